Background: an optimization exercise with open tools, aiming at small area. Do not read the settings as production practice.
RTL that was checked went through simulation tests only; none was proved equivalent to the original.
Runs are listed by start time; runs that overlapped did not see each other's results, and the first one shown may already differ from the original design.
Some runs may be left out. An edit can pass the tests and still lose a function that they never use.
The RTL of runs 7 and 8 was laid out without a check of its function.
Power and IR drop assume default switching activity.

File: flow/config.mk
export PLATFORM = sky130hd
export DESIGN_NAME = rs485_line_receiver_select_top
export DESIGN_NICKNAME = rs485_line_receiver_select_top
export VERILOG_FILES = /design/flow/design.v
export SDC_FILE = /design/flow/constraint.sdc
export NUM_CORES = 4
export LEC_CHECK = 0
export CAP_MARGIN = 20
export CORE_MARGIN = 2
export CORE_UTILIZATION = 40
export SLEW_MARGIN = 20
File: flow/constraint.sdc
create_clock -name core_clock -period 5.0 [get_ports {clk_i}]
set_input_delay 1.0000 -clock core_clock [delete_from_list [all_inputs] [get_ports {clk_i}]]
set_output_delay 1.0000 -clock core_clock [all_outputs]
set_load 0.01 [all_outputs]
File: flow/design.v
package rlrs_pkg;
  localparam int unsigned LINE_DEPTH = 64;
  localparam int unsigned LINE_AW    = $clog2(LINE_DEPTH);
  localparam int unsigned PREFIX_LEN = 7;
  localparam int unsigned TEXT_LEN   = 9;
  localparam int unsigned IDENT_MAX  = 8;
  localparam logic [8*PREFIX_LEN-1:0] SEL_PREFIX = 56'h20_54_43_45_4C_45_53;
  localparam logic [7:0] CHAR_LF = 8'h0A;
  localparam logic [7:0] CHAR_CR = 8'h0D;
  typedef enum logic [1:0] {
    OP_BYTE = 2'd0,
    OP_ACK  = 2'd1,
    OP_READ = 2'd2
  } op_e;
  typedef enum logic [0:0] {
    CFG_UNIT_IDENT = 1'b0,
    CFG_IDENT_LEN  = 1'b1
  } cfg_idx_e;
  typedef enum logic [2:0] {
    MODE_RECV    = 3'b001,
    MODE_HELD    = 3'b010,
    MODE_DISCARD = 3'b100
  } mode_e;
  typedef struct packed {
    logic [1:0] operation;
    logic [7:0] byte_value;
    logic [5:0] read_index;
  } in_word_t;
  typedef struct packed {
    logic       line_ready;
    logic [5:0] line_length;
    logic       transmit_off;
    logic       discarding;
    logic [7:0] read_data;
  } out_word_t;
  typedef struct packed {
    logic                  prefix_ok;
    logic [LINE_AW-1:0]    length;
    logic [TEXT_LEN*8-1:0] text;
  } sel_line_t;
endpackage
module rlrs_select_cmp
(
  input  rlrs_pkg::sel_line_t   line_i,
  input  logic [63:0] unit_ident_i,
  input  logic [3:0]  ident_length_i,
  output logic        other_o
);
  logic [3:0] n_chars;
  logic       done;
  logic       res;
  logic [7:0] tc;
  logic [7:0] ic;
  assign n_chars = (ident_length_i > 4'(rlrs_pkg::IDENT_MAX)) ? 4'(rlrs_pkg::IDENT_MAX) : ident_length_i;
  always_comb begin
    done = 1'b0;
    res  = 1'b1;
    tc   = '0;
    ic   = '0;
    for (int k = 0; k < rlrs_pkg::TEXT_LEN; k++) begin
      tc = (rlrs_pkg::LINE_AW'(rlrs_pkg::PREFIX_LEN + k) < line_i.length) ? line_i.text[8*k +: 8] : 8'h00;
      ic = (k < rlrs_pkg::IDENT_MAX && 4'(k) < n_chars) ? unit_ident_i[8*(k % rlrs_pkg::IDENT_MAX) +: 8] : 8'h00;
      if (!done) begin
        if (tc != ic) begin
          res  = 1'b1;
          done = 1'b1;
        end else if (tc == 8'h00) begin
          res  = 1'b0;
          done = 1'b1;
        end
      end
    end
    other_o = (line_i.length >= rlrs_pkg::LINE_AW'(rlrs_pkg::PREFIX_LEN)) && line_i.prefix_ok && res;
  end
endmodule
module rs485_line_receiver_select_top
(
  input  logic        clk_i,
  input  logic        rst_ni,
  input  logic        cfg_we_i,
  input  logic [0:0]  cfg_index_i,
  input  logic [63:0] cfg_data_i,
  input  logic        in_valid_i,
  output logic        in_ready_o,
  input  rlrs_pkg::in_word_t    in_word_i,
  output logic        out_valid_o,
  input  logic        out_ready_i,
  output rlrs_pkg::out_word_t   out_word_o
);
  logic [63:0]        unit_ident_q;
  logic [3:0]         ident_length_q;
  rlrs_pkg::mode_e              mode_q, mode_d;
  logic [rlrs_pkg::LINE_AW-1:0] wp_q, wp_d;
  logic               prefix_ok_q, prefix_ok_d;
  logic [7:0]         text_q [rlrs_pkg::TEXT_LEN];
  logic [7:0]         line_mem_q [rlrs_pkg::LINE_DEPTH];
  logic [7:0]         rdata_q;
  logic               rd_en_q, rd_en_d;
  logic               out_valid_q;
  rlrs_pkg::out_word_t          res_q, res_d;
  logic               accept;
  logic               eol;
  logic               mem_we;
  logic               mem_re;
  logic [rlrs_pkg::LINE_AW:0]   wp_inc;
  logic               toff;
  rlrs_pkg::sel_line_t          sel_line;
  assign accept     = in_valid_i && in_ready_o;
  assign in_ready_o = !out_valid_q || out_ready_i;
  assign eol        = (in_word_i.byte_value == rlrs_pkg::CHAR_LF) || (in_word_i.byte_value == rlrs_pkg::CHAR_CR);
  assign wp_inc     = {1'b0, wp_q} + (rlrs_pkg::LINE_AW + 1)'(1);
  always_comb begin
    sel_line.prefix_ok = prefix_ok_q;
    sel_line.length    = wp_q;
    for (int k = 0; k < rlrs_pkg::TEXT_LEN; k++) begin
      sel_line.text[8*k +: 8] = text_q[k];
    end
  end
  rlrs_select_cmp u_sel (
    .line_i         (sel_line),
    .unit_ident_i   (unit_ident_q),
    .ident_length_i (ident_length_q),
    .other_o        (toff)
  );
  always_comb begin
    mode_d      = mode_q;
    wp_d        = wp_q;
    prefix_ok_d = prefix_ok_q;
    mem_we      = 1'b0;
    mem_re      = 1'b0;
    rd_en_d     = 1'b0;
    res_d       = '0;
    case (in_word_i.operation)
      rlrs_pkg::OP_BYTE: begin
        case (mode_q)
          rlrs_pkg::MODE_DISCARD: begin
            if (eol) begin
              mode_d = rlrs_pkg::MODE_RECV;
              wp_d   = '0;
            end
          end
          rlrs_pkg::MODE_RECV: begin
            if (eol) begin
              mode_d             = rlrs_pkg::MODE_HELD;
              res_d.transmit_off = toff;
            end else begin
              mem_we      = 1'b1;
              prefix_ok_d = ((wp_q == '0) ? 1'b1 : prefix_ok_q) &&
                            ((wp_q >= rlrs_pkg::LINE_AW'(rlrs_pkg::PREFIX_LEN)) ||
                             (in_word_i.byte_value == rlrs_pkg::SEL_PREFIX[8*wp_q[2:0] +: 8]));
              if (wp_inc == (rlrs_pkg::LINE_AW + 1)'(rlrs_pkg::LINE_DEPTH)) begin
                mode_d = rlrs_pkg::MODE_DISCARD;
                wp_d   = '0;
              end else begin
                wp_d = wp_inc[rlrs_pkg::LINE_AW-1:0];
              end
            end
          end
          default: ;
        endcase
      end
      rlrs_pkg::OP_ACK: begin
        mode_d = rlrs_pkg::MODE_RECV;
        wp_d   = '0;
      end
      rlrs_pkg::OP_READ: begin
        if (mode_q == rlrs_pkg::MODE_HELD && in_word_i.read_index < wp_q) begin
          mem_re  = 1'b1;
          rd_en_d = 1'b1;
        end
      end
      default: ;
    endcase
    res_d.line_ready  = (mode_d == rlrs_pkg::MODE_HELD);
    res_d.line_length = (mode_d == rlrs_pkg::MODE_HELD) ? 6'(wp_d) : 6'd0;
    res_d.discarding  = (mode_d == rlrs_pkg::MODE_DISCARD);
  end
  always_ff @(posedge clk_i or negedge rst_ni) begin
    if (!rst_ni) begin
      unit_ident_q   <= '0;
      ident_length_q <= '0;
    end else if (cfg_we_i) begin
      case (cfg_index_i)
        rlrs_pkg::CFG_UNIT_IDENT: unit_ident_q   <= cfg_data_i;
        rlrs_pkg::CFG_IDENT_LEN:  ident_length_q <= cfg_data_i[3:0];
        default: ;
      endcase
    end
  end
  always_ff @(posedge clk_i or negedge rst_ni) begin
    if (!rst_ni) begin
      mode_q      <= rlrs_pkg::MODE_RECV;
      wp_q        <= '0;
      prefix_ok_q <= 1'b0;
      out_valid_q <= 1'b0;
      rd_en_q     <= 1'b0;
    end else begin
      if (accept) begin
        mode_q      <= mode_d;
        wp_q        <= wp_d;
        prefix_ok_q <= prefix_ok_d;
        rd_en_q     <= rd_en_d;
        out_valid_q <= 1'b1;
      end else if (out_ready_i) begin
        out_valid_q <= 1'b0;
      end
    end
  end
  always_ff @(posedge clk_i) begin
    if (accept) begin
      res_q <= res_d;
      for (int k = 0; k < rlrs_pkg::TEXT_LEN; k++) begin
        if (mem_we && wp_q == rlrs_pkg::LINE_AW'(rlrs_pkg::PREFIX_LEN + k)) begin
          text_q[k] <= in_word_i.byte_value;
        end
      end
    end
  end
  always_ff @(posedge clk_i) begin
    if (accept && mem_we) begin
      line_mem_q[wp_q] <= in_word_i.byte_value;
    end
    if (accept && mem_re) begin
      rdata_q <= line_mem_q[in_word_i.read_index];
    end
  end
  always_comb begin
    out_word_o           = res_q;
    out_word_o.read_data = rd_en_q ? rdata_q : 8'h00;
  end
  assign out_valid_o = out_valid_q;
endmodule
File: flow/run.sh
#!/bin/bash
# synth_recipe.tcl (not shown) runs the flow's synth.tcl, then flattens the netlist and writes it again
# the make line also repeats each setting of config.mk as NAME=value (left out here)
make -C /OpenROAD-flow-scripts/flow DESIGN_CONFIG=/design/flow/config.mk WORK_HOME=/design/flow/orfs CLKGATE_MAP_FILE= SYNTH_SCRIPT=/design/flow/synth_recipe.tcl finish
==> results of run 1 <==
## power groups by stage
stage	registers [uW]	logic (uW)	clock network, uW
2_1_floorplan	6520	793	0
3_3_place_gp	6620	1160	0
3_5_place_dp	6620	1180	0
4_1_cts	6500	1190	5240
5_1_grt	6520	1290	5460
6_report	6510	1180	5150
## logic make-up after synthesis
kind of cell | Yosys count
fa+ha+maj | 9
compound gates | 177
flops | 681
xor+xnor | 36
simple gates | 292
buf+inv | 78
mux | 241
## path summary, 6_finish.rpt
check	start	endpoint	slack [ps]
max in group asynchronous	rst_ni	unit_ident_q[25]	3590
min in group core_clock	out_valid_q	out_valid_q	550
worst max-delay path	mode_q[0]	line_mem_q[2][3]	1350
worst min-delay path	rst_ni	unit_ident_q[19]	410
worst min register to register	out_valid_q	out_valid_q	550
worst max register to register	mode_q[0]	line_mem_q[2][3]	1350
## layer usage
metal  GRT usage  vias to the layer above
met5           0                        -
met4      0.0631                        2
met3      0.0388                      105
met2       0.330                      516
met1       0.262                     7913
li1            -                     6587
## flip-flops by register name (all words and copies together) (netlist names)
signal and count:
ident_length_q 4, line_mem_q 512, mode_q 3, out_valid_q 1, prefix_ok_q 1, rd_en_q 1, rdata_q 8, res_q 9
text_q 72, unit_ident_q 64, wp_q 6
## critical path, stage by stage (launching register included)
cell	delay (ps)
dfstp_2	620
or3b_1	450
or4_1	600
nor3_2	270
nand2_1	530
nor2_1	800
## cells in the final DEF (no fill, tap or decap), types with 9 or more instances in the layout
cell type,n
nand2_1,21
a31oi_1,35
clkinv_1,12
mux2_2,70
dfrtp_1,79
clkbuf_16,72
clkdlybuf4s50_1,91
mux4_2,168
clkbuf_1,11
nand3_1,16
ha_1,9
or3_1,9
clkinv_2,13
inv_1,13
o22ai_1,30
buf_2,10
nor2_1,154
buf_4,77
and2_1,9
edfxtp_1,601
xnor2_1,35
a21oi_1,24
o21ai_0,39
a21o_1,9
nor4bb_1,33
## stage by stage
step                hold WS [ps]  cells  power (uW)  instance area, sq um
finish                       407   2696       12800                 32900
global route                 439   2695       13300                 32800
CTS                          410   2695       12900                 32800
detailed placement           537   2574        7800                 30600
global placement             546   2574        7780                 30600
floorplan                    523   1514        7310                 28100
## final cells by class
class	count	area share
repair buffers	183	0.0497
clock inverters	37	0.0115
flip-flops and latches	681	0.610
multi-input cells	755	0.234
clock buffers	84	0.0565
well taps	940	0.0358
diodes	1	0.0000762
inverters	15	0.00171
==> results.py, run 1 <==
metrics = {
    "synthesis": {
        "seq_area_frac_synth": 0.714,
        "synthMuxAreaShare": 0.164,
        "synth_xor_area_frac": 0.0112,
        "avgSynthCellArea_sq_um": 18.5,
        "syn-num-nets": 1609,
        "synth_flop_cell": "edfxtp_1",
        "synthAdderAreaFrac": 0.00401,
        "synth_top_area_cell": "edfxtp_1",
        "synth_area_sq_um": 28100,
        "synth.distinct_cells": 66,
        "yosys.area_share.simple": 0.0540,
        "synth_compound_area_frac": 0.0408,
        "synth_comb_area_leader": "multiplexers",
        "syn-instance-count": 1514,
        "ys_warn_count": 3,
        "synth-seq-cells": 681,
        "synth_top_area_share": 0.643,
        "synthTopCellsByCount": "edfxtp_1 (601), mux4_2 (168), nor2_1 (154), dfrtp_1 (79), mux2_2 (70)",
        "synth_edf_count": 601,
        "async_flop_share": 0.117,
        "synth.most_common_cell": "edfxtp_1",
        "synthTopCellsByArea": "edfxtp_1 (64%), mux4_2 (13%), dfrtp_1 (7.0%)",
    },
    "power_and_ir_drop": {
        "p_leak_uw": 0.0106,
        "power_frac_seq": 0.507,
        "p_switching_uw": 2980,
        "p_sw_frac": 0.232,
        "p_int_uw": 9850,
        "p_comb_frac": 0.092,
        "powerDensity_nw_per_um2": 391,
        "ir_drop_mv": 0.230,
        "p_clk_frac": 0.401,
    },
    "floorplanning": {
        "initial_core_util": 0.402,
        "die_w_um": 269,
        "ioPinCount": 105,
        "dieArea_sq_um": 72300,
        "core_area_sq_um": 69800,
        "die_h_um": 269,
        "std_cell_rows": 97,
    },
    "cts": {
        "numClockSinks": 681,
        "cts_tree": "built",
        "cts_root_buf": "clkbuf_16",
        "path_clk_slew_ps": 60,
        "clk_latency_ps": 610,
        "cts_made_buffers": 70,
        "post_cts_resized": 0,
        "hold_buffers": 0,
        "h-tree-depth": 3,
        "clockBufferDepth": 3,
        "cts_setup_buffers": 0,
    },
    "drt": {
        "top_layer": "met5",
        "wl_met1_um": 28000,
        "drt_iter0_markers": 1412,
        "final_antenna_net_count": 0,
        "wirelength_um": 69900,
        "drt-vias-per-instance": 5.61,
        "first_pass_iters": 7,
        "wl_met3_um": 4950,
        "vias": 15100,
        "wl_per_cell_um": 25.9,
        "drc_errors": 0,
        "dr_wl_met2_um": 35200,
    },
    "placement": {
        "dp_slack_ps": 786,
        "dp_hpwl_um": 44600,
        "io_buffers": 104,
        "place_congestion": 0.844,
    },
    "setup_path": {
        "startpoint_type": "register",
        "arrival_ps": 3870,
        "crit_type": "reg -> reg",
        "reg2reg_depth": 5,
        "worstPathMaxFanout": 10,
        "crit_required_ps": 5220,
        "end_kind": "register",
    },
    "timing": {
        "fin_ws_ps": 1350,
        "timing.setup.tns_ps": 0,
        "rsz0062_at_grt": "no",
        "setup_violations": 0,
        "relSlewSlack": 0.357,
        "hold_viol": 0,
        "final_max_slew_viol_count": 0,
        "fmax_mhz": 274,
        "fin_crit_sh": 0.730,
        "tightest_slew_ps": 964,
        "min_period_ps": 3650,
        "finalClockSkew_ps": 16.9,
    },
    "cells_and_area": {
        "fillers": 5848,
        "seq_area_sq_um": 20100,
        "area_delta_synth_final_pct": 17.1,
        "multi_input_area_sq_um": 7700,
        "layout-drive-gt1-share": 0.252,
        "utilization": 0.471,
        "final_nets": 1801,
    },
    "global_routing": {
        "grtUsageTotal": 0.197,
        "grt_max_degree": 75,
        "grt.overflow.total": 0,
        "grt_pass1_vias": 15300,
        "antenna_found_initial": 4,
        "grt_pass1_wl_um": 103000,
    },
    "run": {
        "max_cap_viol_count": 0,
    },
    "outcome": {
        "status": "finished clean",
    },
    "worst_hold_path": {
        "min_path_type": "in -> async",
    },
}
==> inputs of run 2 (changes only) <==
==> flow/design.v (replaced) <==
package rlrs_pkg;
  localparam int unsigned LINE_DEPTH = 64;
  localparam int unsigned LINE_AW    = $clog2(LINE_DEPTH);
  localparam int unsigned PREFIX_LEN = 7;
  localparam int unsigned TEXT_LEN   = 9;
  localparam int unsigned IDENT_MAX  = 8;
  localparam logic [8*PREFIX_LEN-1:0] SEL_PREFIX = 56'h20_54_43_45_4C_45_53;
  localparam logic [7:0] CHAR_LF = 8'h0A;
  localparam logic [7:0] CHAR_CR = 8'h0D;
  typedef enum logic [1:0] {
    OP_BYTE = 2'd0,
    OP_ACK  = 2'd1,
    OP_READ = 2'd2
  } op_e;
  typedef enum logic [0:0] {
    CFG_UNIT_IDENT = 1'b0,
    CFG_IDENT_LEN  = 1'b1
  } cfg_idx_e;
  typedef enum logic [2:0] {
    MODE_RECV    = 3'b001,
    MODE_HELD    = 3'b010,
    MODE_DISCARD = 3'b100
  } mode_e;
  typedef struct packed {
    logic [1:0] operation;
    logic [7:0] byte_value;
    logic [5:0] read_index;
  } in_word_t;
  typedef struct packed {
    logic       line_ready;
    logic [5:0] line_length;
    logic       transmit_off;
    logic       discarding;
    logic [7:0] read_data;
  } out_word_t;
  typedef struct packed {
    logic                  prefix_ok;
    logic [LINE_AW-1:0]    length;
    logic [TEXT_LEN*8-1:0] text;
  } sel_line_t;
endpackage
module rlrs_select_cmp
(
  input  logic [8*rlrs_pkg::PREFIX_LEN-1:0] prefix_i,
  input  logic [8*rlrs_pkg::TEXT_LEN-1:0]   text_i,
  input  logic [rlrs_pkg::LINE_AW-1:0]      len_i,
  input  logic [63:0] unit_ident_i,
  input  logic [3:0]  n_chars_i,
  output logic        other_o
);
  logic       go;
  logic       res;
  logic       tin, iin;
  logic [7:0] tc, ic;
  always_comb begin
    go  = 1'b1;
    res = 1'b0;
    for (int k = 0; k < rlrs_pkg::TEXT_LEN; k++) begin
      tin = rlrs_pkg::LINE_AW'(rlrs_pkg::PREFIX_LEN + k) < len_i;
      iin = (k < rlrs_pkg::IDENT_MAX) && (4'(k) < n_chars_i);
      tc  = text_i[8*k +: 8];
      ic  = unit_ident_i[8*(k % rlrs_pkg::IDENT_MAX) +: 8];
      if (go) begin
        if (tin && iin) begin
          if (tc != ic)          begin res = 1'b1; go = 1'b0; end
          else if (tc == 8'h00)  begin res = 1'b0; go = 1'b0; end
        end else if (tin) begin
          res = (tc != 8'h00); go = 1'b0;
        end else if (iin) begin
          res = (ic != 8'h00); go = 1'b0;
        end else begin
          res = 1'b0; go = 1'b0;
        end
      end
    end
    other_o = (len_i >= rlrs_pkg::LINE_AW'(rlrs_pkg::PREFIX_LEN)) &&
              (prefix_i == rlrs_pkg::SEL_PREFIX) && res;
  end
endmodule
module rs485_line_receiver_select_top
(
  input  logic        clk_i,
  input  logic        rst_ni,
  input  logic        cfg_we_i,
  input  logic [0:0]  cfg_index_i,
  input  logic [63:0] cfg_data_i,
  input  logic        in_valid_i,
  output logic        in_ready_o,
  input  rlrs_pkg::in_word_t    in_word_i,
  output logic        out_valid_o,
  input  logic        out_ready_i,
  output rlrs_pkg::out_word_t   out_word_o
);
  localparam int unsigned NSTORE = rlrs_pkg::LINE_DEPTH - 1;
  logic [63:0]        unit_ident_q;
  logic               ident_set_q;
  logic [3:0]         n_chars_q;
  logic               held_q, disc_q;
  logic [rlrs_pkg::LINE_AW-1:0] wp_q, wp_d;
  logic [rlrs_pkg::LINE_AW-1:0] ridx_q, ridx_d;
  logic               toff_q, toff_d;
  logic               out_valid_q;
  logic [7:0]         line_mem_q [NSTORE];
  logic               held_d, disc_d;
  logic               accept;
  logic               eol;
  logic               wr;
  logic               toff;
  logic [NSTORE-1:0]  sel;
  logic [7:0]         rd_data;
  logic [8*rlrs_pkg::PREFIX_LEN-1:0] prefix;
  logic [8*rlrs_pkg::TEXT_LEN-1:0]   text;
  assign accept     = in_valid_i && in_ready_o;
  assign in_ready_o = !out_valid_q || out_ready_i;
  assign eol        = (in_word_i.byte_value == rlrs_pkg::CHAR_LF) || (in_word_i.byte_value == rlrs_pkg::CHAR_CR);
  always_comb begin
    for (int k = 0; k < rlrs_pkg::PREFIX_LEN; k++) prefix[8*k +: 8] = line_mem_q[k];
    for (int k = 0; k < rlrs_pkg::TEXT_LEN; k++)   text[8*k +: 8]   = line_mem_q[rlrs_pkg::PREFIX_LEN + k];
  end
  rlrs_select_cmp u_sel (
    .prefix_i     (prefix),
    .text_i       (text),
    .len_i        (wp_q),
    .unit_ident_i (unit_ident_q),
    .n_chars_i    (ident_set_q ? n_chars_q : 4'd0),
    .other_o      (toff)
  );
  always_comb begin
    held_d = held_q;
    disc_d = disc_q;
    wp_d   = wp_q;
    wr     = 1'b0;
    toff_d = 1'b0;
    ridx_d = '1;
    case (in_word_i.operation)
      rlrs_pkg::OP_BYTE: begin
        if (disc_q) begin
          if (eol) begin
            disc_d = 1'b0;
            wp_d   = '0;
          end
        end else if (!held_q) begin
          if (eol) begin
            held_d = 1'b1;
            toff_d = toff;
          end else begin
            wr = 1'b1;
            if (wp_q == '1) begin
              disc_d = 1'b1;
              wp_d   = '0;
            end else begin
              wp_d = wp_q + 1'b1;
            end
          end
        end
      end
      rlrs_pkg::OP_ACK: begin
        held_d = 1'b0;
        disc_d = 1'b0;
        wp_d   = '0;
      end
      rlrs_pkg::OP_READ: begin
        if (held_q && in_word_i.read_index < wp_q) begin
          ridx_d = in_word_i.read_index;
        end
      end
      default: ;
    endcase
  end
  always_ff @(posedge clk_i or negedge rst_ni) begin
    if (!rst_ni) begin
      ident_set_q <= 1'b0;
      n_chars_q   <= '0;
    end else if (cfg_we_i) begin
      case (cfg_index_i)
        rlrs_pkg::CFG_UNIT_IDENT: ident_set_q <= 1'b1;
        rlrs_pkg::CFG_IDENT_LEN:  n_chars_q   <= cfg_data_i[3] ? 4'd8 : {1'b0, cfg_data_i[2:0]};
        default: ;
      endcase
    end
  end
  always_ff @(posedge clk_i) begin
    if (cfg_we_i && cfg_index_i == rlrs_pkg::CFG_UNIT_IDENT) begin
      unit_ident_q <= cfg_data_i;
    end
  end
  always_ff @(posedge clk_i or negedge rst_ni) begin
    if (!rst_ni) begin
      held_q      <= 1'b0;
      disc_q      <= 1'b0;
      wp_q        <= '0;
      out_valid_q <= 1'b0;
    end else begin
      if (accept) begin
        held_q      <= held_d;
        disc_q      <= disc_d;
        wp_q        <= wp_d;
        out_valid_q <= 1'b1;
      end else if (out_ready_i) begin
        out_valid_q <= 1'b0;
      end
    end
  end
  always_ff @(posedge clk_i) begin
    if (accept) begin
      ridx_q <= ridx_d;
      toff_q <= toff_d;
    end
  end
  always_comb begin
    for (int i = 0; i < NSTORE; i++) sel[i] = (wp_q == rlrs_pkg::LINE_AW'(i));
  end
  always_ff @(posedge clk_i) begin
    for (int i = 0; i < NSTORE; i++) begin
      if (accept && wr && sel[i]) line_mem_q[i] <= in_word_i.byte_value;
    end
  end
  logic [7:0] rd_tab [rlrs_pkg::LINE_DEPTH];
  always_comb begin
    for (int i = 0; i < NSTORE; i++) rd_tab[i] = line_mem_q[i];
    rd_tab[NSTORE] = 8'h00;
  end
  assign rd_data = rd_tab[ridx_q];
  always_comb begin
    out_word_o.line_ready   = held_q;
    out_word_o.line_length  = held_q ? wp_q : '0;
    out_word_o.transmit_off = toff_q;
    out_word_o.discarding   = disc_q;
    out_word_o.read_data    = rd_data;
  end
  assign out_valid_o = out_valid_q;
endmodule
--- a/flow/config.mk
+++ b/flow/config.mk
@@ -8,4 +8,6 @@
 export CAP_MARGIN = 20
 export CORE_MARGIN = 2
 export CORE_UTILIZATION = 40
+export CTS_BUF_LIST = sky130_fd_sc_hd__clkbuf_4
+export CTS_CLUSTER_SIZE = 30
 export SLEW_MARGIN = 20
==> run 2 against run 1 <==
Against the previous run: the layout now fails its checks (negative setup slack); maximum frequency is 29% lower; hold slack worse by 82 ps; utilization is 2.8 points higher; global-route usage is 12 points higher; cell area is 13% lower; synthesized area is 18% lower; die area is 17% lower; clock skew is 43 ps higher; sequential cell count is 92 lower; register-to-register slack better by 150 ps; critical endpoint is now out_word_o[4]; highest routed layer is now met4.
==> results.py, run 2 <==
metrics = {
    "timing": {
        "tightest_slew_ps": 1260,
        "final_max_slew_viol_count": 0,
        "fin_crit_sh": 1.03,
        "fin_ws_ps": -154,
        "timing.setup.tns_ps": -281,
        "rsz0062_at_grt": "yes",
        "relSlewSlack": 0.153,
        "fmax_mhz": 194,
        "setup_violations": 3,
        "finalClockSkew_ps": 59.6,
        "min_period_ps": 5150,
        "hold_viol": 0,
        "timing.hold.ws_ps": 325,
    },
    "power_and_ir_drop": {
        "p_sw_frac": 0.232,
        "p_clk_frac": 0.422,
        "powerDensity_nw_per_um2": 362,
        "p_leak_uw": 0.00948,
        "p_comb_frac": 0.043,
        "power_frac_seq": 0.535,
        "p_int_uw": 7990,
        "ir_drop_mv": 0.207,
        "p_switching_uw": 2410,
    },
    "cells_and_area": {
        "final_nets": 1931,
        "top_register": "line_mem_q",
        "multi_input_area_sq_um": 5870,
        "layout_commonest_cell": "edfxtp_1",
        "seq_area_sq_um": 17600,
        "area_delta_synth_final_pct": 24.1,
        "final_cell_mix": "edfxtp_1 (575), clkbuf_4 (230), buf_4 (152)",
        "largest_register_ffs": 504,
        "final_cells": 2716,
        "layout-drive-gt1-share": 0.266,
        "fillers": 4928,
        "utilization": 0.499,
        "top_regs": "line_mem_q (504), unit_ident_q (64)",
    },
    "drt": {
        "vias": 17500,
        "wirelength_um": 96400,
        "first_pass_iters": 5,
        "drt-vias-per-instance": 6.44,
        "drc_errors": 0,
        "drt_iter0_markers": 3114,
        "final_antenna_net_count": 0,
        "wl_per_cell_um": 35.5,
    },
    "synthesis": {
        "synth-seq-cells": 589,
        "synth_top_area_cell": "edfxtp_1",
        "async_flop_share": 0.0238,
        "synth.distinct_cells": 60,
        "synth_top_area_share": 0.747,
        "synthMuxAreaShare": 0.000487,
        "ys_warn_count": 4,
        "synth_area_sq_um": 23100,
        "synth_compound_area_frac": 0.108,
        "yosys.area_share.simple": 0.0924,
        "synth_flop_cell": "edfxtp_1",
        "synth_comb_area_leader": "compound AO/OA/AOI/OAI gates",
        "synthAdderAreaFrac": 0.00541,
        "avgSynthCellArea_sq_um": 16.0,
        "synthTopCellsByArea": "edfxtp_1 (75%), a22oi_1 (3.8%), nor2_1 (2.4%)",
        "synth_xor_area_frac": 0.0250,
        "synth.most_common_cell": "edfxtp_1",
        "seq_area_frac_synth": 0.762,
        "synth_edf_count": 575,
        "synthTopCellsByCount": "edfxtp_1 (575), nor2_1 (145), a22oi_1 (117), a22o_1 (59), a221oi_1 (58)",
        "syn-num-nets": 1542,
        "syn-instance-count": 1446,
    },
    "placement": {
        "io_buffers": 104,
        "dp_slack_ps": 511,
        "place_congestion": 1.06,
        "dp_hpwl_um": 67500,
        "dp_cells": 2428,
    },
    "worst_hold_path": {
        "min_path_type": "in -> reg",
        "hold_start": "in_word_i[8]",
    },
    "cts": {
        "cts_made_buffers": 157,
        "numClockSinks": 589,
        "path_clk_slew_ps": 60,
        "clockBufferDepth": 3,
        "cts_tree": "built",
        "h-tree-depth": 4,
        "cts_root_buf": "clkbuf_4",
        "clk_latency_ps": 1010,
    },
    "global_routing": {
        "grtUsageTotal": 0.321,
        "grt.overflow.total": 0,
        "antenna_found_initial": 4,
        "grt_max_degree": 64,
        "grt_pass1_wl_um": 130000,
        "grt_pass1_vias": 16700,
    },
    "setup_path": {
        "cp_cell_sequence": "nor2b_2 -> nand2_2 -> nor2_1 -> buf_4 -> a22oi_2 -> nand4_1 -> nor4_4 -> buf_4 -> a21oi_1 -> clkdlybuf4s50_1",
        "slowest_delay_ps": 510,
        "worstPathMaxFanout": 7,
        "crit_required_ps": 4000,
        "startpoint": "ridx_q[2]",
        "critical_path.most_common_cell": "buf_4",
        "path_delay_family": "simple AND/OR/NAND/NOR gates",
        "regToRegStartpoint": "held_q",
        "crit_type": "reg -> out",
        "arrival_ps": 4150,
        "crit_path_top_delay_cell": "clkdlybuf4s50_1",
        "path_buf_inv": 3,
        "startpoint_type": "register",
        "end_kind": "output pin",
    },
    "floorplanning": {
        "core_area_sq_um": 57500,
        "initial_core_util": 0.402,
        "std_cell_rows": 88,
        "ioPinCount": 105,
        "dieArea_sq_um": 59800,
        "die_h_um": 244,
        "die_w_um": 244,
    },
    "outcome": {
        "check-failures": "negative setup slack",
        "status": "complete, but fails checks",
    },
    "run": {
        "max_cap_viol_count": 0,
    },
}
-- run 2: cell count changes after synthesis, sizes merged, moves of 26 or more --
cell | before | now
a221oi | 1 | 58
a22o | 1 | 59
a22oi | 6 | 117
a31oi | 35 | 4
dfrtp | 79 | 14
edfxtp | 601 | 575
mux2 | 70 | 1
mux4 | 168 | 0
nand2 | 21 | 57
nand4 | 7 | 54
nor4 | 7 | 52
nor4bb | 33 | 3
o22ai | 30 | 1
xor2 | 1 | 44
-- run 2: area by class of cell --
cell class / count / area share
clock inverter: 39 / 0.0107
antenna: 6 / 0.000523
inverter: 8 / 0.00105
multi-input combinational: 821 / 0.204
sequential: 589 / 0.614
clock buffer: 230 / 0.0602
timing repair buffer: 258 / 0.0757
tap: 765 / 0.0334
-- run 2: worst reg2reg max path, delay by kind of cell, from the launching register on --
| kind | cells | cell delay [ps] |
|---|---|---|
| DFF | 1 | 500 |
| and+or+nand+nor | 4 | 2610 |
-- run 2: cell families (layout without fill, tap and decap cells) --
| group | count (synthesis) | after routing |
|---|---|---|
| buffers and inverters | 36 | 535 |
| AO/OA/AOI/OAI | 324 | 324 |
| multiplexers | 1 | 1 |
| adder cells (fa/ha/maj) | 10 | 10 |
| XOR/XNOR | 64 | 64 |
| other | 0 | 6 |
| AND/OR/NAND/NOR | 422 | 422 |
| flip-flops | 589 | 589 |
-- run 2: per-layer routing --
layer	GRT usage	up-vias	routed length, um
met5	0	-	0
met4	0.186	0	6100
met3	0.102	316	13900
met2	0.462	1669	41200
met1	0.430	8645	35300
li1	-	6849	-
-- run 2: path summary, 6_finish.rpt --
kind                                      to  slack, ps  cells after the start
max in group asynchronous        ident_set_q       4150                      1
min                        line_mem_q[48][2]        330                      1
max reg2reg                line_mem_q[39][5]       1500                      4
min reg2reg                      out_valid_q        560                      2
max                            out_word_o[4]       -150                     10
min in group asynchronous            wp_q[2]        400                      1
-- run 2: metrics by stage --
stage          power (uW)  area, sq um
2_1_floorplan        5830        23100
3_3_place_gp         6090        26000
3_5_place_dp         6100        26000
4_1_cts             10400        28500
5_1_grt             10700        28700
6_report            10400        28700
-- run 2: power by group through the flow --
stage / combinational, uW / clock (uW) / sequential, uW
6_report: 445 / 4390 / 5560
5_1_grt: 469 / 4690 / 5570
4_1_cts: 436 / 4440 / 5560
3_5_place_dp: 433 / 0 / 5670
3_3_place_gp: 426 / 0 / 5670
2_1_floorplan: 207 / 0 / 5620
-- run 2: repair_timing --
action / 4_1_cts / 5_1_grt
pin swaps: 6 / 10
hold buffers: 0 / 0
setup buffers: 1 / 12
gates resized for setup: 88 / 24
endpoints found under the setup margin: 8 / 8
==> inputs of run 3 (changes only) <==
--- a/flow/design.v
+++ b/flow/design.v
@@ -97,7 +97,7 @@
   logic [3:0]         n_chars_q;
   logic               held_q, disc_q;
   logic [rlrs_pkg::LINE_AW-1:0] wp_q, wp_d;
-  logic [rlrs_pkg::LINE_AW-1:0] ridx_q, ridx_d;
+  logic [7:0]         rdata_q, rdata_d;
   logic               toff_q, toff_d;
   logic               out_valid_q;
   logic [7:0]         line_mem_q [NSTORE];
@@ -131,7 +131,7 @@
     wp_d   = wp_q;
     wr     = 1'b0;
     toff_d = 1'b0;
-    ridx_d = '1;
+    rdata_d = 8'h00;
     case (in_word_i.operation)
       rlrs_pkg::OP_BYTE: begin
         if (disc_q) begin
@@ -161,7 +161,7 @@
       end
       rlrs_pkg::OP_READ: begin
         if (held_q && in_word_i.read_index < wp_q) begin
-          ridx_d = in_word_i.read_index;
+          rdata_d = rd_data;
         end
       end
       default: ;
@@ -203,7 +203,7 @@
   end
   always_ff @(posedge clk_i) begin
     if (accept) begin
-      ridx_q <= ridx_d;
+      rdata_q <= rdata_d;
       toff_q <= toff_d;
     end
   end
@@ -220,13 +220,13 @@
     for (int i = 0; i < NSTORE; i++) rd_tab[i] = line_mem_q[i];
     rd_tab[NSTORE] = 8'h00;
   end
-  assign rd_data = rd_tab[ridx_q];
+  assign rd_data = rd_tab[in_word_i.read_index];
   always_comb begin
     out_word_o.line_ready   = held_q;
     out_word_o.line_length  = held_q ? wp_q : '0;
     out_word_o.transmit_off = toff_q;
     out_word_o.discarding   = disc_q;
-    out_word_o.read_data    = rd_data;
+    out_word_o.read_data    = rdata_q;
   end
   assign out_valid_o = out_valid_q;
 endmodule
--- a/flow/config.mk
+++ b/flow/config.mk
@@ -8,6 +8,4 @@
 export CAP_MARGIN = 20
 export CORE_MARGIN = 2
 export CORE_UTILIZATION = 40
-export CTS_BUF_LIST = sky130_fd_sc_hd__clkbuf_4
-export CTS_CLUSTER_SIZE = 30
 export SLEW_MARGIN = 20
==> run 3 against run 2 <==
Against the previous run: now clean on timing, DRC and antenna; clock skew decreased by 29 ps; clock power increased by 1%; setup slack better by 1400 ps; routed wire length grew 1.3%; cell area down 2.4%; synthesized area rose by 1.1%; count of clock-buffer cells in the layout shrank 153; register-to-register slack gained 220 ps; sequential share of layout area is 1.7 points higher; first-iteration DRC count is 5.7% lower; maximum frequency is 36% higher; cell count decreased by 5.7%.
==> results.py, run 3 <==
metrics = {
    "cts": {
        "cts_setup_buffers": 0,
        "cts_tree": "built",
        "cts_root_buf": "clkbuf_16",
        "hold_buffers": 0,
        "cts_made_buffers": 60,
        "h-tree-depth": 2,
        "numClockSinks": 591,
        "post_cts_resized": 0,
        "clockBufferDepth": 3,
        "path_clk_slew_ps": 60,
        "clk_latency_ps": 650,
    },
    "timing": {
        "setup_violations": 0,
        "final_max_slew_viol_count": 0,
        "relSlewSlack": 0.146,
        "fmax_mhz": 263,
        "tightest_slew_ps": 1280,
        "timing.hold.ws_ps": 543,
        "fin_crit_sh": 0.760,
        "finalClockSkew_ps": 31.1,
        "hold_viol": 0,
        "min_period_ps": 3800,
        "timing.setup.tns_ps": 0,
        "rsz0062_at_grt": "no",
        "fin_ws_ps": 1200,
    },
    "synthesis": {
        "ys_warn_count": 4,
        "synthMuxAreaShare": 0.000482,
        "synth_edf_count": 577,
        "synth-seq-cells": 591,
        "synth_comb_area_leader": "compound AO/OA/AOI/OAI gates",
        "avgSynthCellArea_sq_um": 15.7,
        "synth_flop_cell": "edfxtp_1",
        "synthAdderAreaFrac": 0.00535,
        "synth_compound_area_frac": 0.105,
        "async_flop_share": 0.0237,
        "seq_area_frac_synth": 0.756,
        "synth.most_common_cell": "edfxtp_1",
        "synth_xor_area_frac": 0.0240,
        "synth_top_area_share": 0.741,
        "synth.distinct_cells": 64,
        "yosys.area_share.simple": 0.101,
        "syn-num-nets": 1589,
        "synth_top_area_cell": "edfxtp_1",
        "synthTopCellsByArea": "edfxtp_1 (74%), a22oi_1 (7.3%), nor2_1 (2.1%)",
        "synth_area_sq_um": 23400,
        "syn-instance-count": 1493,
        "synthTopCellsByCount": "edfxtp_1 (577), a22oi_1 (226), nor2_1 (131), nand2_1 (94), xnor2_1 (55)",
    },
    "drt": {
        "wirelength_um": 97700,
        "drt-vias-per-instance": 6.53,
        "final_antenna_net_count": 0,
        "vias": 16700,
        "drc_errors": 0,
        "drt_iter0_markers": 2935,
        "first_pass_iters": 6,
        "wl_per_cell_um": 38.1,
    },
    "global_routing": {
        "antenna_found_initial": 2,
        "grt.overflow.total": 0,
        "grt_pass1_wl_um": 132000,
        "grtUsageTotal": 0.323,
        "grt_max_degree": 64,
        "grt_pass1_vias": 16000,
    },
    "setup_path": {
        "arrival_ps": 4190,
        "startpoint": "in_word_i[3]",
        "startpoint_type": "input pin",
        "end_kind": "register",
        "rr_endpoint": "line_mem_q[19][7]",
        "reg2reg_depth": 6,
        "critPathCapture": "rdata_q[0]",
        "reg2reg_slack_ps": 1720,
        "regToRegStartpoint": "held_q",
        "worstPathMaxFanout": 17,
        "crit_type": "in -> reg",
        "crit_required_ps": 5390,
    },
    "placement": {
        "io_buffers": 104,
        "dp_hpwl_um": 70100,
        "dp_slack_ps": 624,
        "place_congestion": 1.11,
    },
    "cells_and_area": {
        "layout_commonest_cell": "edfxtp_1",
        "top_register": "line_mem_q",
        "final_cell_mix": "edfxtp_1 (577), a22oi_1 (226), nor2_1 (126)",
        "largest_register_ffs": 504,
        "top_regs": "line_mem_q (504), unit_ident_q (64), rdata_q (8)",
        "final_nets": 1842,
        "area_delta_synth_final_pct": 19.8,
        "layout-drive-gt1-share": 0.136,
    },
    "power_and_ir_drop": {
        "p_leak_uw": 0.00911,
        "ir_drop_mv": 0.274,
        "powerDensity_nw_per_um2": 379,
    },
    "floorplanning": {
        "dieArea_sq_um": 60400,
        "initial_core_util": 0.405,
        "die_w_um": 246,
        "core_area_sq_um": 57700,
        "std_cell_rows": 88,
        "ioPinCount": 105,
        "die_h_um": 246,
    },
    "run": {
        "max_cap_viol_count": 0,
    },
    "outcome": {
        "status": "finished clean",
    },
    "worst_hold_path": {
        "min_path_type": "reg -> reg",
    },
}
## run 3: worst min path at each step
stage / startpoint / to / slack [ps] / depth (start not counted)
6_report: out_valid_q / out_valid_q / 540 / 2
3_5_place_dp: out_valid_q / out_valid_q / 530 / 2
2_1_floorplan: n_chars_q[0] / n_chars_q[0] / 510 / 2
4_1_cts: out_valid_q / out_valid_q / 550 / 2
3_3_place_gp: out_valid_q / out_valid_q / 520 / 2
5_1_grt: out_valid_q / out_valid_q / 580 / 2
## run 3: kinds of logic after synthesis
logic type	Yosys count
AO/OA/AOI/OAI	332
XOR/XNOR	64
AND/OR/NAND/NOR	456
adder cells (fa/ha/maj)	10
flip-flops	591
buffers and inverters	39
multiplexers	1
## run 3: area by class of cell
type	count	area, sq um
diodes	1	2.50
clock buffers	77	1590
clock inverters	35	334
fillers	4935	29700
inverters	8	30.0
multi-input cells	863	5530
flip-flops and latches	591	17700
well taps	765	957
repair buffers	222	1890
## run 3: routing by layer
layer | part of all wire | GRT usage
met2 | 0.43 | 0.470
met4 | 0.077 | 0.215
met5 | 0.00025 | 0.00163
met3 | 0.13 | 0.0883
met1 | 0.37 | 0.424
## run 3: metrics by stage
| step | total power [uW] | cell area (sq um) | util | instances |
|---|---|---|---|---|
| global placement | 6260 | 26100 | 0.452 | 2448 |
| global route | 10900 | 28000 | 0.486 | 2561 |
| CTS | 10600 | 28000 | 0.485 | 2561 |
| finish | 10600 | 28000 | 0.486 | 2562 |
| detailed placement | 6260 | 26100 | 0.452 | 2449 |
| floorplan | 5910 | 23400 | - | 1493 |
## run 3: worst max-delay path, stage by stage
cell	delay, ps
clkdlybuf4s50_1	870
nand4b_1	320
nor2_1	80
buf_4	200
a22oi_1	500
nand4_1	320
nor3_1	560
nand3_1	150
o211a_1	160
## run 3: report_power, final
group	total, uW	switching, uW	internal (uW)	leakage [uW]
logic	590	405	186	0.00277
registers	5590	89.3	5500	0.00540
clock network	4450	1940	2510	0.000938
==> inputs of run 4 (changes only) <==
--- a/flow/config.mk
+++ b/flow/config.mk
@@ -5,7 +5,9 @@
 export SDC_FILE = /design/flow/constraint.sdc
 export NUM_CORES = 4
 export LEC_CHECK = 0
-export CAP_MARGIN = 20
+export CAP_MARGIN = 0
 export CORE_MARGIN = 2
 export CORE_UTILIZATION = 40
-export SLEW_MARGIN = 20
+export CTS_CLUSTER_DIAMETER = 80
+export CTS_CLUSTER_SIZE = 25
+export SLEW_MARGIN = 0
==> run 4 against run 3 <==
Against the previous run: cell area fell by 3.4%; count of clock-buffer cells in the layout decreased by 39; the layout now fails its checks (max-capacitance violations, max-slew violations); utilization down 1.7 points; sequential power about the same; maximum frequency decreased by 9.6%; synthesized cell count unchanged; global-route usage fell by 0.31 points; synthesized area did not move.
==> results.py, run 4 <==
metrics = {
    "outcome": {
        "status": "complete, but fails checks",
        "check-failures": "max-capacitance violations, max-slew violations",
    },
    "timing": {
        "rsz0062_at_grt": "no",
        "relSlewSlack": -0.0218,
        "tightest_slew_ps": 1530,
        "fmax_mhz": 238,
        "timing.setup.tns_ps": 0,
        "fin_crit_sh": 0.841,
        "min_period_ps": 4200,
        "setup_violations": 0,
        "hold_viol": 0,
        "finalClockSkew_ps": 25.2,
        "final_max_slew_viol_count": 17,
        "fin_ws_ps": 797,
    },
    "cts": {
        "h-tree-depth": 1,
        "cts_made_buffers": 31,
        "cts_root_buf": "clkbuf_16",
        "post_cts_resized": 0,
        "hold_buffers": 0,
        "path_clk_slew_ps": 100,
        "clk_latency_ps": 650,
        "cts_tree": "built",
        "numClockSinks": 591,
        "cts_setup_buffers": 0,
        "clockBufferDepth": 3,
    },
    "setup_path": {
        "rr_endpoint": "line_mem_q[8][3]",
        "crit_type": "in -> reg",
        "crit_required_ps": 5500,
        "regToRegStartpoint": "disc_q",
        "end_kind": "register",
        "startpoint_type": "input pin",
        "arrival_ps": 4700,
        "reg2reg_depth": 5,
        "reg2reg_slack_ps": 1620,
        "worstPathMaxFanout": 17,
    },
    "cells_and_area": {
        "multi_input_area_sq_um": 5520,
        "largest_register_ffs": 504,
        "final_nets": 1812,
        "layout_commonest_cell": "edfxtp_1",
        "seq_area_sq_um": 17700,
        "fillers": 4996,
        "top_register": "line_mem_q",
        "top_regs": "line_mem_q (504), unit_ident_q (64), rdata_q (8)",
        "layout-drive-gt1-share": 0.115,
        "area_delta_synth_final_pct": 15.7,
        "final_cell_mix": "edfxtp_1 (577), a22oi_1 (226), nor2_1 (130)",
    },
    "synthesis": {
        "ys_warn_count": 4,
        "synth_flop_cell": "edfxtp_1",
        "synth_edf_count": 577,
        "syn-num-nets": 1589,
        "synth-seq-cells": 591,
        "syn-instance-count": 1493,
        "synthTopCellsByArea": "edfxtp_1 (74%), a22oi_1 (7.3%), nor2_1 (2.1%)",
        "synthTopCellsByCount": "edfxtp_1 (577), a22oi_1 (226), nor2_1 (131), nand2_1 (94), xnor2_1 (55)",
        "synth.most_common_cell": "edfxtp_1",
        "synth_top_area_share": 0.741,
        "async_flop_share": 0.0237,
        "synth_top_area_cell": "edfxtp_1",
        "synth_area_sq_um": 23400,
        "avgSynthCellArea_sq_um": 15.7,
        "synth.distinct_cells": 64,
        "seq_area_frac_synth": 0.756,
    },
    "drt": {
        "final_antenna_net_count": 0,
        "wl_per_cell_um": 38.9,
        "drc_errors": 0,
        "drt_iter0_markers": 2909,
        "first_pass_iters": 8,
        "vias": 16600,
        "drt-vias-per-instance": 6.62,
        "wirelength_um": 97500,
    },
    "floorplanning": {
        "die_w_um": 246,
        "core_area_sq_um": 57700,
        "die_h_um": 246,
        "dieArea_sq_um": 60400,
        "initial_core_util": 0.405,
        "std_cell_rows": 88,
        "ioPinCount": 105,
    },
    "power_and_ir_drop": {
        "p_comb_frac": 0.066,
        "ir_drop_mv": 0.243,
        "p_int_uw": 6900,
        "power_frac_seq": 0.616,
        "p_switching_uw": 2160,
        "p_clk_frac": 0.318,
        "powerDensity_nw_per_um2": 335,
        "p_sw_frac": 0.239,
        "p_leak_uw": 0.00864,
    },
    "worst_hold_path": {
        "hold_start": "out_valid_q",
        "holdPathEnd": "out_valid_q",
        "min_path_type": "reg -> reg",
        "whs_path_depth": 2,
    },
    "global_routing": {
        "grt_pass1_wl_um": 131000,
        "grtUsageTotal": 0.320,
        "grt_pass1_vias": 15700,
        "grt.overflow.total": 0,
        "antenna_found_initial": 2,
        "grt_max_degree": 64,
    },
    "run": {
        "max_cap_viol_count": 2,
    },
    "placement": {
        "dp_slack_ps": 556,
        "dp_hpwl_um": 70000,
        "io_buffers": 104,
        "place_congestion": 1.11,
    },
}
## run 4: cell counts after synthesis
No cell type changed its count.
## run 4: cell type report
cell class | instances | share of cell area
Inverter | 8 | 0.00111
Sequential cell | 591 | 0.654
Clock inverter | 16 | 0.00564
Antenna cell | 3 | 0.000278
Tap cell | 765 | 0.0354
Timing Repair Buffer | 221 | 0.0695
Clock buffer | 38 | 0.0304
Multi-Input combinational cell | 863 | 0.204
## run 4: cell families (layout without fill, tap and decap cells)
logic type,after synthesis,after routing,synth area share
DFF,591,591,0.756
and+or+nand+nor,456,456,0.101
AOI/OAI and AO/OA,332,332,0.105
xor gates and xnor gates,64,64,0.0240
buffers and inverters,39,283,0.00840
adders and majority gates,10,10,0.00535
muxes,1,1,0.000481
other,0,3,0
## run 4: critical path: stages
cell	delay, ps
clkdlybuf4s50_1	890
nand4bb_1	320
nor2_1	1210
a22oi_1	500
nand4_1	240
nor2_1	180
nand4_1	130
o211a_1	200
## run 4: through the flow
step                hold slack, ps  power (uW)  instances  utilization  cell area (sq um)
CTS                            565        9050       2502        0.469              27000
detailed placement             540        6260       2448        0.452              26100
global placement               525        6260       2448        0.452              26100
floorplan                      510        5910       1493            -              23400
finish                         555        9060       2505        0.469              27000
global route                   615        9270       2502        0.469              27000
## run 4: worst max path at each step
stage | start | endpoint | slack [ps] | cells past startpoint
floorplan | cfg_index_i[0] | unit_ident_q[0] | 620 | 1
global placement | in_word_i[4] | rdata_q[0] | 340 | 9
detailed placement | in_word_i[5] | rdata_q[4] | 560 | 9
CTS | in_word_i[5] | rdata_q[4] | 1210 | 9
global route | in_word_i[4] | rdata_q[4] | 970 | 9
finish | in_word_i[1] | rdata_q[4] | 800 | 8
## run 4: per-layer routing
layer,global-route usage,vias to the layer above,share of wire
met5,0,-,0
met4,0.204,0,0.078
met3,0.0789,302,0.13
met2,0.473,1521,0.43
met1,0.422,8259,0.36
li1,-,6490,-
## run 4: power groups by stage
stage	sequential [uW]	clock (uW)	combinational, uW
floorplan	5650	0	267
detailed placement	5690	0	572
finish	5580	2880	596
CTS	5580	2890	575
global placement	5690	0	566
global route	5590	3060	618
==> inputs of run 5 (changes only) <==
--- a/flow/config.mk
+++ b/flow/config.mk
@@ -10,4 +10,5 @@
 export CORE_UTILIZATION = 40
 export CTS_CLUSTER_DIAMETER = 80
 export CTS_CLUSTER_SIZE = 25
+export GPL_TIMING_DRIVEN = 0
 export SLEW_MARGIN = 0
==> run 5 against run 4 <==
Against the previous run: still fails the layout checks on max-capacitance violations, max-slew violations; global-route usage down 1.5 points; register-to-register slack worse by 470 ps; non-clock buffer count down 62; sequential share of layout area up 0.73 points; critical path type unchanged; largest power group unchanged; highest routed layer is now met5.
==> results.py, run 5 <==
metrics = {
    "cts": {
        "path_clk_slew_ps": 90,
        "cts_made_buffers": 30,
        "clockBufferDepth": 3,
        "cts_tree": "built",
        "cts_root_buf": "clkbuf_16",
        "hold_buffers": 0,
        "clk_latency_ps": 640,
        "cts_setup_buffers": 0,
        "post_cts_resized": 0,
        "numClockSinks": 591,
        "h-tree-depth": 1,
    },
    "floorplanning": {
        "die_w_um": 246,
        "initial_core_util": 0.405,
        "dieArea_sq_um": 60400,
        "ioPinCount": 105,
        "die_h_um": 246,
        "std_cell_rows": 88,
        "core_area_sq_um": 57700,
    },
    "drt": {
        "drt_iter0_markers": 2526,
        "wl_per_cell_um": 38.2,
        "drc_errors": 0,
        "drt-vias-per-instance": 6.46,
        "vias": 15700,
        "first_pass_iters": 6,
        "wirelength_um": 92700,
        "final_antenna_net_count": 0,
    },
    "outcome": {
        "check-failures": "max-capacitance violations, max-slew violations",
        "status": "complete, but fails checks",
    },
    "timing": {
        "min_period_ps": 4640,
        "fmax_mhz": 215,
        "relSlewSlack": -0.104,
        "rsz0062_at_grt": "no",
        "finalClockSkew_ps": 21.5,
        "tightest_slew_ps": 1650,
        "setup_violations": 0,
        "hold_viol": 0,
        "fin_crit_sh": 0.928,
        "final_max_slew_viol_count": 63,
    },
    "setup_path": {
        "rr_endpoint": "line_mem_q[52][6]",
        "regToRegStartpoint": "held_q",
        "crit_required_ps": 5490,
        "reg2reg_slack_ps": 1150,
        "arrival_ps": 5130,
        "crit_type": "in -> reg",
        "worstPathMaxFanout": 10,
        "end_kind": "register",
        "reg2reg_depth": 6,
        "startpoint_type": "input pin",
    },
    "synthesis": {
        "synthAdderAreaFrac": 0.00535,
        "synth_xor_area_frac": 0.0240,
        "synthTopCellsByCount": "edfxtp_1 (577), a22oi_1 (226), nor2_1 (131), nand2_1 (94), xnor2_1 (55)",
        "synth_edf_count": 577,
        "synth_top_area_share": 0.741,
        "synth_comb_area_leader": "compound AO/OA/AOI/OAI gates",
        "synth.distinct_cells": 64,
        "synth.most_common_cell": "edfxtp_1",
        "syn-instance-count": 1493,
        "synthMuxAreaShare": 0.000482,
        "synth_flop_cell": "edfxtp_1",
        "yosys.area_share.simple": 0.101,
        "ys_warn_count": 4,
        "avgSynthCellArea_sq_um": 15.7,
        "synth_top_area_cell": "edfxtp_1",
        "async_flop_share": 0.0237,
        "seq_area_frac_synth": 0.756,
        "synthTopCellsByArea": "edfxtp_1 (74%), a22oi_1 (7.3%), nor2_1 (2.1%)",
        "synth-seq-cells": 591,
        "synth_area_sq_um": 23400,
        "synth_compound_area_frac": 0.105,
        "syn-num-nets": 1589,
    },
    "cells_and_area": {
        "multi_input_area_sq_um": 5580,
        "top_regs": "line_mem_q (504), unit_ident_q (64), rdata_q (8)",
        "layout-drive-gt1-share": 0.0877,
        "final_cell_mix": "edfxtp_1 (577), a22oi_1 (226), nor2_1 (111)",
        "largest_register_ffs": 504,
        "top_register": "line_mem_q",
        "fillers": 5027,
        "layout_commonest_cell": "edfxtp_1",
        "area_delta_synth_final_pct": 14.4,
        "final_nets": 1749,
        "final_cells": 2430,
        "seq_area_sq_um": 17700,
        "antennaDiodeCount": 0,
    },
    "global_routing": {
        "grt_pass1_vias": 14900,
        "grt_max_degree": 45,
        "grt_pass1_wl_um": 125000,
        "antenna_found_initial": 3,
        "grtUsageTotal": 0.305,
        "grt.overflow.total": 0,
    },
    "worst_hold_path": {
        "min_path_type": "reg -> reg",
        "holdPathEnd": "out_valid_q",
        "whs_path_depth": 2,
        "hold_start": "out_valid_q",
    },
    "placement": {
        "dp_cells": 2384,
        "io_buffers": 104,
        "dp_hpwl_um": 65500,
        "place_congestion": 0.997,
    },
    "power_and_ir_drop": {
        "powerDensity_nw_per_um2": 340,
        "power_uw": 9090,
        "p_leak_uw": 0.00830,
        "ir_drop_mv": 0.350,
    },
    "run": {
        "max_cap_viol_count": 8,
    },
}
run 5: layer usage:
layer / up-vias / wire, um / global-route usage
li1: 6357 / - / -
met1: 8020 / 35400 / 0.407
met2: 1112 / 40700 / 0.462
met3: 214 / 11100 / 0.0820
met4: 4 / 5460 / 0.150
met5: - / 25 / 0
run 5: how the worst max path moves through the flow:
stage / cells past startpoint / end / slack, ps / start
finish: 9 / rdata_q[7] / 360 / in_word_i[2]
global route: 8 / line_mem_q[52][0] / 490 / in_word_i[7]
CTS: 9 / rdata_q[0] / 680 / in_word_i[4]
detailed placement: 9 / rdata_q[0] / 10 / in_word_i[4]
global placement: 9 / line_mem_q[38][2] / -2280 / in_word_i[6]
floorplan: 1 / unit_ident_q[0] / 620 / cfg_index_i[0]
run 5: area by class of cell:
class                           count  area share
Clock buffer                       31      0.0290
Sequential cell                   591       0.661
Timing Repair Buffer              128      0.0523
Tap cell                          765      0.0358
Buffer                             31     0.00622
Inverter                            8     0.00112
Multi-Input combinational cell    863       0.209
Clock inverter                     13     0.00603
run 5: per-stage QoR:
step                       util  hold slack (ps)  TNS, ps  worst slack, ps  cell area (sq um)
final                     0.464              538        0              359              26800
after global routing      0.464              586        0              490              26800
after CTS                 0.463              546        0              677              26700
after detailed placement  0.447              524        0             13.0              25800
after global placement    0.440              524  -897320            -2280              25400
after floorplan               -              510        0              623              23400
run 5: critical path, cell delays in order:
cell and delay (ps):
clkdlybuf4s50_1 650, buf_2 300, nand4bb_1 350, nor2_1 1260, a22oi_1 570, nand4_1 430, nor4_1 110, nand3_1 200
o211a_1 230
run 5: power breakdown:
part,switching [uW],internal [uW]
registers,58.4,5490
logic,431,210
clock network,1640,1250
total,2130,6950
run 5: logic make-up (layout without fill, tap and decap cells):
kind of cell | count (synthesis) | in the layout
buffers and inverters | 39 | 211
DFF | 591 | 591
and+or+nand+nor | 456 | 456
AOI/OAI and AO/OA | 332 | 332
adders and majority gates | 10 | 10
muxes | 1 | 1
xor gates and xnor gates | 64 | 64
==> inputs of run 6 (changes only) <==
==> flow/flow/run.sh (new file) <==
#!/bin/bash
# Own layout flow: the standard steps (standard.sh), with two changes to how
# the layout is made: every input and output port gets a buf_1 cell as its port
# buffer (instead of clkdlybuf4s50_1), and clock tree synthesis runs without
# dummy loads and with larger sink clusters. Each step's full output goes to a
# log file of its own in the work folder; ORFS's own logs stay under orfs/logs/.
set -euo pipefail
bash standard.sh synth > log_synth.txt 2>&1
bash standard.sh floorplan > log_floorplan.txt 2>&1
bash standard.sh place "BUFFER_PORTS_ARGS=-buffer_cell sky130_fd_sc_hd__buf_1" > log_place.txt 2>&1
bash standard.sh cts "CTS_ARGS=-sink_clustering_enable -repair_clock_nets -dont_use_dummy_load -sink_clustering_size 25 -sink_clustering_max_diameter 80" > log_cts.txt 2>&1
bash standard.sh finish > log_finish.txt 2>&1
==> flow/standard.sh (new file) <==
#!/bin/bash
# synth_recipe.tcl (not shown) runs the flow's synth.tcl, then flattens the netlist and writes it again
# the make line also repeats each setting of config.mk as NAME=value (left out here)
make -C /OpenROAD-flow-scripts/flow DESIGN_CONFIG=/design/flow/config.mk WORK_HOME=/design/flow/orfs CLKGATE_MAP_FILE= SYNTH_SCRIPT=/design/flow/synth_recipe.tcl "${@:-finish}"
--- a/flow/config.mk
+++ b/flow/config.mk
@@ -5,10 +5,8 @@
 export SDC_FILE = /design/flow/constraint.sdc
 export NUM_CORES = 4
 export LEC_CHECK = 0
-export CAP_MARGIN = 0
+export CAP_MARGIN = 20
 export CORE_MARGIN = 2
 export CORE_UTILIZATION = 40
-export CTS_CLUSTER_DIAMETER = 80
-export CTS_CLUSTER_SIZE = 25
 export GPL_TIMING_DRIVEN = 0
-export SLEW_MARGIN = 0
+export SLEW_MARGIN = 20
removed: flow/run.sh
==> run 6 against run 5 <==
Against the previous run: now clean on timing, DRC and antenna; via count is 0.74% higher; routed wire length increased by 0.32%; die area is the same; utilization fell by 0.62 points; clock power fell by 4%; critical endpoint is now rdata_q[0]; largest power group unchanged.
==> results.py, run 6 <==
metrics = {
    "drt": {
        "wl_per_cell_um": 38.2,
        "wirelength_um": 93000,
        "vias": 15800,
        "drt_iter0_markers": 2532,
        "drt-vias-per-instance": 6.50,
        "final_antenna_net_count": 0,
        "drc_errors": 0,
        "first_pass_iters": 7,
    },
    "cells_and_area": {
        "area_delta_synth_final_pct": 12.9,
        "layout-drive-gt1-share": 0.116,
        "top_regs": "line_mem_q (504), unit_ident_q (64), rdata_q (8)",
        "antennaDiodeCount": 0,
        "largest_register_ffs": 504,
        "final_nets": 1767,
        "utilization": 0.457,
        "layout_commonest_cell": "edfxtp_1",
        "top_register": "line_mem_q",
        "final_cell_mix": "edfxtp_1 (577), a22oi_1 (226), buf_1 (97)",
    },
    "power_and_ir_drop": {
        "powerDensity_nw_per_um2": 339,
        "p_leak_uw": 0.00811,
        "power_uw": 8940,
        "ir_drop_mv": 0.287,
    },
    "global_routing": {
        "antenna_found_initial": 2,
        "grtUsageTotal": 0.306,
        "grt_max_degree": 37,
        "grt.overflow.total": 0,
        "grt_pass1_vias": 14900,
        "grt_pass1_wl_um": 124000,
    },
    "synthesis": {
        "synth.distinct_cells": 64,
        "synth_flop_cell": "edfxtp_1",
        "yosys.area_share.simple": 0.101,
        "synth_edf_count": 577,
        "synthAdderAreaFrac": 0.00535,
        "seq_area_frac_synth": 0.756,
        "syn-instance-count": 1493,
        "synthTopCellsByArea": "edfxtp_1 (74%), a22oi_1 (7.3%), nor2_1 (2.1%)",
        "synth_xor_area_frac": 0.0240,
        "synth-seq-cells": 591,
        "synth_top_area_cell": "edfxtp_1",
        "synth_comb_area_leader": "compound AO/OA/AOI/OAI gates",
        "synth_area_sq_um": 23400,
        "synth_top_area_share": 0.741,
        "ys_warn_count": 4,
        "synthTopCellsByCount": "edfxtp_1 (577), a22oi_1 (226), nor2_1 (131), nand2_1 (94), xnor2_1 (55)",
        "synth_compound_area_frac": 0.105,
        "synth.most_common_cell": "edfxtp_1",
        "syn-num-nets": 1589,
        "async_flop_share": 0.0237,
        "synthMuxAreaShare": 0.000482,
        "avgSynthCellArea_sq_um": 15.7,
    },
    "timing": {
        "fmax_mhz": 230,
        "fin_ws_ps": 656,
        "tightest_slew_ps": 1270,
        "finalClockSkew_ps": 76.7,
        "setup_violations": 0,
        "timing.setup.tns_ps": 0,
        "relSlewSlack": 0.150,
        "hold_viol": 0,
        "final_max_slew_viol_count": 0,
        "rsz0062_at_grt": "no",
        "timing.hold.ws_ps": 517,
        "min_period_ps": 4340,
        "fin_crit_sh": 0.869,
    },
    "cts": {
        "path_clk_slew_ps": 80,
        "clockBufferDepth": 3,
        "cts_made_buffers": 34,
        "cts_root_buf": "clkbuf_16",
        "h-tree-depth": 2,
        "cts_tree": "built",
        "clk_latency_ps": 610,
        "post_cts_resized": 0,
        "numClockSinks": 591,
        "hold_buffers": 0,
        "cts_setup_buffers": 0,
    },
    "floorplanning": {
        "initial_core_util": 0.405,
        "std_cell_rows": 88,
        "die_h_um": 246,
        "die_w_um": 246,
        "core_area_sq_um": 57700,
        "dieArea_sq_um": 60400,
        "ioPinCount": 105,
    },
    "setup_path": {
        "startpoint_type": "input pin",
        "reg2reg_slack_ps": 1300,
        "crit_required_ps": 5330,
        "reg2reg_depth": 6,
        "regToRegStartpoint": "held_q",
        "end_kind": "register",
        "worstPathMaxFanout": 10,
        "crit_type": "in -> reg",
        "rr_endpoint": "line_mem_q[20][2]",
        "arrival_ps": 4670,
    },
    "run": {
        "max_cap_viol_count": 0,
    },
    "outcome": {
        "status": "finished clean",
    },
    "placement": {
        "dp_slack_ps": 226,
        "io_buffers": 104,
        "dp_hpwl_um": 67600,
        "place_congestion": 0.982,
    },
    "worst_hold_path": {
        "min_path_type": "in -> async",
    },
}
run 6: cell count changes in the layout (fill, tap and decap cells not counted), moves of 2 or more:
| cell | before | now |
|---|---|---|
| clkbuf_16 | 31 | 34 |
| buf_6 | 5 | 10 |
| buf_8 | 8 | 10 |
| nor2_1 | 111 | 68 |
| buf_1 | 1 | 97 |
| buf_16 | 2 | 5 |
| buf_12 | 8 | 10 |
| inv_8 | 3 | 0 |
| bufinv_16 | 2 | 0 |
| clkinv_2 | 3 | 0 |
| clkdlybuf4s50_1 | 96 | 0 |
| nor2_2 | 35 | 78 |
| clkinv_8 | 2 | 0 |
run 6: how the worst max path moves through the flow:
stage,startpoint,end,slack [ps],cells past startpoint
floorplan,cfg_index_i[0],unit_ident_q[0],620,1
global placement,in_word_i[6],line_mem_q[38][0],-2150,9
detailed placement,in_word_i[6],line_mem_q[50][5],230,9
CTS,in_word_i[6],line_mem_q[50][5],830,9
global route,in_word_i[6],line_mem_q[20][3],610,9
finish,in_word_i[4],rdata_q[0],660,9
run 6: where the power goes:
group	internal [uW]	switching, uW	total, uW
registers	5490	56.9	5550
clock network	1220	1550	2770
logic	175	445	620
total	6890	2050	8940
run 6: per-stage QoR:
step / cell area [sq um] / instances
after global routing: 26400 / 2434
after global placement: 24700 / 2362
after floorplan: 23400 / 1493
final: 26400 / 2434
after detailed placement: 25500 / 2400
after CTS: 26400 / 2434
run 6: routing by layer:
metal | wire, um | track usage
met1 | 35200 | 0.410
met2 | 40900 | 0.465
met3 | 11000 | 0.0702
met4 | 5940 | 0.166
met5 | 13 | 0
run 6: worst max-delay path, stage by stage:
cell,delay (ps)
buf_1,230
or2_2,210
clkbuf_1,600
nor2_1,450
a22oi_1,820
nand4_1,240
nor3_1,460
nand3_1,390
o211a_1,260
run 6: cell type report:
class / count / area (sq um)
inverter: 8 / 30.0
tap: 765 / 957
buffer: 31 / 166
timing repair buffer: 142 / 1020
fill: 5038 / 31300
sequential: 591 / 17700
multi-input combinational: 863 / 5690
clock buffer: 34 / 851
run 6: cell families (layout without fill, tap and decap cells):
kind of cell | after synthesis | count (layout)
buf+inv | 39 | 215
xor+xnor | 64 | 64
flops | 591 | 591
fa+ha+maj | 10 | 10
compound gates | 332 | 332
simple gates | 456 | 456
mux | 1 | 1
==> inputs of run 7 (changes only) <==
--- a/flow/design.v
+++ b/flow/design.v
@@ -39,43 +39,23 @@
     logic [TEXT_LEN*8-1:0] text;
   } sel_line_t;
 endpackage
-module rlrs_select_cmp
+module rlrs_tcell
 (
-  input  logic [8*rlrs_pkg::PREFIX_LEN-1:0] prefix_i,
-  input  logic [8*rlrs_pkg::TEXT_LEN-1:0]   text_i,
-  input  logic [rlrs_pkg::LINE_AW-1:0]      len_i,
-  input  logic [63:0] unit_ident_i,
-  input  logic [3:0]  n_chars_i,
-  output logic        other_o
+  input  logic q_i,
+  input  logic we_i,
+  input  logic we_ni,
+  input  logic x_i,
+  output logic d_o
 );
-  logic       go;
-  logic       res;
-  logic       tin, iin;
-  logic [7:0] tc, ic;
-  always_comb begin
-    go  = 1'b1;
-    res = 1'b0;
-    for (int k = 0; k < rlrs_pkg::TEXT_LEN; k++) begin
-      tin = rlrs_pkg::LINE_AW'(rlrs_pkg::PREFIX_LEN + k) < len_i;
-      iin = (k < rlrs_pkg::IDENT_MAX) && (4'(k) < n_chars_i);
-      tc  = text_i[8*k +: 8];
-      ic  = unit_ident_i[8*(k % rlrs_pkg::IDENT_MAX) +: 8];
-      if (go) begin
-        if (tin && iin) begin
-          if (tc != ic)          begin res = 1'b1; go = 1'b0; end
-          else if (tc == 8'h00)  begin res = 1'b0; go = 1'b0; end
-        end else if (tin) begin
-          res = (tc != 8'h00); go = 1'b0;
-        end else if (iin) begin
-          res = (ic != 8'h00); go = 1'b0;
-        end else begin
-          res = 1'b0; go = 1'b0;
-        end
-      end
-    end
-    other_o = (len_i >= rlrs_pkg::LINE_AW'(rlrs_pkg::PREFIX_LEN)) &&
-              (prefix_i == rlrs_pkg::SEL_PREFIX) && res;
-  end
+  assign d_o = ~((q_i | we_i) & (x_i | we_ni));
+endmodule
+module rlrs_rsel3
+(
+  input  logic [2:0] s_i,
+  input  logic [2:0] d_i,
+  output logic       y_no
+);
+  assign y_no = ~((s_i[0] & d_i[0]) | (s_i[1] & d_i[1]) | (s_i[2] & d_i[2]));
 endmodule
 module rs485_line_receiver_select_top
 (
@@ -100,7 +80,11 @@
   logic [7:0]         rdata_q, rdata_d;
   logic               toff_q, toff_d;
   logic               out_valid_q;
-  logic [7:0]         line_mem_q [NSTORE];
+  localparam int unsigned NPLAIN = 16;
+  logic [7:0]         line_mem_q [NPLAIN];
+  logic [8*(NSTORE-NPLAIN)-1:0] line_alt_q;
+  logic               flip_q;
+  logic [7:0]         din_alt;
   logic               held_d, disc_d;
   logic               accept;
   logic               eol;
@@ -117,14 +101,35 @@
     for (int k = 0; k < rlrs_pkg::PREFIX_LEN; k++) prefix[8*k +: 8] = line_mem_q[k];
     for (int k = 0; k < rlrs_pkg::TEXT_LEN; k++)   text[8*k +: 8]   = line_mem_q[rlrs_pkg::PREFIX_LEN + k];
   end
-  rlrs_select_cmp u_sel (
-    .prefix_i     (prefix),
-    .text_i       (text),
-    .len_i        (wp_q),
-    .unit_ident_i (unit_ident_q),
-    .n_chars_i    (ident_set_q ? n_chars_q : 4'd0),
-    .other_o      (toff)
-  );
+  logic [3:0] n_chars;
+  logic       cmp_go, cmp_res, tin, iin;
+  logic [7:0] tc, ic;
+  assign n_chars = ident_set_q ? n_chars_q : 4'd0;
+  always_comb begin
+    cmp_go  = 1'b1;
+    cmp_res = 1'b0;
+    tin = 1'b0; iin = 1'b0; tc = '0; ic = '0;
+    for (int k = 0; k < rlrs_pkg::TEXT_LEN; k++) begin
+      tin = rlrs_pkg::LINE_AW'(rlrs_pkg::PREFIX_LEN + k) < wp_q;
+      iin = (k < rlrs_pkg::IDENT_MAX) && (4'(k) < n_chars);
+      tc  = text[8*k +: 8];
+      ic  = unit_ident_q[8*(k % rlrs_pkg::IDENT_MAX) +: 8];
+      if (cmp_go) begin
+        if (tin && iin) begin
+          if (tc != ic)          begin cmp_res = 1'b1; cmp_go = 1'b0; end
+          else if (tc == 8'h00)  begin cmp_res = 1'b0; cmp_go = 1'b0; end
+        end else if (tin) begin
+          cmp_res = (tc != 8'h00); cmp_go = 1'b0;
+        end else if (iin) begin
+          cmp_res = (ic != 8'h00); cmp_go = 1'b0;
+        end else begin
+          cmp_res = 1'b0; cmp_go = 1'b0;
+        end
+      end
+    end
+    toff = (wp_q >= rlrs_pkg::LINE_AW'(rlrs_pkg::PREFIX_LEN)) &&
+           (prefix == rlrs_pkg::SEL_PREFIX) && cmp_res;
+  end
   always_comb begin
     held_d = held_q;
     disc_d = disc_q;
@@ -211,16 +216,54 @@
     for (int i = 0; i < NSTORE; i++) sel[i] = (wp_q == rlrs_pkg::LINE_AW'(i));
   end
   always_ff @(posedge clk_i) begin
-    for (int i = 0; i < NSTORE; i++) begin
+    for (int i = 0; i < NPLAIN; i++) begin
       if (accept && wr && sel[i]) line_mem_q[i] <= in_word_i.byte_value;
     end
   end
-  logic [7:0] rd_tab [rlrs_pkg::LINE_DEPTH];
-  always_comb begin
-    for (int i = 0; i < NSTORE; i++) rd_tab[i] = line_mem_q[i];
-    rd_tab[NSTORE] = 8'h00;
-  end
-  assign rd_data = rd_tab[in_word_i.read_index];
+  logic [NSTORE-1:NPLAIN] alt_we, alt_we_n;
+  logic [8*(NSTORE-NPLAIN)-1:0] line_alt_d;
+  assign din_alt = in_word_i.byte_value ^ {8{flip_q}};
+  always_comb begin
+    for (int i = NPLAIN; i < NSTORE; i++) begin
+      alt_we[i]   = accept && wr && sel[i];
+      alt_we_n[i] = !(accept && wr && sel[i]);
+    end
+  end
+  for (genvar i = NPLAIN; i < NSTORE; i++) begin : g_alt
+    for (genvar b = 0; b < 8; b++) begin : g_bit
+      rlrs_tcell u_t (
+        .q_i   (line_alt_q[8*(i-NPLAIN) + b]),
+        .we_i  (alt_we[i]),
+        .we_ni (alt_we_n[i]),
+        .x_i   (din_alt[b]),
+        .d_o   (line_alt_d[8*(i-NPLAIN) + b])
+      );
+    end
+  end
+  always_ff @(posedge clk_i) begin
+    flip_q     <= !flip_q;
+    line_alt_q <= line_alt_d;
+  end
+  logic [NSTORE-1:0]  rsel;
+  logic [7:0]         rd_raw;
+  logic [20:0]        rd_part_n [8];
+  logic [8*NSTORE-1:0] mem_flat;
+  always_comb begin
+    for (int i = 0; i < NSTORE; i++) rsel[i] = (in_word_i.read_index == rlrs_pkg::LINE_AW'(i));
+    for (int i = 0; i < NPLAIN; i++) mem_flat[8*i +: 8] = line_mem_q[i];
+    mem_flat[8*NSTORE-1:8*NPLAIN] = line_alt_q;
+  end
+  for (genvar b = 0; b < 8; b++) begin : g_rbit
+    for (genvar j = 0; j < 21; j++) begin : g_rgrp
+      rlrs_rsel3 u_r (
+        .s_i  (rsel[3*j +: 3]),
+        .d_i  ({mem_flat[8*(3*j+2) + b], mem_flat[8*(3*j+1) + b], mem_flat[8*(3*j) + b]}),
+        .y_no (rd_part_n[b][j])
+      );
+    end
+    assign rd_raw[b] = ~&rd_part_n[b];
+  end
+  assign rd_data = rd_raw ^ {8{flip_q && in_word_i.read_index >= 6'(NPLAIN)}};
   always_comb begin
     out_word_o.line_ready   = held_q;
     out_word_o.line_length  = held_q ? wp_q : '0;
--- a/flow/config.mk
+++ b/flow/config.mk
@@ -10,3 +10,4 @@
 export CORE_UTILIZATION = 40
 export GPL_TIMING_DRIVEN = 0
 export SLEW_MARGIN = 20
+export SYNTH_HIERARCHICAL = 1
==> run 7 against run 6 <==
Against the previous run: still clean on timing, DRC and antenna; sequential share of layout area fell by 10 points; routed wire length decreased by 24%; synthesized area decreased by 6.7%; clock power is 9.7% lower; synthesized cell count rose by 20%; highest routed layer unchanged.
==> results.py, run 7 <==
metrics = {
    "outcome": {
        "status": "finished clean",
    },
    "worst_hold_path": {
        "whs_path_depth": 1,
        "hold_start": "line_alt_q[370]",
        "holdPathEnd": "line_alt_q[370]",
        "min_path_type": "reg -> reg",
    },
    "cells_and_area": {
        "top_register": "line_alt_q",
        "area_delta_synth_final_pct": 12.3,
        "final_area_sq_um": 24500,
        "largest_register_ffs": 376,
        "layout-drive-gt1-share": 0.0504,
        "fillers": 4882,
        "final_cell_mix": "dfxtp_1 (377), o22ai_1 (376), edfxtp_1 (201)",
        "utilization": 0.454,
        "top_regs": "line_alt_q (376), line_mem_q (128), unit_ident_q (64)",
        "final_nets": 2044,
        "layout_commonest_cell": "dfxtp_1",
    },
    "cts": {
        "numClockSinks": 592,
        "cts_setup_buffers": 0,
        "hold_buffers": 0,
        "clk_latency_ps": 610,
        "path_clk_slew_ps": 100,
        "cts_made_buffers": 29,
        "post_cts_resized": 0,
        "cts_root_buf": "clkbuf_16",
        "clockBufferDepth": 3,
        "cts_tree": "built",
        "h-tree-depth": 1,
    },
    "power_and_ir_drop": {
        "powerDensity_nw_per_um2": 342,
        "p_leak_uw": 0.00832,
        "ir_drop_mv": 0.252,
    },
    "synthesis": {
        "async_flop_share": 0.0236,
        "synth.most_common_cell": "dfxtp_1",
        "synth.distinct_cells": 65,
        "synth_edf_count": 201,
        "synth_top_area_cell": "dfxtp_1",
        "syn-instance-count": 1794,
        "syn-num-nets": 1890,
        "avgSynthCellArea_sq_um": 12.2,
        "synth_area_sq_um": 21800,
        "ys_warn_count": 10,
        "synthTopCellsByCount": "dfxtp_1 (377), o22ai_1 (376), edfxtp_1 (201), a222oi_1 (168), nor2_1 (104)",
        "synth_top_area_share": 0.346,
        "synthTopCellsByArea": "dfxtp_1 (35%), edfxtp_1 (28%), o22ai_1 (11%)",
        "synth-seq-cells": 592,
        "seq_area_frac_synth": 0.639,
        "synth_flop_cell": "dfxtp_1",
    },
    "placement": {
        "io_buffers": 104,
        "dp_hpwl_um": 51600,
        "place_congestion": 0.985,
        "dpl_cell_area_sq_um": 23800,
    },
    "floorplanning": {
        "die_h_um": 238,
        "initial_core_util": 0.405,
        "dieArea_sq_um": 56400,
        "core_area_sq_um": 53900,
        "ioPinCount": 105,
        "die_w_um": 238,
        "std_cell_rows": 85,
    },
    "setup_path": {
        "reg2reg_depth": 7,
        "regToRegStartpoint": "wp_q[0]",
        "startpoint_type": "input pin",
        "worstPathMaxFanout": 10,
        "end_kind": "register",
        "rr_endpoint": "line_alt_q[117]",
        "arrival_ps": 4810,
        "crit_type": "in -> reg",
        "crit_required_ps": 5290,
        "reg2reg_slack_ps": 1020,
    },
    "timing": {
        "min_period_ps": 4520,
        "fin_crit_sh": 0.904,
        "relSlewSlack": 0.250,
        "finalClockSkew_ps": 43.7,
        "fmax_mhz": 221,
        "final_max_slew_viol_count": 0,
        "rsz0062_at_grt": "no",
        "setup_violations": 0,
        "tightest_slew_ps": 1120,
        "hold_viol": 0,
    },
    "drt": {
        "vias": 17400,
        "drc_errors": 0,
        "first_pass_iters": 9,
        "wirelength_um": 70600,
        "drt_iter0_markers": 2804,
        "wl_per_cell_um": 26.7,
        "drt-vias-per-instance": 6.59,
        "final_antenna_net_count": 0,
    },
    "global_routing": {
        "grt_pass1_wl_um": 105000,
        "grt_pass1_vias": 16600,
        "antenna_found_initial": 4,
        "use_met2": 0.384,
        "grtUsageTotal": 0.244,
        "grt.overflow.total": 0,
        "use_met3": 0.0365,
        "grt-busiest-layer": "met2",
        "use_met1": 0.332,
        "grt_max_degree": 30,
    },
    "run": {
        "max_cap_viol_count": 0,
    },
}
[run 7: cell count changes in the layout (fill, tap and decap cells not counted), sizes merged, moves of 36 or more]
cell / previous run / this run
o22ai: 2 / 376
nand3: 25 / 68
nor2: 146 / 104
nand2: 94 / 58
a222oi: 7 / 168
edfxtp: 577 / 201
dfxtp: 0 / 377
a22oi: 226 / 0
inv: 8 / 58
[run 7: final cells by class]
class                   count  area (sq um)  area share
multi-input cells        1109          7650       0.313
inverters                  58           218     0.00889
well taps                 696           871      0.0356
repair buffers            123           896      0.0366
flip-flops and latches    592         13900       0.569
diodes                      6          15.0    0.000613
clock buffers              29           726      0.0296
plain buffers              35           179     0.00731
[run 7: layer usage]
metal / vias up / routed length, um
met3: 197 / 6600
met2: 1035 / 31800
met4: 2 / 3780
met1: 8445 / 28500
met5: - / 9
li1: 7767 / -
[run 7: worst max-delay path, stage by stage]
cell,delay (ps)
buf_1,360
nand2b_1,170
clkbuf_1,420
clkbuf_1,520
nor2_1,260
a222oi_1,570
nand4_1,330
nor4_1,600
nand4_1,300
xor2_1,220
nor2_1,60
[run 7: Yosys stat by module (local to each module, per instance)]
module,cells,cell area (sq um),flip-flops and latches,copies in the design
rs485_line_receiver_select_top,1250,17800,592,1
rlrs_rsel3,1,10.0,0,168
rlrs_tcell,1,6.26,0,376
[run 7: cells by family after synthesis]
family | synth area share
compound gates | 0.206
xor+xnor | 0.0321
fa+ha+maj | 0.00574
buf+inv | 0.0181
flops | 0.639
mux | 0.000516
simple gates | 0.0991
[run 7: worst max path at each step]
stage	startpoint	end	slack, ps
2_1_floorplan	cfg_index_i[0]	unit_ident_q[0]	620
3_3_place_gp	in_word_i[11]	line_alt_q[85]	-1210
3_5_place_dp	in_word_i[5]	rdata_q[4]	140
4_1_cts	in_word_i[5]	rdata_q[6]	750
5_1_grt	in_word_i[5]	rdata_q[6]	450
6_report	in_word_i[5]	rdata_q[6]	480
[run 7: power by group]
part	total, uW	switching [uW]	internal (uW)
logic	741	527	214
clock network	2500	1460	1030
registers	5150	80.8	5070
[run 7: stage by stage]
step | TNS, ps | power, uW | setup slack [ps] | hold slack [ps] | cells
2_1_floorplan | 0 | 5590 | 623 | 421 | 1794
3_3_place_gp | -385220 | 5910 | -1210 | 428 | 2594
3_5_place_dp | 0 | 5980 | 142 | 436 | 2613
4_1_cts | 0 | 8390 | 748 | 449 | 2642
5_1_grt | 0 | 8630 | 451 | 458 | 2644
6_report | 0 | 8390 | 480 | 448 | 2648
==> inputs of run 8 (changes only) <==
--- a/flow/config.mk
+++ b/flow/config.mk
@@ -7,7 +7,7 @@
 export LEC_CHECK = 0
 export CAP_MARGIN = 20
 export CORE_MARGIN = 2
-export CORE_UTILIZATION = 40
+export CORE_UTILIZATION = 65
 export GPL_TIMING_DRIVEN = 0
 export SLEW_MARGIN = 20
 export SYNTH_HIERARCHICAL = 1
==> run 8 against run 7 <==
Against the previous run: maximum frequency fell by 1.9%; synthesized area did not move; routed wire length fell by 3.4%; setup slack got worse by 87 ps; still clean; register-to-register slack improved by 300 ps; largest power group unchanged; global-route usage rose by 14 points; utilization rose by 27 points; critical endpoint is now rdata_q[5]; first-iteration DRC count rose by 24%; sequential power barely moved; hold slack got worse by 0.66 ps.
==> results.py, run 8 <==
metrics = {
    "outcome": {
        "status": "finished clean",
    },
    "power_and_ir_drop": {
        "powerDensity_nw_per_um2": 344,
        "p_comb_frac": 0.087,
        "p_switching_uw": 2000,
        "p_clk_frac": 0.294,
        "p_int_uw": 6310,
        "power_frac_seq": 0.619,
        "ir_drop_mv": 0.389,
        "p_leak_uw": 0.00832,
        "power_uw": 8320,
        "p_sw_frac": 0.241,
    },
    "global_routing": {
        "antenna_found_initial": 4,
        "use_met2": 0.592,
        "use_met3": 0.0668,
        "grt_pass1_vias": 17000,
        "grt-busiest-layer": "met2",
        "grt_pass1_wl_um": 104000,
        "use_met1": 0.520,
        "grt.overflow.total": 0,
        "grt_max_degree": 30,
        "grtUsageTotal": 0.384,
    },
    "synthesis": {
        "synth_top_area_share": 0.346,
        "synth.distinct_cells": 65,
        "synthTopCellsByArea": "dfxtp_1 (35%), edfxtp_1 (28%), o22ai_1 (11%)",
        "seq_area_frac_synth": 0.639,
        "synth-seq-cells": 592,
        "avgSynthCellArea_sq_um": 12.2,
        "async_flop_share": 0.0236,
        "ys_warn_count": 10,
        "synth_edf_count": 201,
        "syn-instance-count": 1794,
        "syn-num-nets": 1890,
        "synthTopCellsByCount": "dfxtp_1 (377), o22ai_1 (376), edfxtp_1 (201), a222oi_1 (168), nor2_1 (104)",
        "synth.most_common_cell": "dfxtp_1",
        "synth_area_sq_um": 21800,
        "synth_top_area_cell": "dfxtp_1",
        "synth_flop_cell": "dfxtp_1",
    },
    "cts": {
        "numClockSinks": 592,
        "h-tree-depth": 1,
        "cts_tree": "built",
        "path_clk_slew_ps": 100,
        "post_cts_resized": 0,
        "cts_made_buffers": 29,
        "clockBufferDepth": 3,
        "clk_latency_ps": 600,
        "hold_buffers": 0,
        "cts_setup_buffers": 0,
        "cts_root_buf": "clkbuf_16",
    },
    "timing": {
        "tightest_slew_ps": 982,
        "final_max_slew_viol_count": 0,
        "fmax_mhz": 217,
        "fin_ws_ps": 393,
        "fin_crit_sh": 0.921,
        "setup_violations": 0,
        "min_period_ps": 4610,
        "timing.hold.ws_ps": 447,
        "finalClockSkew_ps": 54.7,
        "rsz0062_at_grt": "no",
        "relSlewSlack": 0.343,
        "hold_viol": 0,
    },
    "cells_and_area": {
        "largest_register_ffs": 376,
        "layout_commonest_cell": "dfxtp_1",
        "top_register": "line_alt_q",
        "final_nets": 2046,
        "top_regs": "line_alt_q (376), line_mem_q (128), unit_ident_q (64)",
        "final_cell_mix": "dfxtp_1 (377), o22ai_1 (376), edfxtp_1 (201)",
        "layout-drive-gt1-share": 0.0508,
        "utilization": 0.726,
        "area_delta_synth_final_pct": 10.8,
    },
    "floorplanning": {
        "std_cell_rows": 67,
        "die_h_um": 187,
        "dieArea_sq_um": 35000,
        "die_w_um": 187,
        "initial_core_util": 0.655,
        "core_area_sq_um": 33300,
        "ioPinCount": 105,
    },
    "drt": {
        "drc_errors": 0,
        "drt_iter0_markers": 3469,
        "wl_per_cell_um": 28.4,
        "drt-vias-per-instance": 7.60,
        "wirelength_um": 68200,
        "first_pass_iters": 14,
        "vias": 18200,
        "final_antenna_net_count": 0,
    },
    "worst_hold_path": {
        "whs_path_depth": 1,
        "holdPathEnd": "line_alt_q[248]",
        "hold_start": "line_alt_q[248]",
        "min_path_type": "reg -> reg",
    },
    "setup_path": {
        "slowest_delay_ps": 910,
        "reg2reg_depth": 9,
        "rr_endpoint": "line_alt_q[191]",
        "worstPathMaxFanout": 10,
        "crit_type": "in -> reg",
        "regToRegStartpoint": "out_valid_q",
        "arrival_ps": 4920,
        "crit_path_top_delay_cell": "nor4_1",
        "startpoint_type": "input pin",
        "crit_required_ps": 5320,
        "end_kind": "register",
        "cp_cell_sequence": "buf_1 -> nand2b_1 -> clkbuf_1 -> clkbuf_1 -> nor2_1 -> a222oi_1 -> nand4_1 -> nor4_1 -> nand4_1 -> xor2_1 -> nor2_1",
        "reg2reg_slack_ps": 1320,
    },
    "placement": {
        "dp_hpwl_um": 48900,
        "io_buffers": 104,
        "place_congestion": 0.993,
        "dp_slack_ps": 89.5,
    },
    "run": {
        "max_cap_viol_count": 0,
    },
}
## run 8: cell counts after synthesis
No cell type changed its count.
## run 8: cells by family after synthesis
kind of cell    share of synthesized area
compound gates                      0.206
xor+xnor                           0.0321
fa+ha+maj                         0.00574
buf+inv                            0.0181
flops                               0.639
mux                              0.000516
simple gates                       0.0991
## run 8: layout make-up
class                           instances  area (sq um)
Timing Repair Buffer                  125           893
Fill cell                            2328          9110
Inverter                               58           218
Multi-Input combinational cell       1109          7650
Tap cell                              448           561
Buffer                                 35           179
Antenna cell                            4          10.0
Sequential cell                       592         13900
Clock buffer                           29           726
## run 8: how the worst max path moves through the flow
stage / endpoint / cells past startpoint / slack [ps] / startpoint
finish: rdata_q[5] / 11 / 390 / in_word_i[5]
global route: rdata_q[5] / 11 / 410 / in_word_i[5]
CTS: rdata_q[5] / 11 / 690 / in_word_i[5]
detailed placement: rdata_q[5] / 11 / 90 / in_word_i[4]
global placement: line_alt_q[69] / 3 / -880 / in_word_i[11]
floorplan: unit_ident_q[0] / 1 / 620 / cfg_index_i[0]
## run 8: per-layer routing
| metal | part of all wire | up-vias |
|---|---|---|
| met1 | 0.38 | 8846 |
| met3 | 0.11 | 269 |
| met5 | 0.00019 | - |
| met4 | 0.068 | 2 |
| met2 | 0.45 | 1350 |
| li1 | - | 7782 |
## run 8: through the flow
step	std cells	instance area [sq um]	setup TNS [ps]
detailed placement	2366	23400	0
global placement	2346	22800	-206520
finish	2400	24200	0
CTS	2395	24200	0
global route	2399	24200	0
floorplan	1794	21800	0
## run 8: power groups by stage
stage	Combinational [uW]	Sequential, uW	Clock, uW
floorplan	351	5230	0
global placement	611	5260	0
detailed placement	681	5250	0
CTS	683	5140	2470
global route	749	5160	2620
finish	723	5150	2450
## run 8: modules after synthesis (local to each module, per instance)
module	cells inside	flip-flops and latches	times used	cell area (sq um)
rlrs_tcell	1	0	376	6.26
rs485_line_receiver_select_top	1250	592	1	17800
rlrs_rsel3	1	0	168	10.0
## run 8: worst max-delay path: cells and delay by family
kind | cells | cell delay [ps]
AO/OA/AOI/OAI | 1 | 540
AND/OR/NAND/NOR | 6 | 2020
buffers and inverters | 3 | 1170
XOR/XNOR | 1 | 180
==> inputs of run 9 (changes only) <==
--- a/flow/design.v
+++ b/flow/design.v
@@ -57,6 +57,21 @@
 );
   assign y_no = ~((s_i[0] & d_i[0]) | (s_i[1] & d_i[1]) | (s_i[2] & d_i[2]));
 endmodule
+module rlrs_eq8
+(
+  input  logic [7:0] a_i,
+  input  logic [7:0] b_i,
+  output logic       eq_o
+);
+  assign eq_o = (a_i == b_i);
+endmodule
+module rlrs_z8
+(
+  input  logic [7:0] a_i,
+  output logic       z_o
+);
+  assign z_o = (a_i == 8'h00);
+endmodule
 module rs485_line_receiver_select_top
 (
   input  logic        clk_i,
@@ -102,33 +117,32 @@
     for (int k = 0; k < rlrs_pkg::TEXT_LEN; k++)   text[8*k +: 8]   = line_mem_q[rlrs_pkg::PREFIX_LEN + k];
   end
   logic [3:0] n_chars;
-  logic       cmp_go, cmp_res, tin, iin;
-  logic [7:0] tc, ic;
+  logic [8:0] tin, iin, zt, zi, endt, endi, same, run;
+  logic [7:0] eq;
   assign n_chars = ident_set_q ? n_chars_q : 4'd0;
-  always_comb begin
-    cmp_go  = 1'b1;
-    cmp_res = 1'b0;
-    tin = 1'b0; iin = 1'b0; tc = '0; ic = '0;
+  for (genvar k = 0; k < rlrs_pkg::TEXT_LEN; k++) begin : g_cmp
+    rlrs_z8 u_zt (.a_i(text[8*k +: 8]), .z_o(zt[k]));
+    if (k < rlrs_pkg::IDENT_MAX) begin : g_id
+      rlrs_z8  u_zi (.a_i(unit_ident_q[8*k +: 8]), .z_o(zi[k]));
+      rlrs_eq8 u_eq (.a_i(text[8*k +: 8]), .b_i(unit_ident_q[8*k +: 8]), .eq_o(eq[k]));
+    end else begin : g_end
+      assign zi[k] = 1'b1;
+    end
+  end
+  always_comb begin
     for (int k = 0; k < rlrs_pkg::TEXT_LEN; k++) begin
-      tin = rlrs_pkg::LINE_AW'(rlrs_pkg::PREFIX_LEN + k) < wp_q;
-      iin = (k < rlrs_pkg::IDENT_MAX) && (4'(k) < n_chars);
-      tc  = text[8*k +: 8];
-      ic  = unit_ident_q[8*(k % rlrs_pkg::IDENT_MAX) +: 8];
-      if (cmp_go) begin
-        if (tin && iin) begin
-          if (tc != ic)          begin cmp_res = 1'b1; cmp_go = 1'b0; end
-          else if (tc == 8'h00)  begin cmp_res = 1'b0; cmp_go = 1'b0; end
-        end else if (tin) begin
-          cmp_res = (tc != 8'h00); cmp_go = 1'b0;
-        end else if (iin) begin
-          cmp_res = (ic != 8'h00); cmp_go = 1'b0;
-        end else begin
-          cmp_res = 1'b0; cmp_go = 1'b0;
-        end
-      end
+      tin[k] = rlrs_pkg::LINE_AW'(rlrs_pkg::PREFIX_LEN + k) < wp_q;
+      iin[k] = (k < rlrs_pkg::IDENT_MAX) && (4'(k) < n_chars);
+    end
+    run[0] = 1'b1;
+    for (int m = 1; m < rlrs_pkg::TEXT_LEN; m++) run[m] = run[m-1] && tin[m-1] && iin[m-1] && eq[m-1] && !zi[m-1];
+    for (int m = 0; m < rlrs_pkg::TEXT_LEN; m++) begin
+      endt[m] = !tin[m] || zt[m];
+      endi[m] = !iin[m] || zi[m];
+      same[m] = run[m] && endt[m] && endi[m];
     end
     toff = (wp_q >= rlrs_pkg::LINE_AW'(rlrs_pkg::PREFIX_LEN)) &&
-           (prefix == rlrs_pkg::SEL_PREFIX) && cmp_res;
+           (prefix == rlrs_pkg::SEL_PREFIX) && !(|same);
   end
   always_comb begin
     held_d = held_q;
--- a/flow/config.mk
+++ b/flow/config.mk
@@ -7,7 +7,7 @@
 export LEC_CHECK = 0
 export CAP_MARGIN = 20
 export CORE_MARGIN = 2
-export CORE_UTILIZATION = 65
+export CORE_UTILIZATION = 40
 export GPL_TIMING_DRIVEN = 0
 export SLEW_MARGIN = 20
 export SYNTH_HIERARCHICAL = 1
==> run 9 against run 8 <==
Against the previous run: highest routed layer unchanged; die area rose by 61%; cell area increased by 1.2%; utilization decreased by 27 points; via count is 4.7% lower; sequential cell count unchanged.
==> results.py, run 9 <==
metrics = {
    "outcome": {
        "status": "finished clean",
    },
    "synthesis": {
        "synth.distinct_cells": 64,
        "synth_edf_count": 201,
        "syn-instance-count": 1787,
        "synth.most_common_cell": "dfxtp_1",
        "synthTopCellsByArea": "dfxtp_1 (35%), edfxtp_1 (28%), o22ai_1 (11%)",
        "synth-seq-cells": 592,
        "synthTopCellsByCount": "dfxtp_1 (377), o22ai_1 (376), edfxtp_1 (201), a222oi_1 (168), nor2_1 (122)",
        "ys_warn_count": 10,
        "synth_area_sq_um": 21900,
        "async_flop_share": 0.0236,
        "syn-num-nets": 1882,
        "seq_area_frac_synth": 0.637,
        "synth_flop_cell": "dfxtp_1",
        "avgSynthCellArea_sq_um": 12.2,
        "synth_top_area_share": 0.345,
        "synth_top_area_cell": "dfxtp_1",
    },
    "floorplanning": {
        "die_h_um": 238,
        "die_w_um": 238,
        "initial_core_util": 0.405,
        "ioPinCount": 105,
        "core_area_sq_um": 53900,
        "std_cell_rows": 85,
        "dieArea_sq_um": 56500,
    },
    "cts": {
        "hold_buffers": 0,
        "cts_tree": "built",
        "post_cts_resized": 0,
        "h-tree-depth": 1,
        "clockBufferDepth": 3,
        "cts_setup_buffers": 0,
        "cts_root_buf": "clkbuf_16",
        "clk_latency_ps": 620,
        "numClockSinks": 592,
        "cts_made_buffers": 30,
        "path_clk_slew_ps": 90,
    },
    "timing": {
        "finalClockSkew_ps": 38.5,
        "hold_viol": 0,
        "relSlewSlack": 0.185,
        "tightest_slew_ps": 1220,
        "final_max_slew_viol_count": 0,
        "fin_crit_sh": 0.889,
        "setup_violations": 0,
        "rsz0062_at_grt": "no",
        "fmax_mhz": 225,
        "min_period_ps": 4440,
    },
    "drt": {
        "wirelength_um": 68500,
        "wl_per_cell_um": 25.9,
        "drc_errors": 0,
        "first_pass_iters": 8,
        "vias": 17400,
        "drt_iter0_markers": 2771,
        "drt-vias-per-instance": 6.58,
        "final_antenna_net_count": 0,
    },
    "placement": {
        "io_buffers": 104,
        "dp_hpwl_um": 49900,
        "place_congestion": 0.961,
        "dp_cells": 2607,
    },
    "setup_path": {
        "arrival_ps": 4760,
        "path_delay_family": "simple AND/OR/NAND/NOR gates",
        "crit_required_ps": 5320,
        "path_buf_inv": 3,
        "rr_endpoint": "line_alt_q[204]",
        "cp_cell_sequence": "buf_1 -> nand2b_1 -> clkbuf_1 -> clkbuf_1 -> nor2_1 -> a222oi_1 -> nand4_1 -> nor4_1 -> nand4_1 -> xor2_1 -> nor2_1",
        "regToRegStartpoint": "wp_q[2]",
        "reg2reg_slack_ps": 1460,
        "reg2reg_depth": 6,
        "worstPathMaxFanout": 10,
        "crit_path_top_delay_cell": "nor4_1",
        "crit_type": "in -> reg",
        "end_kind": "register",
        "slowest_delay_ps": 770,
        "startpoint_type": "input pin",
    },
    "global_routing": {
        "grt.overflow.total": 0,
        "grt_pass1_vias": 16600,
        "grt_max_degree": 30,
        "use_met1": 0.317,
        "antenna_found_initial": 5,
        "grt-busiest-layer": "met2",
        "use_met2": 0.377,
        "grtUsageTotal": 0.236,
        "grt_pass1_wl_um": 103000,
        "use_met3": 0.0429,
    },
    "cells_and_area": {
        "final_cells": 2641,
        "top_register": "line_alt_q",
        "utilization": 0.454,
        "final_cell_mix": "dfxtp_1 (377), o22ai_1 (376), edfxtp_1 (201)",
        "fillers": 4843,
        "layout_commonest_cell": "dfxtp_1",
        "final_nets": 2038,
        "top_regs": "line_alt_q (376), line_mem_q (128), unit_ident_q (64)",
        "area_delta_synth_final_pct": 12.0,
        "largest_register_ffs": 376,
        "layout-drive-gt1-share": 0.0598,
    },
    "power_and_ir_drop": {
        "ir_drop_mv": 0.313,
        "p_leak_uw": 0.00826,
        "powerDensity_nw_per_um2": 339,
    },
    "worst_hold_path": {
        "hold_start": "line_alt_q[6]",
        "whs_path_depth": 1,
        "min_path_type": "reg -> reg",
        "holdPathEnd": "line_alt_q[6]",
    },
    "run": {
        "max_cap_viol_count": 0,
    },
}
==> run 9: cell count changes after synthesis, sizes merged, moves of 5 or more <==
cell   previous run  this run
a21o              7         2
nand3            68        58
nor2            104       122
nor4             50        15
o21ai            23        15
or4               2        34
xnor2            48        64
xor2             32        16
==> run 9: stage by stage <==
step                      cell area, sq um  total power [uW]  setup TNS [ps]  setup WS, ps  hold WS, ps
after floorplan                      21900              5520               0           623          421
after global placement               23100              5810         -308080         -1010          429
after detailed placement             23700              5860               0           253          436
after CTS                            24500              8320               0           892          447
after global routing                 24500              8540               0           542          459
final                                24500              8300               0           556          447
==> run 9: worst reg2reg max path: stages (launching register included) <==
cell      delay [ps]
dfrtp_1          440
clkbuf_1         310
nor2_1           690
clkbuf_1         830
nand3_1          570
inv_1            420
o22ai_1          150
==> run 9: cell families after synthesis <==
kind of cell | after synthesis | synth area share
multiplexers | 2 | 0.000973
AND/OR/NAND/NOR | 415 | 0.104
adder cells (fa/ha/maj) | 9 | 0.00515
flip-flops | 592 | 0.637
AO/OA/AOI/OAI | 593 | 0.200
XOR/XNOR | 80 | 0.0321
buffers and inverters | 96 | 0.0202
==> run 9: power breakdown <==
group	internal (uW)	total [uW]	switching [uW]
sequential	5030	5090	57.7
combinational	186	683	497
clock	1070	2530	1460
==> run 9: per-layer routing <==
metal,routed length [um],part of all wire
met5,47,0.00069
met1,27600,0.40
met2,30900,0.45
met3,6700,0.098
met4,3240,0.047
==> run 9: layout make-up <==
| class | instances | area [sq um] | share of cell area |
|---|---|---|---|
| Sequential cell | 592 | 13900 | 0.569 |
| Clock buffer | 30 | 751 | 0.0307 |
| Timing Repair Buffer | 124 | 811 | 0.0331 |
| Multi-Input combinational cell | 1099 | 7650 | 0.313 |
| Buffer | 35 | 214 | 0.00874 |
| Tap cell | 696 | 871 | 0.0356 |
| Inverter | 61 | 229 | 0.00936 |
| Antenna cell | 4 | 10.0 | 0.000409 |
==> run 9: modules after synthesis (local to each module, per instance) <==
module,cells inside,flops+latches
rs485_line_receiver_select_top,1104,592
rlrs_tcell,1,0
rlrs_eq8,11,0
rlrs_z8,3,0
rlrs_rsel3,1,0
==> run 9: how the worst max path moves through the flow <==
stage | to | from | cells after the start
after floorplan | unit_ident_q[0] | cfg_index_i[0] | 1
after global placement | line_alt_q[75] | in_word_i[9] | 3
after detailed placement | rdata_q[4] | in_word_i[5] | 11
after CTS | rdata_q[5] | in_word_i[5] | 11
after global routing | rdata_q[5] | in_word_i[5] | 11
final | rdata_q[5] | in_word_i[5] | 11
==> inputs of run 10 (changes only) <==
==> flow/flow/run.sh (replaced) <==
#!/bin/bash
# Own layout flow: the standard steps (standard.sh), with these changes to
# how the layout is made: every input and output port gets a buf_1 cell as its
# port buffer; the placement repair may not use the three largest buffers
# (it chains smaller ones instead); clock tree synthesis runs without dummy
# loads and with larger sink clusters; the global-route repair downsizes gates
# that have slack. Each step's full output goes to a log file of its own in the
# work folder; ORFS's own logs stay under orfs/logs/.
set -euo pipefail
PLATFORM_DONT_USE=" sky130_fd_sc_hd__probe_p_8 sky130_fd_sc_hd__probec_p_8 sky130_fd_sc_hd__lpflow_bleeder_1 sky130_fd_sc_hd__lpflow_clkbufkapwr_1 sky130_fd_sc_hd__lpflow_clkbufkapwr_16 sky130_fd_sc_hd__lpflow_clkbufkapwr_2 sky130_fd_sc_hd__lpflow_clkbufkapwr_4 sky130_fd_sc_hd__lpflow_clkbufkapwr_8 sky130_fd_sc_hd__lpflow_clkinvkapwr_1 sky130_fd_sc_hd__lpflow_clkinvkapwr_16 sky130_fd_sc_hd__lpflow_clkinvkapwr_2 sky130_fd_sc_hd__lpflow_clkinvkapwr_4 sky130_fd_sc_hd__lpflow_clkinvkapwr_8 sky130_fd_sc_hd__lpflow_decapkapwr_12 sky130_fd_sc_hd__lpflow_decapkapwr_3 sky130_fd_sc_hd__lpflow_decapkapwr_4 sky130_fd_sc_hd__lpflow_decapkapwr_6 sky130_fd_sc_hd__lpflow_decapkapwr_8 sky130_fd_sc_hd__lpflow_inputiso0n_1 sky130_fd_sc_hd__lpflow_inputiso0p_1 sky130_fd_sc_hd__lpflow_inputiso1n_1 sky130_fd_sc_hd__lpflow_inputiso1p_1 sky130_fd_sc_hd__lpflow_inputisolatch_1 sky130_fd_sc_hd__lpflow_isobufsrc_1 sky130_fd_sc_hd__lpflow_isobufsrc_16 sky130_fd_sc_hd__lpflow_isobufsrc_2 sky130_fd_sc_hd__lpflow_isobufsrc_4 sky130_fd_sc_hd__lpflow_isobufsrc_8 sky130_fd_sc_hd__lpflow_isobufsrckapwr_16 sky130_fd_sc_hd__lpflow_lsbuf_lh_hl_isowell_tap_1 sky130_fd_sc_hd__lpflow_lsbuf_lh_hl_isowell_tap_2 sky130_fd_sc_hd__lpflow_lsbuf_lh_hl_isowell_tap_4 sky130_fd_sc_hd__lpflow_lsbuf_lh_isowell_4 sky130_fd_sc_hd__lpflow_lsbuf_lh_isowell_tap_1 sky130_fd_sc_hd__lpflow_lsbuf_lh_isowell_tap_2 sky130_fd_sc_hd__lpflow_lsbuf_lh_isowell_tap_4 "
bash standard.sh synth > log_synth.txt 2>&1
bash standard.sh floorplan > log_floorplan.txt 2>&1
bash standard.sh place "BUFFER_PORTS_ARGS=-buffer_cell sky130_fd_sc_hd__buf_1" "DONT_USE_CELLS=$PLATFORM_DONT_USE sky130_fd_sc_hd__buf_8 sky130_fd_sc_hd__buf_12 sky130_fd_sc_hd__buf_16" > log_place.txt 2>&1
bash standard.sh cts "CTS_ARGS=-sink_clustering_enable -repair_clock_nets -dont_use_dummy_load -sink_clustering_size 25 -sink_clustering_max_diameter 80" > log_cts.txt 2>&1
bash standard.sh finish "RECOVER_POWER=100" > log_finish.txt 2>&1
==> run 10 against run 9 <==
Against the previous run: the layout now fails its checks (max-capacitance violations, max-slew violations); count of clock-buffer cells in the layout did not move; die area unchanged; critical path type unchanged; largest power group unchanged; maximum frequency shrank 0.19%; sequential cell count did not move; non-clock buffer count stayed put; sequential power about the same; cell area fell by 1.5%; clock power is essentially flat.
==> results.py, run 10 <==
metrics = {
    "synthesis": {
        "synth.most_common_cell": "dfxtp_1",
        "synth_flop_cell": "dfxtp_1",
        "syn-instance-count": 1787,
        "seq_area_frac_synth": 0.637,
        "synth_area_sq_um": 21900,
        "synth.distinct_cells": 64,
        "ys_warn_count": 10,
        "synth_edf_count": 201,
        "async_flop_share": 0.0236,
        "synthTopCellsByCount": "dfxtp_1 (377), o22ai_1 (376), edfxtp_1 (201), a222oi_1 (168), nor2_1 (122)",
        "avgSynthCellArea_sq_um": 12.2,
        "synth_top_area_share": 0.345,
        "syn-num-nets": 1882,
        "synthTopCellsByArea": "dfxtp_1 (35%), edfxtp_1 (28%), o22ai_1 (11%)",
        "synth-seq-cells": 592,
        "synth_top_area_cell": "dfxtp_1",
    },
    "cts": {
        "path_clk_slew_ps": 100,
        "post_cts_resized": 0,
        "cts_setup_buffers": 0,
        "clockBufferDepth": 3,
        "clk_latency_ps": 600,
        "cts_made_buffers": 30,
        "hold_buffers": 0,
        "cts_root_buf": "clkbuf_16",
        "cts_tree": "built",
        "numClockSinks": 592,
        "h-tree-depth": 1,
    },
    "cells_and_area": {
        "area_delta_synth_final_pct": 10.2,
        "final_cell_mix": "dfxtp_1 (377), o22ai_1 (376), edfxtp_1 (201)",
        "layout_commonest_cell": "dfxtp_1",
        "top_register": "line_alt_q",
        "utilization": 0.447,
        "top_regs": "line_alt_q (376), line_mem_q (128), unit_ident_q (64)",
        "final_cells": 2639,
        "largest_register_ffs": 376,
        "final_nets": 2038,
        "layout-drive-gt1-share": 0.0407,
    },
    "placement": {
        "dp_hpwl_um": 49800,
        "dp_cells": 2607,
        "io_buffers": 104,
        "place_congestion": 0.961,
    },
    "setup_path": {
        "startpoint_type": "input pin",
        "regToRegStartpoint": "wp_q[2]",
        "rr_endpoint": "line_alt_q[206]",
        "crit_type": "in -> reg",
        "crit_required_ps": 5470,
        "arrival_ps": 4920,
        "end_kind": "register",
        "reg2reg_slack_ps": 1490,
        "reg2reg_depth": 6,
        "worstPathMaxFanout": 19,
    },
    "worst_hold_path": {
        "holdPathEnd": "line_alt_q[98]",
        "min_path_type": "reg -> reg",
        "whs_path_depth": 1,
        "hold_start": "line_alt_q[98]",
    },
    "outcome": {
        "status": "complete, but fails checks",
        "check-failures": "max-capacitance violations, max-slew violations",
    },
    "drt": {
        "final_antenna_net_count": 0,
        "vias": 17300,
        "wirelength_um": 68400,
        "drt_iter0_markers": 2950,
        "drt-vias-per-instance": 6.54,
        "first_pass_iters": 10,
        "wl_per_cell_um": 25.9,
        "drc_errors": 0,
    },
    "timing": {
        "tightest_slew_ps": 1770,
        "fin_crit_sh": 0.890,
        "finalClockSkew_ps": 33.8,
        "min_period_ps": 4450,
        "final_max_slew_viol_count": 41,
        "rsz0062_at_grt": "no",
        "setup_violations": 0,
        "hold_viol": 0,
        "relSlewSlack": -0.181,
        "fmax_mhz": 225,
    },
    "global_routing": {
        "grt_pass1_vias": 16500,
        "grtUsageTotal": 0.237,
        "grt.overflow.total": 0,
        "antenna_found_initial": 5,
        "grt_pass1_wl_um": 104000,
        "grt_max_degree": 30,
    },
    "floorplanning": {
        "die_w_um": 238,
        "core_area_sq_um": 53900,
        "ioPinCount": 105,
        "die_h_um": 238,
        "initial_core_util": 0.405,
        "dieArea_sq_um": 56500,
        "std_cell_rows": 85,
    },
    "power_and_ir_drop": {
        "power_uw": 8260,
        "ir_drop_mv": 0.290,
        "p_leak_uw": 0.00810,
        "powerDensity_nw_per_um2": 343,
    },
    "run": {
        "max_cap_viol_count": 2,
    },
}
## run 10: through the flow
stage	hold WS (ps)	setup slack, ps	area, sq um	setup TNS [ps]
floorplan	421	623	21900	0
global placement	429	-1010	23100	-308080
detailed placement	436	268	23500	0
CTS	448	907	24300	0
global route	457	295	24100	0
finish	447	548	24100	0
## run 10: how the worst max path moves through the flow
| stage | endpoint | startpoint | cells past startpoint |
|---|---|---|---|
| 2_1_floorplan | unit_ident_q[0] | cfg_index_i[0] | 1 |
| 3_3_place_gp | line_alt_q[75] | in_word_i[9] | 3 |
| 3_5_place_dp | rdata_q[4] | in_word_i[5] | 11 |
| 4_1_cts | rdata_q[4] | in_word_i[5] | 11 |
| 5_1_grt | line_alt_q[158] | in_word_i[8] | 10 |
| 6_report | line_alt_q[151] | in_word_i[8] | 10 |
## run 10: where the power goes
part / internal (uW) / switching, uW
registers: 5040 / 56.7
clock network: 1060 / 1460
logic: 162 / 477
total: 6260 / 2000
## run 10: modules after synthesis, one instance, submodules excluded
module / flip-flops and latches / cell area [sq um]
rs485_line_receiver_select_top: 592 / 16800
rlrs_eq8: 0 / 86.3
rlrs_z8: 0 / 18.8
rlrs_rsel3: 0 / 10.0
rlrs_tcell: 0 / 6.26
## run 10: logic make-up after synthesis
group                    share of synthesized area
buffers and inverters                       0.0202
flip-flops                                   0.637
AO/OA/AOI/OAI                                0.200
XOR/XNOR                                    0.0321
AND/OR/NAND/NOR                              0.104
multiplexers                              0.000973
adder cells (fa/ha/maj)                    0.00515
## run 10: critical path, cell delays in order
cell      delay (ps)
clkbuf_1        1030
nor3b_1          150
o211a_4          340
nor3b_1          560
and3_1           260
buf_4            200
clkbuf_1         500
nand2_1          380
inv_1            340
o22ai_1          130
## run 10: final cells by class
type	instances	area [sq um]
multi-input cells	1099	7540
fillers	4889	29800
flip-flops and latches	592	13900
well taps	696	871
plain buffers	35	183
repair buffers	124	586
diodes	2	5.00
clock buffers	30	751
inverters	61	229
## run 10: metal layers
metal | vias up | GRT usage | share of wire
met5 | - | 0 | 0.00067
met4 | 8 | 0.0770 | 0.036
met3 | 166 | 0.0394 | 0.092
met2 | 1008 | 0.381 | 0.46
met1 | 8373 | 0.325 | 0.41
li1 | 7710 | - | -
==> inputs of run 11 (changes only) <==
==> flow/flow/run.sh (replaced) <==
#!/bin/bash
# Own layout flow: the standard steps (standard.sh), with these changes to
# how the layout is made: every input and output port gets a buf_1 cell as its
# port buffer; the placement repair may not use the three largest buffers
# (it chains smaller ones instead); clock tree synthesis runs without dummy
# loads and with larger sink clusters;
# Each step's full output goes to a log file of its own in the
# work folder; ORFS's own logs stay under orfs/logs/.
set -euo pipefail
PLATFORM_DONT_USE=" sky130_fd_sc_hd__probe_p_8 sky130_fd_sc_hd__probec_p_8 sky130_fd_sc_hd__lpflow_bleeder_1 sky130_fd_sc_hd__lpflow_clkbufkapwr_1 sky130_fd_sc_hd__lpflow_clkbufkapwr_16 sky130_fd_sc_hd__lpflow_clkbufkapwr_2 sky130_fd_sc_hd__lpflow_clkbufkapwr_4 sky130_fd_sc_hd__lpflow_clkbufkapwr_8 sky130_fd_sc_hd__lpflow_clkinvkapwr_1 sky130_fd_sc_hd__lpflow_clkinvkapwr_16 sky130_fd_sc_hd__lpflow_clkinvkapwr_2 sky130_fd_sc_hd__lpflow_clkinvkapwr_4 sky130_fd_sc_hd__lpflow_clkinvkapwr_8 sky130_fd_sc_hd__lpflow_decapkapwr_12 sky130_fd_sc_hd__lpflow_decapkapwr_3 sky130_fd_sc_hd__lpflow_decapkapwr_4 sky130_fd_sc_hd__lpflow_decapkapwr_6 sky130_fd_sc_hd__lpflow_decapkapwr_8 sky130_fd_sc_hd__lpflow_inputiso0n_1 sky130_fd_sc_hd__lpflow_inputiso0p_1 sky130_fd_sc_hd__lpflow_inputiso1n_1 sky130_fd_sc_hd__lpflow_inputiso1p_1 sky130_fd_sc_hd__lpflow_inputisolatch_1 sky130_fd_sc_hd__lpflow_isobufsrc_1 sky130_fd_sc_hd__lpflow_isobufsrc_16 sky130_fd_sc_hd__lpflow_isobufsrc_2 sky130_fd_sc_hd__lpflow_isobufsrc_4 sky130_fd_sc_hd__lpflow_isobufsrc_8 sky130_fd_sc_hd__lpflow_isobufsrckapwr_16 sky130_fd_sc_hd__lpflow_lsbuf_lh_hl_isowell_tap_1 sky130_fd_sc_hd__lpflow_lsbuf_lh_hl_isowell_tap_2 sky130_fd_sc_hd__lpflow_lsbuf_lh_hl_isowell_tap_4 sky130_fd_sc_hd__lpflow_lsbuf_lh_isowell_4 sky130_fd_sc_hd__lpflow_lsbuf_lh_isowell_tap_1 sky130_fd_sc_hd__lpflow_lsbuf_lh_isowell_tap_2 sky130_fd_sc_hd__lpflow_lsbuf_lh_isowell_tap_4 "
bash standard.sh synth > log_synth.txt 2>&1
bash standard.sh floorplan > log_floorplan.txt 2>&1
bash standard.sh place "BUFFER_PORTS_ARGS=-buffer_cell sky130_fd_sc_hd__buf_1" "DONT_USE_CELLS=$PLATFORM_DONT_USE sky130_fd_sc_hd__buf_8 sky130_fd_sc_hd__buf_12 sky130_fd_sc_hd__buf_16" > log_place.txt 2>&1
bash standard.sh cts "CTS_ARGS=-sink_clustering_enable -repair_clock_nets -dont_use_dummy_load -sink_clustering_size 25 -sink_clustering_max_diameter 80" > log_cts.txt 2>&1
bash standard.sh finish > log_finish.txt 2>&1
==> run 11 against run 10 <==
Against the previous run: power increased by 0.25%; cell count stayed put; setup slack improved by 160 ps; critical path type unchanged; now clean on timing, DRC and antenna; critical endpoint is now rdata_q[3]; register-to-register slack better by 20 ps; combinational power is 3.7% higher; global-route usage is the same.
==> results.py, run 11 <==
metrics = {
    "outcome": {
        "status": "finished clean",
    },
    "synthesis": {
        "synth.distinct_cells": 64,
        "syn-instance-count": 1787,
        "syn-num-nets": 1882,
        "synthTopCellsByArea": "dfxtp_1 (35%), edfxtp_1 (28%), o22ai_1 (11%)",
        "synth-seq-cells": 592,
        "synthMuxAreaShare": 0.000973,
        "synth.most_common_cell": "dfxtp_1",
        "synth_xor_area_frac": 0.0321,
        "synth_area_sq_um": 21900,
        "ys_warn_count": 10,
        "async_flop_share": 0.0236,
        "synth_top_area_share": 0.345,
        "synthAdderAreaFrac": 0.00515,
        "synthTopCellsByCount": "dfxtp_1 (377), o22ai_1 (376), edfxtp_1 (201), a222oi_1 (168), nor2_1 (122)",
        "yosys.area_share.simple": 0.104,
        "seq_area_frac_synth": 0.637,
        "avgSynthCellArea_sq_um": 12.2,
        "synth_flop_cell": "dfxtp_1",
        "synth_compound_area_frac": 0.200,
        "synth_top_area_cell": "dfxtp_1",
        "synth_comb_area_leader": "compound AO/OA/AOI/OAI gates",
        "synth_edf_count": 201,
    },
    "setup_path": {
        "slowest_delay_ps": 650,
        "path_buf_inv": 3,
        "path_delay_family": "simple AND/OR/NAND/NOR gates",
        "crit_type": "in -> reg",
        "arrival_ps": 4620,
        "cp_cell_sequence": "buf_1 -> nand2b_1 -> clkbuf_1 -> clkbuf_1 -> nor2_1 -> a222oi_1 -> nand4_1 -> nor4_1 -> nand4_1 -> xor2_1 -> nor2_1",
        "regToRegStartpoint": "wp_q[2]",
        "end_kind": "register",
        "crit_required_ps": 5330,
        "reg2reg_slack_ps": 1510,
        "crit_path_top_delay_cell": "nor4_1",
        "rr_endpoint": "line_alt_q[206]",
        "reg2reg_depth": 6,
        "worstPathMaxFanout": 10,
        "startpoint_type": "input pin",
    },
    "cells_and_area": {
        "final_cell_mix": "dfxtp_1 (377), o22ai_1 (376), edfxtp_1 (201)",
        "largest_register_ffs": 376,
        "multi_input_area_sq_um": 7650,
        "area_delta_synth_final_pct": 11.0,
        "top_register": "line_alt_q",
        "layout-drive-gt1-share": 0.0598,
        "seq_area_sq_um": 13900,
        "layout_commonest_cell": "dfxtp_1",
        "fillers": 4868,
        "final_nets": 2038,
        "final_area_sq_um": 24300,
        "final_cells": 2639,
        "top_regs": "line_alt_q (376), line_mem_q (128), unit_ident_q (64)",
    },
    "cts": {
        "clockBufferDepth": 3,
        "clk_latency_ps": 600,
        "cts_made_buffers": 30,
        "h-tree-depth": 1,
        "path_clk_slew_ps": 100,
        "cts_root_buf": "clkbuf_16",
        "post_cts_resized": 0,
        "numClockSinks": 592,
        "cts_tree": "built",
        "hold_buffers": 0,
        "cts_setup_buffers": 0,
    },
    "drt": {
        "wirelength_um": 68400,
        "wl_per_cell_um": 25.9,
        "vias": 17300,
        "drt-vias-per-instance": 6.57,
        "drt_iter0_markers": 2892,
        "final_antenna_net_count": 0,
        "drc_errors": 0,
        "first_pass_iters": 9,
    },
    "timing": {
        "min_period_ps": 4290,
        "fin_crit_sh": 0.858,
        "setup_violations": 0,
        "tightest_slew_ps": 1170,
        "rsz0062_at_grt": "no",
        "relSlewSlack": 0.217,
        "final_max_slew_viol_count": 0,
        "hold_viol": 0,
        "timing.hold.ws_ps": 447,
        "finalClockSkew_ps": 34.2,
        "fin_ws_ps": 709,
        "fmax_mhz": 233,
    },
    "power_and_ir_drop": {
        "p_leak_uw": 0.00818,
        "p_comb_frac": 0.080,
        "p_clk_frac": 0.305,
        "p_sw_frac": 0.243,
        "p_int_uw": 6270,
        "power_frac_seq": 0.615,
        "powerDensity_nw_per_um2": 341,
        "ir_drop_mv": 0.290,
        "p_switching_uw": 2010,
    },
    "global_routing": {
        "grt_pass1_vias": 16500,
        "antenna_found_initial": 5,
        "grt.overflow.total": 0,
        "grt_max_degree": 30,
        "grt_pass1_wl_um": 104000,
        "grtUsageTotal": 0.237,
    },
    "placement": {
        "dp_cells": 2607,
        "place_congestion": 0.961,
        "dpl_cell_area_sq_um": 23500,
        "io_buffers": 104,
        "dp_slack_ps": 268,
        "dp_hpwl_um": 49800,
    },
    "worst_hold_path": {
        "whs_path_depth": 1,
        "min_path_type": "reg -> reg",
        "hold_start": "line_alt_q[98]",
        "holdPathEnd": "line_alt_q[98]",
    },
    "floorplanning": {
        "initial_core_util": 0.405,
        "die_h_um": 238,
        "core_area_sq_um": 53900,
        "std_cell_rows": 85,
        "die_w_um": 238,
        "dieArea_sq_um": 56500,
        "ioPinCount": 105,
    },
    "run": {
        "max_cap_viol_count": 0,
    },
}
==> run 11: changes by cell type in the layout (fill, tap and decap cells not counted), sizes merged <==
cell	previous run	this run
buf	121	142
clkbuf	68	47
==> run 11: per-layer routing <==
layer	global-route usage	vias to the layer above	wire length, um
met2	0.381	1035	31400
met4	0.0770	8	2590
met3	0.0394	167	6240
li1	-	7705	-
met5	0	-	51
met1	0.325	8411	28100
==> run 11: logic make-up (layout without fill, tap and decap cells) <==
| family | count (synthesis) | after routing |
|---|---|---|
| and+or+nand+nor | 415 | 415 |
| xor gates and xnor gates | 80 | 80 |
| muxes | 2 | 2 |
| buffers and inverters | 96 | 250 |
| other | 0 | 2 |
| AOI/OAI and AO/OA | 593 | 593 |
| DFF | 592 | 592 |
| adders and majority gates | 9 | 9 |
==> run 11: worst max-delay path by stage <==
stage / startpoint / endpoint / slack (ps) / cells past startpoint
2_1_floorplan: cfg_index_i[0] / unit_ident_q[0] / 620 / 1
3_3_place_gp: in_word_i[9] / line_alt_q[75] / -1010 / 3
3_5_place_dp: in_word_i[5] / rdata_q[4] / 270 / 11
4_1_cts: in_word_i[5] / rdata_q[4] / 910 / 11
5_1_grt: in_word_i[5] / rdata_q[4] / 550 / 11
6_report: in_word_i[5] / rdata_q[3] / 710 / 11
==> run 11: layout make-up <==
class | count | share of cell area
flip-flops and latches | 592 | 0.574
inverters | 61 | 0.00943
well taps | 696 | 0.0359
clock buffers | 30 | 0.0309
multi-input cells | 1099 | 0.315
diodes | 2 | 0.000206
repair buffers | 124 | 0.0253
plain buffers | 35 | 0.00882
==> run 11: power groups by stage <==
stage | logic [uW] | registers (uW) | clock network, uW
4_1_cts | 640 | 5090 | 2580
6_report | 664 | 5090 | 2520
5_1_grt | 691 | 5100 | 2740
3_3_place_gp | 609 | 5200 | 0
3_5_place_dp | 638 | 5200 | 0
2_1_floorplan | 334 | 5180 | 0
==> run 11: modules after synthesis (local to each module, per instance) <==
module                          cells inside  area [sq um]  copies in the design  flip-flops and latches
rs485_line_receiver_select_top          1104         16800                     1                     592
rlrs_z8                                    3          18.8                    17                       0
rlrs_tcell                                 1          6.26                   376                       0
rlrs_rsel3                                 1          10.0                   168                       0
rlrs_eq8                                  11          86.3                     8                       0
==> run 11: stage by stage <==
| stage | total power (uW) | setup TNS [ps] | utilization |
|---|---|---|---|
| finish | 8280 | 0 | 0.450 |
| global route | 8530 | 0 | 0.450 |
| CTS | 8310 | 0 | 0.450 |
| detailed placement | 5840 | 0 | 0.436 |
| global placement | 5810 | -308080 | 0.429 |
| floorplan | 5520 | 0 | - |
==> inputs of run 12 (changes only) <==
--- a/flow/flow/run.sh
+++ b/flow/flow/run.sh
@@ -10,6 +10,6 @@
 PLATFORM_DONT_USE=" sky130_fd_sc_hd__probe_p_8 sky130_fd_sc_hd__probec_p_8 sky130_fd_sc_hd__lpflow_bleeder_1 sky130_fd_sc_hd__lpflow_clkbufkapwr_1 sky130_fd_sc_hd__lpflow_clkbufkapwr_16 sky130_fd_sc_hd__lpflow_clkbufkapwr_2 sky130_fd_sc_hd__lpflow_clkbufkapwr_4 sky130_fd_sc_hd__lpflow_clkbufkapwr_8 sky130_fd_sc_hd__lpflow_clkinvkapwr_1 sky130_fd_sc_hd__lpflow_clkinvkapwr_16 sky130_fd_sc_hd__lpflow_clkinvkapwr_2 sky130_fd_sc_hd__lpflow_clkinvkapwr_4 sky130_fd_sc_hd__lpflow_clkinvkapwr_8 sky130_fd_sc_hd__lpflow_decapkapwr_12 sky130_fd_sc_hd__lpflow_decapkapwr_3 sky130_fd_sc_hd__lpflow_decapkapwr_4 sky130_fd_sc_hd__lpflow_decapkapwr_6 sky130_fd_sc_hd__lpflow_decapkapwr_8 sky130_fd_sc_hd__lpflow_inputiso0n_1 sky130_fd_sc_hd__lpflow_inputiso0p_1 sky130_fd_sc_hd__lpflow_inputiso1n_1 sky130_fd_sc_hd__lpflow_inputiso1p_1 sky130_fd_sc_hd__lpflow_inputisolatch_1 sky130_fd_sc_hd__lpflow_isobufsrc_1 sky130_fd_sc_hd__lpflow_isobufsrc_16 sky130_fd_sc_hd__lpflow_isobufsrc_2 sky130_fd_sc_hd__lpflow_isobufsrc_4 sky130_fd_sc_hd__lpflow_isobufsrc_8 sky130_fd_sc_hd__lpflow_isobufsrckapwr_16 sky130_fd_sc_hd__lpflow_lsbuf_lh_hl_isowell_tap_1 sky130_fd_sc_hd__lpflow_lsbuf_lh_hl_isowell_tap_2 sky130_fd_sc_hd__lpflow_lsbuf_lh_hl_isowell_tap_4 sky130_fd_sc_hd__lpflow_lsbuf_lh_isowell_4 sky130_fd_sc_hd__lpflow_lsbuf_lh_isowell_tap_1 sky130_fd_sc_hd__lpflow_lsbuf_lh_isowell_tap_2 sky130_fd_sc_hd__lpflow_lsbuf_lh_isowell_tap_4 "
 bash standard.sh synth > log_synth.txt 2>&1
 bash standard.sh floorplan > log_floorplan.txt 2>&1
-bash standard.sh place "BUFFER_PORTS_ARGS=-buffer_cell sky130_fd_sc_hd__buf_1" "DONT_USE_CELLS=$PLATFORM_DONT_USE sky130_fd_sc_hd__buf_8 sky130_fd_sc_hd__buf_12 sky130_fd_sc_hd__buf_16" > log_place.txt 2>&1
-bash standard.sh cts "CTS_ARGS=-sink_clustering_enable -repair_clock_nets -dont_use_dummy_load -sink_clustering_size 25 -sink_clustering_max_diameter 80" > log_cts.txt 2>&1
+bash standard.sh place "BUFFER_PORTS_ARGS=-buffer_cell sky130_fd_sc_hd__buf_1" "DONT_USE_CELLS=$PLATFORM_DONT_USE sky130_fd_sc_hd__buf_8 sky130_fd_sc_hd__buf_12 sky130_fd_sc_hd__buf_16 sky130_fd_sc_hd__xor2_2 sky130_fd_sc_hd__xor2_4" > log_place.txt 2>&1
+bash standard.sh cts "CTS_ARGS=-sink_clustering_enable -repair_clock_nets -dont_use_dummy_load -sink_clustering_size 30 -sink_clustering_max_diameter 100" > log_cts.txt 2>&1
 bash standard.sh finish > log_finish.txt 2>&1
==> run 12 against run 11 <==
Against the previous run: first-iteration DRC count down 4.1%; count of clock-buffer cells in the layout fell by 6; non-clock buffer count rose by 34; clock power is 9.1% lower; critical endpoint is now rdata_q[1]; largest cell class unchanged; largest power group unchanged; highest routed layer unchanged.
==> results.py, run 12 <==
metrics = {
    "cells_and_area": {
        "final_cell_mix": "dfxtp_1 (377), o22ai_1 (376), edfxtp_1 (201)",
        "layout_commonest_cell": "dfxtp_1",
        "largest_register_ffs": 376,
        "final_area_sq_um": 24100,
        "layout-drive-gt1-share": 0.0681,
        "top_register": "line_alt_q",
        "area_delta_synth_final_pct": 10.2,
        "top_regs": "line_alt_q (376), line_mem_q (128), unit_ident_q (64)",
        "final_nets": 2066,
    },
    "floorplanning": {
        "die_h_um": 238,
        "std_cell_rows": 85,
        "core_area_sq_um": 53900,
        "initial_core_util": 0.405,
        "dieArea_sq_um": 56500,
        "ioPinCount": 105,
        "die_w_um": 238,
    },
    "drt": {
        "vias": 17300,
        "first_pass_iters": 11,
        "drc_errors": 0,
        "wl_per_cell_um": 25.7,
        "wirelength_um": 68600,
        "drt_iter0_markers": 2774,
        "drt-vias-per-instance": 6.50,
        "final_antenna_net_count": 0,
    },
    "synthesis": {
        "synth_comb_area_leader": "compound AO/OA/AOI/OAI gates",
        "synth_top_area_share": 0.345,
        "synthMuxAreaShare": 0.000973,
        "syn-num-nets": 1882,
        "synth_flop_cell": "dfxtp_1",
        "synth_top_area_cell": "dfxtp_1",
        "synth_edf_count": 201,
        "synth.most_common_cell": "dfxtp_1",
        "synthTopCellsByCount": "dfxtp_1 (377), o22ai_1 (376), edfxtp_1 (201), a222oi_1 (168), nor2_1 (122)",
        "synth_compound_area_frac": 0.200,
        "ys_warn_count": 10,
        "synth_xor_area_frac": 0.0321,
        "syn-instance-count": 1787,
        "synthAdderAreaFrac": 0.00515,
        "seq_area_frac_synth": 0.637,
        "yosys.area_share.simple": 0.104,
        "avgSynthCellArea_sq_um": 12.2,
        "synthTopCellsByArea": "dfxtp_1 (35%), edfxtp_1 (28%), o22ai_1 (11%)",
        "async_flop_share": 0.0236,
        "synth_area_sq_um": 21900,
        "synth.distinct_cells": 64,
        "synth-seq-cells": 592,
    },
    "run": {
        "max_cap_viol_count": 0,
    },
    "power_and_ir_drop": {
        "powerDensity_nw_per_um2": 334,
        "p_leak_uw": 0.00819,
        "power_uw": 8050,
        "ir_drop_mv": 0.274,
    },
    "timing": {
        "relSlewSlack": 0.201,
        "tightest_slew_ps": 1190,
        "finalClockSkew_ps": 59.6,
        "fmax_mhz": 231,
        "fin_ws_ps": 671,
        "min_period_ps": 4330,
        "fin_crit_sh": 0.866,
        "setup_violations": 0,
        "rsz0062_at_grt": "no",
        "hold_viol": 0,
        "final_max_slew_viol_count": 0,
    },
    "outcome": {
        "status": "finished clean",
    },
    "cts": {
        "clk_latency_ps": 610,
        "cts_tree": "built",
        "clockBufferDepth": 3,
        "hold_buffers": 0,
        "numClockSinks": 592,
        "cts_root_buf": "clkbuf_16",
        "path_clk_slew_ps": 120,
        "h-tree-depth": 1,
        "cts_setup_buffers": 0,
        "post_cts_resized": 0,
        "cts_made_buffers": 24,
    },
    "global_routing": {
        "grt_pass1_vias": 16600,
        "antenna_found_initial": 4,
        "grt.overflow.total": 0,
        "grt_max_degree": 31,
        "grtUsageTotal": 0.235,
        "grt_pass1_wl_um": 103000,
    },
    "placement": {
        "io_buffers": 104,
        "dp_hpwl_um": 50900,
        "dp_slack_ps": 268,
        "place_congestion": 0.961,
        "dpl_cell_area_sq_um": 23500,
    },
    "setup_path": {
        "crit_required_ps": 5310,
        "crit_type": "in -> reg",
        "end_kind": "register",
        "arrival_ps": 4640,
        "rr_endpoint": "line_alt_q[206]",
        "reg2reg_depth": 6,
        "path_delay_family": "simple AND/OR/NAND/NOR gates",
        "path_buf_inv": 3,
        "regToRegStartpoint": "wp_q[2]",
        "startpoint_type": "input pin",
        "crit_path_top_delay_cell": "nor4_1",
        "startpoint": "in_word_i[5]",
        "worstPathMaxFanout": 10,
        "reg2reg_slack_ps": 1550,
        "slowest_delay_ps": 650,
        "cp_cell_sequence": "buf_1 -> nand2b_1 -> clkbuf_1 -> clkbuf_1 -> nor2_1 -> a222oi_1 -> nand4_1 -> nor4_1 -> nand4_1 -> xor2_1 -> nor2_1",
    },
    "worst_hold_path": {
        "holdPathEnd": "line_alt_q[147]",
        "hold_start": "line_alt_q[147]",
        "whs_path_depth": 1,
        "min_path_type": "reg -> reg",
    },
}
run 12: cell count changes in the layout (fill, tap and decap cells not counted), sizes merged:
cell / delta
diode: +1
buf: +31
clkbuf: -3
run 12: kinds of logic (layout without fill, tap and decap cells):
logic type / count (synthesis) / after routing
other: 0 / 3
adders and majority gates: 9 / 9
AOI/OAI and AO/OA: 593 / 593
buffers and inverters: 96 / 278
and+or+nand+nor: 415 / 415
DFF: 592 / 592
muxes: 2 / 2
xor gates and xnor gates: 80 / 80
run 12: how the worst max path moves through the flow:
stage                      endpoint  slack [ps]  depth (start not counted)
floorplan           unit_ident_q[0]         620                          1
global placement     line_alt_q[75]       -1010                          3
detailed placement       rdata_q[4]         270                         11
CTS                      rdata_q[4]         870                         11
global route             rdata_q[5]         570                         11
finish                   rdata_q[1]         670                         11
run 12: worst register-to-register path: stages, from the launching register on:
cell and delay (ps):
dfrtp_1 450, clkbuf_1 320, nor2_1 630, clkbuf_1 820, nand3_1 580, inv_1 420
o22ai_1 150
run 12: layout make-up:
type | count | area [sq um]
Multi-Input combinational cell | 1099 | 7500
Buffer | 35 | 213
Timing Repair Buffer | 158 | 728
Inverter | 61 | 229
Sequential cell | 592 | 13900
Antenna cell | 3 | 7.51
Clock buffer | 24 | 601
Tap cell | 696 | 871
Fill cell | 4882 | 29800
run 12: metrics by stage:
step / TNS, ps / cells / util / hold slack, ps
5_1_grt: 0 / 2665 / 0.447 / 461
2_1_floorplan: 0 / 1787 / - / 421
4_1_cts: 0 / 2665 / 0.446 / 452
6_report: 0 / 2668 / 0.447 / 452
3_5_place_dp: 0 / 2641 / 0.435 / 436
3_3_place_gp: -308080 / 2587 / 0.429 / 429
run 12: layer usage:
metal,global-route usage,part of all wire,up-vias
met3,0.0397,0.088,135
met2,0.385,0.46,1002
met5,0,0.00047,-
met1,0.319,0.42,8440
met4,0.0719,0.035,6
li1,-,-,7748
run 12: Yosys stat by module, one instance, submodules excluded:
module,copies in the design,area (sq um)
rs485_line_receiver_select_top,1,16800
rlrs_eq8,8,86.3
rlrs_z8,17,18.8
rlrs_rsel3,168,10.0
rlrs_tcell,376,6.26
run 12: where the power goes:
group | internal [uW] | total [uW] | switching (uW)
registers | 5040 | 5090 | 57.9
logic | 171 | 666 | 495
clock network | 867 | 2290 | 1430

static timing again, ports no longer ideal:
How much do the figures lean on ideal ports? The routed layouts below were timed once more, with nothing changed but the port constraints. Step 1: set_driving_cell puts a clkbuf_16 on clk_i and a buf_2 on each other input, an assumption about the parent block. Step 2 adds t to the input delays and takes it off the output delays; t is the mean of the earliest and latest rising clock arrival at the registers after step 1. Input paths then give back, and output paths get back, about the clock's delay inside the block. Three values: ideal ports, drivers, drivers and shift; two values: the first two.
run	shift t [ns]	slack for setup (ns)	hold slack, ns	worst setup path after step 2	worst data-port slew with drivers (ns)
run 1	0.659	1.352 / 1.296 / 0.637	0.407 / 0.381 / 0.547	input to register	0.20
run 2	1.058	-0.154 / -0.217 / 0.383	0.325 / 0.283 / 0.557	input to register	0.04
run 3	0.703	1.200 / 1.210 / 0.507	0.543 / 0.543 / 0.543	input to register	0.05
run 4	0.695	0.797 / 0.810 / 0.116	0.555 / 0.555 / 0.555	input to register	0.06
run 5	0.693	0.359 / 0.400 / -0.293	0.538 / 0.538 / 0.538	input to register	0.06
run 6	0.631	0.656 / 0.692 / 0.061	0.517 / 0.483 / 0.540	input to register	0.06
run 7	0.645	0.480 / 0.510 / -0.135	0.448 / 0.448 / 0.448	input to register	0.13
run 8	0.633	0.393 / 0.423 / -0.209	0.447 / 0.447 / 0.447	input to register	0.11
run 9	0.653	0.556 / 0.519 / -0.133	0.447 / 0.447 / 0.447	input to register	0.14
run 10	0.648	0.548 / 0.570 / -0.078	0.447 / 0.447 / 0.447	input to register	0.13
run 11	0.647	0.709 / 0.672 / 0.025	0.447 / 0.447 / 0.447	input to register	0.13
run 12	0.634	0.671 / 0.647 / 0.013	0.452 / 0.452 / 0.452	input to register	0.13
For run 1, which loses most, drivers alone change the setup slack by -0.056 ns; drivers and shift together by -0.715 ns.
